Context: an optimization exercise on an open-source flow, tuned for small area. The choices shown serve that exercise and are no tape-out recipe.
In this exercise RTL edits were held to simulation tests only and were not proved equivalent to the original.
Runs are listed by start time; runs that overlapped did not see each other's results, and the first one shown may already differ from the original design.
Some runs may be left out. An edit can pass the tests and still lose a function that they never use.

===== flow/design.v =====
package dg_timing_pkg;
   localparam int NUM_CHANNELS  = 9;   
   localparam int NUM_PROTOCOLS = 4;   
   localparam int PAGE_WIDTH    = 2;   
   localparam int TIME_WIDTH    = 32;  
   localparam int STAMP_WIDTH   = 64;  
   localparam logic [TIME_WIDTH-1:0] MIN_INTERVAL     = 32'd1000;    
   localparam logic [TIME_WIDTH-1:0] DEFAULT_INTERVAL = 32'd2000;    
   typedef struct packed {
      logic [TIME_WIDTH-1:0] delay;  
      logic [TIME_WIDTH-1:0] width;  
   } delay_width_t;
   typedef enum logic [1:0] {
      CH_IDLE  = 2'd0,
      CH_DELAY = 2'd1,
      CH_WIDTH = 2'd2
   } chan_state_e;
endpackage
package dg_regs_pkg;
   localparam int HOST_DATA_WIDTH = 64;
   localparam int ADDR_WIDTH      = 4;
   typedef enum logic [ADDR_WIDTH-1:0] {
      REG_INTERVAL = 4'd0,
      REG_PAIR_0   = 4'd1,
      REG_PAIR_1   = 4'd2,
      REG_PAIR_2   = 4'd3,
      REG_PAIR_3   = 4'd4,
      REG_PAIR_4   = 4'd5,
      REG_PAIR_5   = 4'd6,
      REG_PAIR_6   = 4'd7,
      REG_PAIR_7   = 4'd8,
      REG_PAIR_8   = 4'd9,
      REG_PAGE     = 4'd13,  
      REG_PROTOCOL = 4'd14,  
      REG_COMMIT   = 4'd15   
   } reg_addr_e;
   localparam int INTERVAL_LSB = 0;   
   localparam int DELAY_LSB    = 32;  
   localparam int WIDTH_LSB    = 0;   
   localparam int SELECT_LSB   = 0;   
   localparam int COMMIT_BIT   = 0;
endpackage
`timescale 1ns/1ps
import dg_timing_pkg::*;
import dg_regs_pkg::*;
module dg_host_port (
   input  logic                                     clk100,
   input  logic                                     hps_fpga_reset_n,
   input  logic                                     host_write,
   input  dg_regs_pkg::reg_addr_e                   host_addr,
   input  logic [dg_regs_pkg::HOST_DATA_WIDTH-1:0]  host_data,
   output logic                                     pair_write,
   output logic [dg_timing_pkg::PAGE_WIDTH-1:0]     pair_page,
   output logic [dg_regs_pkg::ADDR_WIDTH-1:0]       pair_index,
   output dg_timing_pkg::delay_width_t              pair_value,
   output logic [dg_timing_pkg::PAGE_WIDTH-1:0]     protocol_select,
   output logic                                     interval_commit,
   output logic [dg_timing_pkg::TIME_WIDTH-1:0]     interval_value
);
   logic [PAGE_WIDTH-1:0] page;             
   logic [TIME_WIDTH-1:0] staged_interval;  
   logic                  is_pair;
   logic                  is_commit;
   logic [TIME_WIDTH-1:0] clamped;
   assign is_pair   = host_write && (host_addr >= REG_PAIR_0) && (host_addr <= REG_PAIR_8);
   assign is_commit = host_write && (host_addr == REG_COMMIT) && host_data[COMMIT_BIT];
   assign clamped   = (staged_interval < MIN_INTERVAL) ? MIN_INTERVAL : staged_interval;
   always_ff @(posedge clk100) begin
      if (!hps_fpga_reset_n) begin
         pair_write      <= 1'b0;
         interval_commit <= 1'b0;
         page            <= '0;
         protocol_select <= '0;
         staged_interval <= DEFAULT_INTERVAL;
      end else begin
         pair_write      <= is_pair;    
         interval_commit <= is_commit;
         if (host_write) begin
            case (host_addr)
               REG_INTERVAL: staged_interval <= host_data[INTERVAL_LSB +: TIME_WIDTH];
               REG_PAGE:     page            <= host_data[SELECT_LSB +: PAGE_WIDTH];
               REG_PROTOCOL: protocol_select <= host_data[SELECT_LSB +: PAGE_WIDTH];
               default: ;
            endcase
         end
      end
   end
   always_ff @(posedge clk100) begin
      if (is_pair) begin
         pair_page        <= page;
         pair_index       <= ADDR_WIDTH'(host_addr) - ADDR_WIDTH'(REG_PAIR_0);
         pair_value.delay <= host_data[DELAY_LSB +: TIME_WIDTH];
         pair_value.width <= host_data[WIDTH_LSB +: TIME_WIDTH];
      end
      if (is_commit) begin
         interval_value <= clamped;  
      end
   end
endmodule
`timescale 1ns/1ps
import dg_timing_pkg::*;
module dg_protocol_table (
   input  logic                                 clk100,
   input  logic                                 hps_fpga_reset_n,
   input  logic                                 pair_write,
   input  logic [dg_timing_pkg::PAGE_WIDTH-1:0] pair_page,
   input  logic [3:0]                           pair_index,
   input  dg_timing_pkg::delay_width_t          pair_value,
   input  logic [dg_timing_pkg::PAGE_WIDTH-1:0] read_page,
   output logic [dg_timing_pkg::NUM_CHANNELS-1:0][2*dg_timing_pkg::TIME_WIDTH-1:0] page_pairs
);
   logic [NUM_CHANNELS-1:0][2*TIME_WIDTH-1:0] pages [NUM_PROTOCOLS];
   logic         index_ok;
   assign index_ok = (pair_index < NUM_CHANNELS);  
   always_ff @(posedge clk100) begin
      if (!hps_fpga_reset_n) begin
         for (int p = 0; p < NUM_PROTOCOLS; p++) pages[p] <= '0;
      end else if (pair_write && index_ok) begin
         pages[pair_page][pair_index] <= pair_value;
      end
   end
   always_comb begin
      for (int c = 0; c < NUM_CHANNELS; c++) begin
         page_pairs[c] = pages[read_page][c];
      end
   end
endmodule
`timescale 1ns/1ps
import dg_timing_pkg::*;
module dg_pulse_channel (
   input  logic                        clk100,
   input  logic                        hps_fpga_reset_n,
   input  logic                        start,  
   input  dg_timing_pkg::delay_width_t pair,
   output logic                        pin
);
   dg_timing_pkg::chan_state_e           state;
   logic [TIME_WIDTH-1:0] count;       
   logic [TIME_WIDTH-1:0] width_hold;  
   assign pin = (state == CH_WIDTH);
   always_ff @(posedge clk100) begin
      if (!hps_fpga_reset_n) begin
         state <= CH_IDLE;
      end else if (start) begin  
         if (pair.width == '0) begin
            state <= CH_IDLE;
         end else if (pair.delay == '0) begin
            state <= CH_WIDTH;   
         end else begin
            state <= CH_DELAY;
         end
      end else begin
         case (state)
            CH_DELAY: if (count == '0) state <= CH_WIDTH;
            CH_WIDTH: if (count == '0) state <= CH_IDLE;
            default: ;
         endcase
      end
   end
   always_ff @(posedge clk100) begin
      if (start) begin
         width_hold <= pair.width;
         count      <= (pair.delay == '0) ? pair.width - 1'b1 : pair.delay - 1'b1;
      end else if (state == CH_DELAY && count == '0) begin
         count <= width_hold - 1'b1;
      end else if (state != CH_IDLE) begin
         count <= count - 1'b1;
      end
   end
endmodule
`timescale 1ns/1ps
import dg_timing_pkg::*;
module dg_sequencer (
   input  logic                                    clk100,
   input  logic                                    hps_fpga_reset_n,
   input  logic                                    interval_commit,
   input  logic [dg_timing_pkg::TIME_WIDTH-1:0]    interval_value,
   input  logic [dg_timing_pkg::PAGE_WIDTH-1:0]    protocol_select,
   input  logic [dg_timing_pkg::NUM_CHANNELS-1:0][2*dg_timing_pkg::TIME_WIDTH-1:0] page_pairs,
   output logic [dg_timing_pkg::PAGE_WIDTH-1:0]    read_page,
   output logic [dg_timing_pkg::NUM_CHANNELS-1:0]  pins,
   output logic                                    t0,
   output logic [31:0]                             t0_count,
   output logic [dg_timing_pkg::STAMP_WIDTH-1:0]   t0_timestamp
);
   logic [TIME_WIDTH-1:0]  pending_interval;  
   logic [TIME_WIDTH-1:0]  active_interval;   
   logic [TIME_WIDTH-1:0]  next_interval;
   logic [TIME_WIDTH-1:0]  phase;             
   logic [STAMP_WIDTH-1:0] clock_counter;     
   logic                   fire;              
   assign fire = (phase == '0);
   assign next_interval = interval_commit ? interval_value : pending_interval;
   always_ff @(posedge clk100) begin
      if (!hps_fpga_reset_n) begin
         pending_interval <= DEFAULT_INTERVAL;
         active_interval  <= DEFAULT_INTERVAL;
         phase            <= '0;
         t0               <= 1'b0;
         read_page        <= '0;
         clock_counter    <= '0;
         t0_count         <= '0;
         t0_timestamp     <= '0;
      end else begin
         clock_counter <= clock_counter + 1'b1;
         t0            <= fire;
         if (interval_commit) pending_interval <= interval_value;
         if (fire) begin
            active_interval <= next_interval;    
            read_page       <= protocol_select;
         end
         phase <= (phase == active_interval - 1'b1) ? '0 : phase + 1'b1;
         if (t0) begin
            t0_count     <= t0_count + 1'b1;
            t0_timestamp <= clock_counter;       
         end
      end
   end
   for (genvar k = 0; k < NUM_CHANNELS; k++) begin : chan
      dg_pulse_channel pulse_channel_i (
         .clk100             ( clk100 )
         , .hps_fpga_reset_n ( hps_fpga_reset_n )
         , .start            ( t0 )
         , .pair             ( page_pairs[k] )
         , .pin              ( pins[k] )
      );
   end
endmodule
`timescale 1ns/1ps
import dg_timing_pkg::*;
module dg_top (
   input  logic                                    clk100,
   input  logic                                    hps_fpga_reset_n,
   input  logic                                    host_write,
   input  dg_regs_pkg::reg_addr_e                  host_addr,
   input  logic [dg_regs_pkg::HOST_DATA_WIDTH-1:0] host_data,
   output logic [dg_timing_pkg::NUM_CHANNELS-1:0]  pins,
   output logic                                    t0,
   output logic [31:0]                             t0_count,
   output logic [dg_timing_pkg::STAMP_WIDTH-1:0]   t0_timestamp
);
   logic                  pair_write;
   logic [PAGE_WIDTH-1:0] pair_page;
   logic [3:0]            pair_index;
   dg_timing_pkg::delay_width_t pair_value;
   logic [PAGE_WIDTH-1:0] protocol_select;  
   logic                  interval_commit;
   logic [TIME_WIDTH-1:0] interval_value;   
   logic [PAGE_WIDTH-1:0] read_page;        
   logic [NUM_CHANNELS-1:0][2*TIME_WIDTH-1:0] page_pairs;
   dg_host_port host_port_i (
      .clk100, .hps_fpga_reset_n, .host_write, .host_addr, .host_data
      , .pair_write, .pair_page, .pair_index, .pair_value
      , .protocol_select, .interval_commit, .interval_value
   );
   dg_protocol_table protocol_table_i (
      .clk100, .hps_fpga_reset_n
      , .pair_write, .pair_page, .pair_index, .pair_value
      , .read_page, .page_pairs
   );
   dg_sequencer sequencer_i (
      .clk100, .hps_fpga_reset_n
      , .interval_commit, .interval_value, .protocol_select, .page_pairs
      , .read_page, .pins, .t0, .t0_count, .t0_timestamp
   );
endmodule

===== flow/run.sh =====
#!/bin/bash
# synth_recipe.tcl (not shown) runs the flow's synth.tcl, then flattens the netlist and writes it again
# the make line also repeats each setting of config.mk as NAME=value (left out here)
make -C /OpenROAD-flow-scripts/flow DESIGN_CONFIG=/design/flow/config.mk WORK_HOME=/design/flow/orfs CLKGATE_MAP_FILE= SYNTH_SCRIPT=/design/flow/synth_recipe.tcl finish

===== flow/config.mk =====
export PLATFORM = sky130hd
export DESIGN_NAME = dg_top
export DESIGN_NICKNAME = dg_top
export VERILOG_FILES = /design/flow/design.v
export SDC_FILE = /design/flow/constraint.sdc
export NUM_CORES = 4
export LEC_CHECK = 0
export CAP_MARGIN = 20
export CORE_MARGIN = 2
export CORE_UTILIZATION = 40
export SLEW_MARGIN = 20

===== flow/constraint.sdc =====
create_clock -name core_clock -period 10.0 [get_ports {clk100}]
set_input_delay 2.0000 -clock core_clock [delete_from_list [all_inputs] [get_ports {clk100}]]
set_output_delay 2.0000 -clock core_clock [all_outputs]
set_load 0.01 [all_outputs]

==> results by group, run 1 <==
Drt
  – Initial drt markers: 12280
  – Final wirelength: 427800 um
  – Remaining antenna violation count: 0
  – Vias: 93060
  – Routed vias/inst: 5.780
  – Avg WL per Cell: 26.57 um
  – DRC viols: 0
  – First-pass DRT Iterations: 6

Status
  – Outcome: complete, no violations

STA
  – Worst slew pin tran: 1.217 ns
  – RSZ-0062 raised after global routing: no
  – Max Fclk: 145.7 MHz
  – Final setup fails: 0
  – Slew margin rel.: 18.67%
  – Final clock skew: 0.04868 ns
  – Fin. max-slew vios: 0
  – Setup TNS: 0 ns
  – Hold_ws: 0.4446 ns
  – Post-layout min period: 6.865 ns
  – Final Hold Vio Count: 0
  – Final period util: 68.65%

Worst setup path
  – Max FO, Critical Path: 61
  – Required time worst endpoint: 10.64 ns
  – Worst path arrival time: 7.50 ns
  – WS Path Type: in -> reg
  – Crit start category: input pin
  – Critical Path Sink Type: register

Yosys
  – Primary FF master, synth: edfxtp_1
  – Adder-cell share of the synthesized area: 0.3948%
  – Largest family of logic cells by synthesized area: simple AND/OR/NAND/NOR gates
  – Commonest cells post-synth: edfxtp_1, nor2_1, nand2_1
  – Mean Syn Cell Area: 13.25 um^2
  – Post-synth cell types: 101
  – Gate Count Post-Synth: 11000
  – Mux cell area share after synthesis: 9.860%
  – Mapped cell area: 0.1458 mm^2
  – Xor/xnor cell area share of the yosys netlist: 2.373%
  – Area contributors post-synth: edfxtp_1, mux4_2, nor2_1, dfxtp_1, nand2_1
  – Synth top area share: 61.43%
  – Yosys reg bits: 3299
  – Post-synthesis sequential area ratio: 65.78%
  – Fraction of registers with async set/reset: 0%
  – Post-synth EDFFs: 2982
  – Post-synthesis simple-gate area fraction: 12.87%
  – Largest area contributor in the netlist: edfxtp_1
  – Compound-Gate Fraction of Synth Area: 4.798%
  – Top-count cell post-synth: edfxtp_1
  – Post-synth net total: 11120
  – Synth warnings: 4

Global routing
  – Antenna violations before repair: 71
  – GRT Overall Usage: 22.51%
  – Grt ovf: 0
  – Largest net degree at the start of global routing: 258
  – First-pass GRT wire length: 617700 um
  – Number of global-route vias before repair: 91790

CTS
  – CTS Buf Count: 345
  – H-tree depth: 5
  – CTS tree: built
  – Postcts setup bufs: 0
  – Post-CTS Resized: 0
  – Clock Sinks: 3299
  – Clock latency on the worst-skew pair: 0.94 ns
  – Post-CTS Hold Fix Bufs: 0
  – CTS clock-pin slew for the worst setup and hold paths: 0.06 ns
  – Clock tree buffer depth: 4
  – Clk root buf: clkbuf_16

Job
  – MaxCap Viol Count: 0

Floorplan
  – Rows: 221
  – Initial Util: 40.21%
  – DIE HEIGHT: 607.7 um
  – Core area: 0.3625 mm^2
  – Die area: 0.3693 mm^2
  – Die Span X: 607.7 um
  – Io pins: 177

Placed design
  – Area after DPL: 0.1525 mm^2
  – Post-DP HPWL: 250500 um
  – Final Wtd Congestion: 0.8493
  – I/O Buffers: 176

Finish
  – Nets: 11110
  – Share of layout cells above drive strength 1: 11.89%
  – Finished Cell Area: 0.1638 mm^2
  – Area Overhead vs Synth: 12.34%

Hold path
  – Worst hold path type: reg -> reg
==> cells by family after synthesis <==
kind of cell,after synthesis
AO/OA/AOI/OAI,1070
XOR/XNOR,395
adder cells (fa/ha/maj),46
buffers and inverters,1353
flip-flops,3299
multiplexers,688
AND/OR/NAND/NOR,4152
==> cells in the final DEF (no fill, tap or decap), types with 38 or more instances in the layout <==
cell,netlist,layout
nand2_1,954,953
nor3b_1,55,52
nand4_1,95,95
a21o_1,39,39
and2_1,112,111
xnor2_1,180,180
diode_2,0,38
a211o_1,65,65
nor4_1,234,233
and3_1,241,237
buf_4,41,198
a31oi_1,65,65
mux2i_1,110,110
nor3_1,76,72
nor2_1,2003,1999
dfxtp_1,317,313
a41oi_1,68,68
ha_1,46,46
clkinv_1,0,80
mux4_2,502,502
a21oi_1,323,313
mux4_1,74,74
clkinv_2,0,56
o21ai_0,191,164
nand3_1,124,124
o31ai_1,51,50
edfxtp_1,2982,2982
nand2b_1,58,58
clkbuf_16,0,351
xor2_1,215,215
inv_1,600,599
clkdlybuf4s50_1,0,175
clkbuf_1,554,64
a211oi_1,126,126
==> state kept, by name, summed over array words and instances, names as in the netlist, 32 cells and up, named ones only <==
name / count
protocol_table_i.pages: 2304
sequencer_i.chan.pulse_channel_i.count: 288
sequencer_i.chan.pulse_channel_i.width_hold: 288
host_port_i.pair_value: 64
sequencer_i.clock_counter: 64
sequencer_i.t0_timestamp: 64
host_port_i.interval_value: 32
host_port_i.staged_interval: 32
sequencer_i.active_interval: 32
sequencer_i.pending_interval: 32
sequencer_i.phase: 32
sequencer_i.t0_count: 32
==> path summary, 6_finish.rpt <==
path         depth (start not counted)                             start                                                 endpoint  slack, ns
max                                 11                  hps_fpga_reset_n             protocol_table_i.pages[1][202]$_SDFFCE_PN0P_       3.13
min                                  0  host_port_i.page[1]$_SDFFE_PN0P_                       host_port_i.pair_page[1]$_DFFE_PP_       0.44
max reg2reg                         12                          register  sequencer_i.chan[5].pulse_channel_i.count[22]$_DFFE_PP_       3.74
min reg2reg                          0  host_port_i.page[1]$_SDFFE_PN0P_                       host_port_i.pair_page[1]$_DFFE_PP_       0.44
==> per-layer routing <==
metal	global-route usage (%)	routed length [um]
met3	4.585	43010
met2	36.15	200700
met1	30.43	168700
met5	0	349
met4	7.809	15070
==> final cells by class <==
class                           count  area (um^2)
Clock inverter                    201         2022
Antenna cell                       38        95.09
Sequential cell                  3299        95900
Fill cell                       31830       198800
Timing Repair Buffer              395         3655
Clock buffer                      422         9114
Inverter                          601         2271
Multi-Input combinational cell   6351        44700
Tap cell                         4794         5998
==> metrics by stage <==
stage / cells / util [%] / setup slack (ns)
floorplan: 11000 / - / 1.206
global placement: 15440 / 42.05 / 2.334
detailed placement: 15440 / 42.06 / 2.290
CTS: 16060 / 45.13 / 3.284
global route: 16070 / 45.15 / 2.989
finish: 16100 / 45.17 / 3.135
==> worst max-delay path, cell delays in order <==
cell and delay [ns]:
buf_6 0.19, nand2_1 0.23, nor2_1 0.16, nor2_1 0.47, nor2_1 0.19, nand2_4 0.78, buf_4 0.85, buf_4 0.77
buf_4 0.74, buf_4 0.74, nor2_1 0.11
Power of run 1 is not shown: the default activity estimate is doubtful for this run.
==> inputs of run 2 (changes only) <==
==> flow/design.v (replaced) <==
package dg_timing_pkg;
   localparam int NUM_CHANNELS  = 9;   
   localparam int NUM_PROTOCOLS = 4;   
   localparam int PAGE_WIDTH    = 2;   
   localparam int TIME_WIDTH    = 32;  
   localparam int STAMP_WIDTH   = 64;  
   localparam logic [TIME_WIDTH-1:0] MIN_INTERVAL     = 32'd1000;    
   localparam logic [TIME_WIDTH-1:0] DEFAULT_INTERVAL = 32'd2000;    
   typedef struct packed {
      logic [TIME_WIDTH-1:0] delay;  
      logic [TIME_WIDTH-1:0] width;  
   } delay_width_t;
   typedef enum logic [1:0] {
      CH_IDLE  = 2'd0,
      CH_DELAY = 2'd1,
      CH_WIDTH = 2'd2
   } chan_state_e;
endpackage
package dg_regs_pkg;
   localparam int HOST_DATA_WIDTH = 64;
   localparam int ADDR_WIDTH      = 4;
   typedef enum logic [ADDR_WIDTH-1:0] {
      REG_INTERVAL = 4'd0,
      REG_PAIR_0   = 4'd1,
      REG_PAIR_1   = 4'd2,
      REG_PAIR_2   = 4'd3,
      REG_PAIR_3   = 4'd4,
      REG_PAIR_4   = 4'd5,
      REG_PAIR_5   = 4'd6,
      REG_PAIR_6   = 4'd7,
      REG_PAIR_7   = 4'd8,
      REG_PAIR_8   = 4'd9,
      REG_PAGE     = 4'd13,  
      REG_PROTOCOL = 4'd14,  
      REG_COMMIT   = 4'd15   
   } reg_addr_e;
   localparam int INTERVAL_LSB = 0;   
   localparam int DELAY_LSB    = 32;  
   localparam int WIDTH_LSB    = 0;   
   localparam int SELECT_LSB   = 0;   
   localparam int COMMIT_BIT   = 0;
endpackage
`timescale 1ns/1ps
import dg_timing_pkg::*;
import dg_regs_pkg::*;
module dg_host_port (
   input  logic                                     clk100,
   input  logic                                     hps_fpga_reset_n,
   input  logic                                     host_write,
   input  dg_regs_pkg::reg_addr_e                   host_addr,
   input  logic [dg_regs_pkg::HOST_DATA_WIDTH-1:0]  host_data,
   output logic [dg_timing_pkg::NUM_PROTOCOLS-1:0][dg_timing_pkg::NUM_CHANNELS-1:0] pair_we,
   output logic [dg_timing_pkg::TIME_WIDTH-1:0]     pair_delay,
   output logic [dg_timing_pkg::TIME_WIDTH-1:0]     pair_end,
   output logic [dg_timing_pkg::NUM_PROTOCOLS-1:0]  protocol_select,  
   output logic [dg_timing_pkg::TIME_WIDTH-1:0]     pending_interval
);
   logic [PAGE_WIDTH-1:0] page;             
   logic [TIME_WIDTH-1:0] staged_interval;  
   logic                  is_commit;
   logic [TIME_WIDTH:0]   sum;
   assign is_commit = host_write && (host_addr == REG_COMMIT) && host_data[COMMIT_BIT];
   always_comb begin
      for (int p = 0; p < NUM_PROTOCOLS; p++)
         for (int c = 0; c < NUM_CHANNELS; c++)
            pair_we[p][c] = host_write && (page == p) && (host_addr == 4'(REG_PAIR_0 + c));
   end
   assign pair_delay = host_data[DELAY_LSB +: TIME_WIDTH] + 1'b1;
   assign sum        = {1'b0, host_data[DELAY_LSB +: TIME_WIDTH]} + {1'b0, host_data[WIDTH_LSB +: TIME_WIDTH]} + 1'b1;
   assign pair_end   = sum[TIME_WIDTH] ? '0 : sum[TIME_WIDTH-1:0];
   always_ff @(posedge clk100) begin
      if (!hps_fpga_reset_n) begin
         page             <= '0;
         protocol_select  <= NUM_PROTOCOLS'(1);
         staged_interval  <= DEFAULT_INTERVAL;
         pending_interval <= DEFAULT_INTERVAL;
      end else begin
         if (host_write) begin
            case (host_addr)
               REG_INTERVAL: staged_interval <= host_data[INTERVAL_LSB +: TIME_WIDTH];
               REG_PAGE:     page            <= host_data[SELECT_LSB +: PAGE_WIDTH];
               REG_PROTOCOL: protocol_select <= NUM_PROTOCOLS'(1) << host_data[SELECT_LSB +: PAGE_WIDTH];
               default: ;
            endcase
         end
         if (is_commit)
            pending_interval <= (staged_interval < MIN_INTERVAL) ? MIN_INTERVAL : staged_interval;
      end
   end
endmodule
`timescale 1ns/1ps
import dg_timing_pkg::*;
module dg_protocol_table (
   input  logic                                 clk100,
   input  logic                                 hps_fpga_reset_n,
   input  logic [dg_timing_pkg::NUM_PROTOCOLS-1:0][dg_timing_pkg::NUM_CHANNELS-1:0] pair_we,
   input  logic [dg_timing_pkg::TIME_WIDTH-1:0] pair_delay,
   input  logic [dg_timing_pkg::TIME_WIDTH-1:0] pair_end,
   input  logic [dg_timing_pkg::NUM_PROTOCOLS-1:0] read_page,  
   output logic [dg_timing_pkg::NUM_CHANNELS-1:0][dg_timing_pkg::NUM_PROTOCOLS-1:0][dg_timing_pkg::TIME_WIDTH-1:0] page_delay,
   output logic [dg_timing_pkg::NUM_CHANNELS-1:0][dg_timing_pkg::NUM_PROTOCOLS-1:0][dg_timing_pkg::TIME_WIDTH-1:0] page_end,
   output logic [dg_timing_pkg::NUM_CHANNELS-1:0] page_valid
);
   logic [NUM_CHANNELS-1:0][TIME_WIDTH-1:0] delay_q [NUM_PROTOCOLS];
   logic [NUM_CHANNELS-1:0][TIME_WIDTH-1:0] end_q   [NUM_PROTOCOLS];
   logic [NUM_CHANNELS-1:0]                 valid_q [NUM_PROTOCOLS];
   always_ff @(posedge clk100) begin
      for (int p = 0; p < NUM_PROTOCOLS; p++)
         for (int c = 0; c < NUM_CHANNELS; c++)
            if (!hps_fpga_reset_n)   valid_q[p][c] <= 1'b0;
            else if (pair_we[p][c])  valid_q[p][c] <= 1'b1;
   end
   always_ff @(posedge clk100) begin
      for (int p = 0; p < NUM_PROTOCOLS; p++)
         for (int c = 0; c < NUM_CHANNELS; c++)
            if (pair_we[p][c]) begin
               delay_q[p][c] <= pair_delay;
               end_q[p][c]   <= pair_end;
            end
   end
   always_comb begin
      for (int c = 0; c < NUM_CHANNELS; c++) begin
         for (int p = 0; p < NUM_PROTOCOLS; p++) begin
            page_delay[c][p] = delay_q[p][c];
            page_end[c][p]   = end_q[p][c];
         end
         page_valid[c] = 1'b0;
         for (int p = 0; p < NUM_PROTOCOLS; p++)
            page_valid[c] = page_valid[c] | (read_page[p] & valid_q[p][c]);
      end
   end
endmodule
`timescale 1ns/1ps
import dg_timing_pkg::*;
module dg_pulse_channel (
   input  logic                        clk100,
   input  logic                        hps_fpga_reset_n,
   input  logic                        load,         
   input  logic [NUM_PROTOCOLS-1:0]    load_sel,     
   input  logic [NUM_PROTOCOLS-1:0][TIME_WIDTH-1:0] load_rise,
   input  logic [NUM_PROTOCOLS-1:0][TIME_WIDTH-1:0] load_fall,
   input  logic                        load_valid,
   input  logic                        restart,      
   input  logic [TIME_WIDTH-1:0]       offset_next,  
   output logic                        pin
);
   logic [TIME_WIDTH-1:0] rise_q;    
   logic [TIME_WIDTH-1:0] fall_q;    
   logic                  on_q;
   always_ff @(posedge clk100) begin
      rise_q <= ({TIME_WIDTH{load_sel[0]}} & load_rise[0])
              | ({TIME_WIDTH{load_sel[1]}} & load_rise[1])
              | ({TIME_WIDTH{load_sel[2]}} & load_rise[2])
              | ({TIME_WIDTH{load_sel[3]}} & load_rise[3])
              | ({TIME_WIDTH{!load}} & rise_q);
      fall_q <= ({TIME_WIDTH{load_sel[0]}} & load_fall[0])
              | ({TIME_WIDTH{load_sel[1]}} & load_fall[1])
              | ({TIME_WIDTH{load_sel[2]}} & load_fall[2])
              | ({TIME_WIDTH{load_sel[3]}} & load_fall[3])
              | ({TIME_WIDTH{!load}} & fall_q);
   end
   always_ff @(posedge clk100) begin
      if (!hps_fpga_reset_n) begin
         on_q <= 1'b0;
         pin  <= 1'b0;
      end else begin
         if (load) on_q <= load_valid;
         pin <= ((pin && !restart) || (on_q && offset_next == rise_q)) && (offset_next != fall_q);
      end
   end
endmodule
`timescale 1ns/1ps
import dg_timing_pkg::*;
module dg_sequencer (
   input  logic                                    clk100,
   input  logic                                    hps_fpga_reset_n,
   input  logic [dg_timing_pkg::TIME_WIDTH-1:0]    pending_interval,
   output logic                                    fire,
   output logic [dg_timing_pkg::TIME_WIDTH-1:0]    offset_next,
   output logic                                    t0,
   output logic [31:0]                             t0_count,
   output logic [dg_timing_pkg::STAMP_WIDTH-1:0]   t0_timestamp
);
   logic [TIME_WIDTH-1:0] active_interval;
   logic [TIME_WIDTH-1:0] offset;
   logic [TIME_WIDTH-1:0] offset_inc;
   assign offset_inc  = offset + 1'b1;
   assign fire        = !t0 && (offset_inc == active_interval);
   assign offset_next = t0 ? TIME_WIDTH'(1) : offset_inc;
   always_ff @(posedge clk100) begin
      if (!hps_fpga_reset_n) begin
         active_interval <= TIME_WIDTH'(1);  
         offset          <= '0;
         t0              <= 1'b0;
         t0_count        <= '0;
         t0_timestamp    <= '0;
      end else begin
         t0     <= fire;
         offset <= offset_next;
         if (fire) active_interval <= pending_interval;
         if (t0) begin
            t0_count     <= t0_count + 1'b1;
            t0_timestamp <= t0_timestamp + STAMP_WIDTH'(offset);
         end
      end
   end
endmodule
`timescale 1ns/1ps
import dg_timing_pkg::*;
module dg_top (
   input  logic                                    clk100,
   input  logic                                    hps_fpga_reset_n,
   input  logic                                    host_write,
   input  dg_regs_pkg::reg_addr_e                  host_addr,
   input  logic [dg_regs_pkg::HOST_DATA_WIDTH-1:0] host_data,
   output logic [dg_timing_pkg::NUM_CHANNELS-1:0]  pins,
   output logic                                    t0,
   output logic [31:0]                             t0_count,
   output logic [dg_timing_pkg::STAMP_WIDTH-1:0]   t0_timestamp
);
   logic [NUM_PROTOCOLS-1:0][NUM_CHANNELS-1:0] pair_we;
   logic [TIME_WIDTH-1:0] pair_delay;
   logic [TIME_WIDTH-1:0] pair_end;
   logic [NUM_PROTOCOLS-1:0] protocol_select;  
   logic [TIME_WIDTH-1:0] pending_interval;
   logic                  fire;
   logic [TIME_WIDTH-1:0] offset_next;
   logic [NUM_CHANNELS-1:0][NUM_PROTOCOLS-1:0][TIME_WIDTH-1:0] page_delay;
   logic [NUM_CHANNELS-1:0][NUM_PROTOCOLS-1:0][TIME_WIDTH-1:0] page_end;
   logic [NUM_PROTOCOLS-1:0] load_sel;
   always_comb begin
      for (int p = 0; p < NUM_PROTOCOLS; p++) load_sel[p] = fire && protocol_select[p];
   end
   logic [NUM_CHANNELS-1:0] page_valid;
   dg_host_port host_port_i (
      .clk100, .hps_fpga_reset_n, .host_write, .host_addr, .host_data
      , .pair_we, .pair_delay, .pair_end, .protocol_select, .pending_interval
   );
   dg_protocol_table protocol_table_i (
      .clk100, .hps_fpga_reset_n
      , .pair_we, .pair_delay, .pair_end
      , .read_page ( protocol_select )
      , .page_delay, .page_end, .page_valid
   );
   dg_sequencer sequencer_i (
      .clk100, .hps_fpga_reset_n, .pending_interval
      , .fire, .offset_next, .t0, .t0_count, .t0_timestamp
   );
   for (genvar k = 0; k < NUM_CHANNELS; k++) begin : chan
      dg_pulse_channel pulse_channel_i (
         .clk100
         , .hps_fpga_reset_n
         , .load         ( fire )
         , .load_sel
         , .load_rise    ( page_delay[k] )
         , .load_fall    ( page_end[k] )
         , .load_valid   ( page_valid[k] )
         , .restart      ( t0 )
         , .offset_next
         , .pin          ( pins[k] )
      );
   end
endmodule
==> run 2 against run 1 <==
  * Synthesized cell count decreased by 23%
  * Synthesized area decreased by 18%
  * Critical path depth increased by 6
  * Non-clock buffer count increased by 21
  * Clock skew decreased by 0.00081 ns
  * Design area decreased by 16%
  * Maximum frequency decreased by 9.1%
  * Final cell count decreased by 20%
  * Critical path type unchanged
  * Critical endpoint is now protocol_table_i.end_q[3][153]$_DFFE_PP_
==> results by group, run 2 <==
Yosys
  – Yosys reg bits: 3165 (was 3299)
  – Synth top area share: 57.54% (was 61.43%)
  – Post-synth cell types: 76 (was 101)
  – Commonest cells post-synth: edfxtp_1, dfxtp_1, nand2_1 (was edfxtp_1, nor2_1, nand2_1)
  – Mapped cell area: 0.1202 mm^2 (was 0.1458 mm^2)
  – Synth warnings: 8 (was 4)
  – Post-synth EDFFs: 2304 (was 2982)
  – Gate Count Post-Synth: 8509 (was 11000)
  – Mean Syn Cell Area: 14.13 um^2 (was 13.25 um^2)
  – Post-synth net total: 8649 (was 11120)
  – Primary FF master, synth: edfxtp_1 (unchanged)
  – Area contributors post-synth: edfxtp_1, dfxtp_1, a221oi_1, a22o_1, xnor2_1 (was edfxtp_1, mux4_2, nor2_1, dfxtp_1, nand2_1)
  – Post-synthesis sequential area ratio: 71.88% (was 65.78%)
  – Largest area contributor in the netlist: edfxtp_1 (unchanged)
  – Top-count cell post-synth: edfxtp_1 (unchanged)
  – Fraction of registers with async set/reset: 0% (unchanged)

Floorplan
  – Initial Util: 40.14% (was 40.21%)
  – Die area: 0.3050 mm^2 (was 0.3693 mm^2)
  – Rows: 201 (was 221)
  – Core area: 0.2995 mm^2 (was 0.3625 mm^2)
  – Io pins: 177 (unchanged)
  – Die Span X: 552.2 um (was 607.7 um)
  – DIE HEIGHT: 552.2 um (was 607.7 um)

STA
  – Final period util: 75.56% (was 68.65%)
  – Worst setup margin: 2.444 ns (was 3.135 ns)
  – Worst slew pin tran: 1.295 ns (was 1.217 ns)
  – Max Fclk: 132.3 MHz (was 145.7 MHz)
  – RSZ-0062 raised after global routing: no (unchanged)
  – Fin. max-slew vios: 0 (unchanged)
  – Final clock skew: 0.04786 ns (was 0.04868 ns)
  – Post-layout min period: 7.556 ns (was 6.865 ns)
  – Slew margin rel.: 13.69% (was 18.67%)
  – Final Hold Vio Count: 0 (unchanged)
  – Final setup fails: 0 (unchanged)
  – Setup TNS: 0 ns (unchanged)

Global routing
  – First-pass GRT wire length: 579300 um (was 617700 um)
  – Largest net degree at the start of global routing: 233 (was 258)
  – Grt ovf: 0 (unchanged)
  – Antenna violations before repair: 35 (was 71)
  – GRT Overall Usage: 26.64% (was 22.51%)
  – Number of global-route vias before repair: 73690 (was 91790)

Drt
  – DRC viols: 0 (unchanged)
  – Vias: 78810 (was 93060)
  – Remaining antenna violation count: 0 (unchanged)
  – Avg WL per Cell: 32.34 um (was 26.57 um)
  – First-pass DRT Iterations: 7 (was 6)
  – Routed vias/inst: 6.088 (was 5.780)
  – Final wirelength: 418600 um (was 427800 um)
  – Initial drt markers: 10290 (was 12280)

Worst setup path
  – Critical Path Max Stage Delay: 0.95 ns (was 0.85 ns)
  – Slowest cell on the critical path: nor3_2 (was buf_4)
  – Worst path cell trace: clkdlybuf4s50_1 > inv_1 > buf_4 > ha_1 > fa_1 > nor2b_1 > o21ai_0 > nand2_1 > a31oi_1 > o31ai_1 > buf_4 > a2111oi_1 > o31ai_1 > nand3_1 > nand2_4 > nor3_2 > buf_4 (was buf_6 > nand2_1 > nor2_1 > nor2_1 > nor2_1 > nand2_4 > buf_4 > buf_4 > buf_4 > buf_4 > nor2_1)
  – WS Path Type: in -> reg (unchanged)
  – Max FO, Critical Path: 37 (was 61)
  – Cell repeated most along the worst path: buf_4
  – Required time worst endpoint: 10.66 ns (was 10.64 ns)
  – Critical Path Sink Type: register (unchanged)
  – Worst path arrival time: 8.22 ns (was 7.50 ns)
  – Crit start category: input pin (unchanged)

Status
  – Outcome: complete, no violations (unchanged)

CTS
  – CTS Buf Count: 324 (was 345)
  – Post-CTS Resized: 0 (unchanged)
  – Clock Sinks: 3165 (was 3299)
  – H-tree depth: 5 (unchanged)
  – Clock tree buffer depth: 4 (unchanged)
  – Clock latency on the worst-skew pair: 0.89 ns (was 0.94 ns)
  – Clk root buf: clkbuf_16 (unchanged)
  – Postcts setup bufs: 0 (unchanged)
  – Post-CTS Hold Fix Bufs: 0 (unchanged)
  – CTS tree: built (unchanged)
  – CTS clock-pin slew for the worst setup and hold paths: 0.06 ns (about the same)

Placed design
  – Final Wtd Congestion: 0.9516 (was 0.8493)
  – I/O Buffers: 176 (unchanged)
  – Pre-CTS setup slack: 1.781 ns (was 2.290 ns)
  – Post-DP HPWL: 250600 um (was 250500 um)

Hold path
  – Worst hold path type: reg -> reg (unchanged)

Finish
  – Commonest non-fill, non-tap cells in the layout: edfxtp_1, dfxtp_1, nand2_1 (was edfxtp_1, nor2_1, nand2_1)
  – Share of layout cells above drive strength 1: 10.01% (was 11.89%)
  – Final core utilization: 46.17% (was 45.17%)
  – Largest regs: protocol_table_i.delay_q: 1152 flops, protocol_table_i.end_q: 1152 flops (was protocol_table_i.pages: 2304 flops, sequencer_i.chan.pulse_channel_i.count: 288 flops, sequencer_i.chan.pulse_channel_i.width_hold: 288 flops)
  – Nets: 8844 (was 11110)
  – Commonest non-fill, non-tap cell in the layout: edfxtp_1 (unchanged)
  – Area Overhead vs Synth: 15.02% (was 12.34%)

Job
  – MaxCap Viol Count: 0 (unchanged)
[run 2: cell count changes after synthesis, moves of 173 or more]
cell      previous run  this run
nor2_1            2003       341
dfxtp_1            317       861
edfxtp_1          2982      2304
and3_1             241        32
a22o_1               1       576
o21ai_1              0       371
nor4_1             234        61
mux4_2             502         0
inv_1              600        42
a221oi_1             6       586
xnor2_1            180       412
[run 2: layout make-up]
| type | instances | area (um^2) |
|---|---|---|
| clock inverter | 148 | 1329 |
| antenna | 17 | 42.54 |
| inverter | 44 | 172.7 |
| tap | 3958 | 4952 |
| clock buffer | 443 | 9022 |
| timing repair buffer | 416 | 3891 |
| sequential | 3165 | 86440 |
| multi-input combinational | 4753 | 32440 |
| fill | 26130 | 161200 |
[run 2: cells by family after synthesis]
kind of cell	after synthesis	share of synthesized area, %
flops	3165	71.88
simple gates	1673	6.213
compound gates	2285	13.83
buf+inv	591	1.991
xor+xnor	666	4.852
mux	60	0.5026
fa+ha+maj	69	0.7305
[run 2: final timing paths]
kind                                               from                                         end  slack, ns  cells past startpoint
max                                       host_data[32]    protocol_table_i.end_q[3][153]$_DFFE_PP_       2.44                     17
min          chan[4].pulse_channel_i.rise_q[14]$_DFF_P_  chan[4].pulse_channel_i.rise_q[14]$_DFF_P_       0.46                      2
max reg2reg            sequencer_i.offset[0]$_SDFF_PN0_  chan[0].pulse_channel_i.rise_q[14]$_DFF_P_       3.50                     14
min reg2reg  chan[4].pulse_channel_i.rise_q[14]$_DFF_P_  chan[4].pulse_channel_i.rise_q[14]$_DFF_P_       0.46                      2
[run 2: critical path: cells and delay by family]
| family | cells | cell delay (ns) |
|---|---|---|
| AO/OA/AOI/OAI | 5 | 2.04 |
| buffers and inverters | 5 | 1.61 |
| adder cells (fa/ha/maj) | 2 | 0.50 |
| AND/OR/NAND/NOR | 5 | 2.03 |
[run 2: per-stage QoR]
stage	hold WS, ns	area, um^2	cells
2_1_floorplan	0.4295	120200	8509
3_3_place_gp	0.4368	127700	12330
3_5_place_dp	0.4490	127800	12340
4_1_cts	0.4570	138100	12930
5_1_grt	0.4732	138300	12930
6_report	0.4562	138300	12940
[run 2: per-layer routing]
metal	part of all wire, %	routed length (um)	vias up	track usage [%]
met2	45	188100	4355	41.16
li1	-	-	33280	-
met5	0.020	85	-	0
met3	10	43410	758	5.086
met4	4.6	19170	14	10.57
met1	40	167900	40400	37.00
Power of run 2 is not shown: the default activity estimate is doubtful for this run.
==> inputs of run 3 (changes only) <==
--- a/flow/config.mk
+++ b/flow/config.mk
@@ -8,4 +8,6 @@
 export CAP_MARGIN = 20
 export CORE_MARGIN = 2
 export CORE_UTILIZATION = 40
+export CTS_CLUSTER_DIAMETER = 150
+export CTS_CLUSTER_SIZE = 25
 export SLEW_MARGIN = 20
==> run 3 against run 2 <==
  * Critical endpoint is now protocol_table_i.end_q[3][196]$_DFFE_PP_
  * Clock skew shrank 0.0057 ns
  * First-iteration DRC count grew 4.3%
  * Critical path depth grew 1
  * Highest routed layer unchanged
==> results by group, run 3 <==
Status
  – Outcome: complete, no violations (unchanged)

CTS
  – H-tree depth: 4 (was 5)
  – Clk root buf: clkbuf_16 (unchanged)
  – Clock Sinks: 3165 (unchanged)
  – Clock tree buffer depth: 3 (was 4)
  – Postcts setup bufs: 0 (unchanged)
  – Post-CTS Resized: 0 (unchanged)
  – CTS clock-pin slew for the worst setup and hold paths: 0.10 ns (was 0.06 ns)
  – Post-CTS Hold Fix Bufs: 0 (unchanged)
  – CTS Buf Count: 144 (was 324)
  – Clock latency on the worst-skew pair: 0.87 ns (was 0.89 ns)
  – CTS tree: built (unchanged)

Yosys
  – Area contributors post-synth: edfxtp_1, dfxtp_1, a221oi_1, a22o_1, xnor2_1 (unchanged)
  – Commonest cells post-synth: edfxtp_1, dfxtp_1, nand2_1 (unchanged)
  – Mapped cell area: 0.1202 mm^2 (unchanged)
  – Fraction of registers with async set/reset: 0% (unchanged)
  – Gate Count Post-Synth: 8509 (unchanged)
  – Synth warnings: 8 (unchanged)
  – Synth top area share: 57.54% (unchanged)
  – Top-count cell post-synth: edfxtp_1 (unchanged)
  – Post-synth cell types: 76 (unchanged)
  – Post-synth net total: 8649 (unchanged)
  – Primary FF master, synth: edfxtp_1 (unchanged)
  – Largest area contributor in the netlist: edfxtp_1 (unchanged)
  – Mean Syn Cell Area: 14.13 um^2 (unchanged)
  – Post-synthesis sequential area ratio: 71.88% (unchanged)
  – Post-synth EDFFs: 2304 (unchanged)
  – Yosys reg bits: 3165 (unchanged)

Floorplan
  – DIE HEIGHT: 552.2 um (unchanged)
  – Core area: 0.2995 mm^2 (unchanged)
  – Die area: 0.3050 mm^2 (unchanged)
  – Initial Util: 40.14% (unchanged)
  – Die Span X: 552.2 um (unchanged)
  – Rows: 201 (unchanged)
  – Io pins: 177 (unchanged)

Finish
  – Finished Cell Area: 0.1323 mm^2 (was 0.1383 mm^2)
  – Largest regs: protocol_table_i.delay_q: 1152 flops, protocol_table_i.end_q: 1152 flops (unchanged)
  – Commonest non-fill, non-tap cells in the layout: edfxtp_1, dfxtp_1, nand2_1 (unchanged)
  – Final std cells w/o fill: 12610 (was 12940)
  – Commonest non-fill, non-tap cell in the layout: edfxtp_1 (unchanged)
  – Nets: 8667 (was 8844)
  – Share of layout cells above drive strength 1: 6.837% (was 10.01%)
  – Area Overhead vs Synth: 10.01% (was 15.02%)

Drt
  – Final wirelength: 414100 um (was 418600 um)
  – Vias: 77620 (was 78810)
  – DRC viols: 0 (unchanged)
  – Avg WL per Cell: 32.84 um (was 32.34 um)
  – Routed vias/inst: 6.155 (was 6.088)
  – Remaining antenna violation count: 0 (unchanged)
  – First-pass DRT Iterations: 6 (was 7)
  – Initial drt markers: 10730 (was 10290)

Worst setup path
  – Critical Path Max Stage Delay: 0.82 ns (was 0.95 ns)
  – Max FO, Critical Path: 37 (unchanged)
  – WS Path Type: in -> reg (unchanged)
  – Critical Path Sink Type: register (unchanged)
  – Slowest cell on the critical path: a2111oi_1 (was nor3_2)
  – WP buf/inv: 6 (was 5)
  – Worst path arrival time: 8.17 ns (was 8.22 ns)
  – Required time worst endpoint: 10.69 ns (was 10.66 ns)
  – Worst path top cell family by delay: compound AO/OA/AOI/OAI gates (unchanged)
  – Crit start category: input pin (unchanged)
  – Worst path cell trace: clkdlybuf4s50_1 > inv_1 > buf_4 > ha_1 > fa_1 > nor2b_1 > o21ai_0 > nand2_1 > a31oi_1 > o31ai_1 > buf_4 > a2111oi_1 > o31ai_1 > nand3_1 > nand2_4 > buf_12 > nor2_2 > buf_8 (was clkdlybuf4s50_1 > inv_1 > buf_4 > ha_1 > fa_1 > nor2b_1 > o21ai_0 > nand2_1 > a31oi_1 > o31ai_1 > buf_4 > a2111oi_1 > o31ai_1 > nand3_1 > nand2_4 > nor3_2 > buf_4)

STA
  – Final clock skew: 0.04220 ns (was 0.04786 ns)
  – Final setup fails: 0 (unchanged)
  – Fin. max-slew vios: 0 (unchanged)
  – Slew margin rel.: 14.77% (was 13.69%)
  – Max Fclk: 133.8 MHz (was 132.3 MHz)
  – Final period util: 74.72% (was 75.56%)
  – Final Hold Vio Count: 0 (unchanged)
  – Post-layout min period: 7.472 ns (was 7.556 ns)
  – Setup TNS: 0 ns (unchanged)
  – RSZ-0062 raised after global routing: no (unchanged)
  – Worst slew pin tran: 1.275 ns (was 1.295 ns)

Global routing
  – Grt ovf: 0 (unchanged)
  – Number of global-route vias before repair: 71850 (was 73690)
  – GRT Overall Usage: 26.36% (was 26.64%)
  – Antenna violations before repair: 34 (was 35)
  – Largest net degree at the start of global routing: 233 (unchanged)
  – First-pass GRT wire length: 571600 um (was 579300 um)

Placed design
  – Post-DP HPWL: 250600 um (unchanged)
  – I/O Buffers: 176 (unchanged)
  – Final Wtd Congestion: 0.9516 (unchanged)
  – Area after DPL: 0.1278 mm^2 (unchanged)
  – Inst Count DP: 12340 (unchanged)

Job
  – MaxCap Viol Count: 0 (unchanged)

Hold path
  – Worst hold path type: reg -> reg (unchanged)
-- run 3: layout make-up --
cell class / instances / area (um^2)
fillers: 26710 / 167300
flip-flops and latches: 3165 / 86440
multi-input cells: 4753 / 32440
well taps: 3958 / 4952
clock buffers: 253 / 4098
repair buffers: 419 / 3974
inverters: 44 / 172.7
clock inverters: 10 / 163.9
diodes: 10 / 25.02
-- run 3: final timing paths --
| check | to | cells after the start | slack [ns] | startpoint |
|---|---|---|---|---|
| max reg2reg | chan[0].pulse_channel_i.rise_q[14]$_DFF_P_ | 14 | 3.50 | sequencer_i.offset[0]$_SDFF_PN0_ |
| min reg2reg | chan[4].pulse_channel_i.rise_q[14]$_DFF_P_ | 2 | 0.46 | chan[4].pulse_channel_i.rise_q[14]$_DFF_P_ |
| min | chan[4].pulse_channel_i.rise_q[14]$_DFF_P_ | 2 | 0.46 | chan[4].pulse_channel_i.rise_q[14]$_DFF_P_ |
| max | protocol_table_i.end_q[3][196]$_DFFE_PP_ | 18 | 2.53 | host_data[32] |
-- run 3: through the flow --
stage / hold WS (ns) / util, % / worst slack (ns)
after floorplan: 0.4295 / - / 3.245
after global placement: 0.4368 / 42.63 / 1.350
after detailed placement: 0.4490 / 42.66 / 1.781
after CTS: 0.4628 / 44.08 / 2.638
after global routing: 0.4793 / 44.15 / 2.446
final: 0.4612 / 44.16 / 2.528
-- run 3: worst min-delay path: stages (launching register included) --
cell and delay, ns:
dfxtp_1 0.32, nand2_1 0.05, o21ai_1 0.05
-- run 3: per-layer routing --
metal	vias up	track usage (%)	part of all wire [%]
li1	32730	-	-
met1	40040	36.88	40
met2	4206	40.74	45
met3	642	4.810	10
met4	10	10.12	4.7
met5	-	0	0.016
-- run 3: logic make-up after synthesis --
| logic type | count (synthesis) | share of synthesized area [%] |
|---|---|---|
| buffers and inverters | 591 | 1.991 |
| AO/OA/AOI/OAI | 2285 | 13.83 |
| AND/OR/NAND/NOR | 1673 | 6.213 |
| flip-flops | 3165 | 71.88 |
| adder cells (fa/ha/maj) | 69 | 0.7305 |
| multiplexers | 60 | 0.5026 |
| XOR/XNOR | 666 | 4.852 |
Power of run 3 is not shown: the default activity estimate is doubtful for this run.
==> inputs of run 4 (changes only) <==
--- a/flow/design.v
+++ b/flow/design.v
@@ -65,9 +65,9 @@
          for (int c = 0; c < NUM_CHANNELS; c++)
             pair_we[p][c] = host_write && (page == p) && (host_addr == 4'(REG_PAIR_0 + c));
    end
-   assign pair_delay = host_data[DELAY_LSB +: TIME_WIDTH] + 1'b1;
-   assign sum        = {1'b0, host_data[DELAY_LSB +: TIME_WIDTH]} + {1'b0, host_data[WIDTH_LSB +: TIME_WIDTH]} + 1'b1;
-   assign pair_end   = sum[TIME_WIDTH] ? '0 : sum[TIME_WIDTH-1:0];
+   assign pair_delay = host_data[DELAY_LSB +: TIME_WIDTH];
+   assign sum        = {1'b0, host_data[DELAY_LSB +: TIME_WIDTH]} + {1'b0, host_data[WIDTH_LSB +: TIME_WIDTH]};
+   assign pair_end   = sum[TIME_WIDTH] ? '1 : sum[TIME_WIDTH-1:0];
    always_ff @(posedge clk100) begin
       if (!hps_fpga_reset_n) begin
          page             <= '0;
@@ -137,27 +137,27 @@
    input  logic                        hps_fpga_reset_n,
    input  logic                        load,         
    input  logic [NUM_PROTOCOLS-1:0]    load_sel,     
-   input  logic [NUM_PROTOCOLS-1:0][TIME_WIDTH-1:0] load_rise,
-   input  logic [NUM_PROTOCOLS-1:0][TIME_WIDTH-1:0] load_fall,
+   input  logic [NUM_PROTOCOLS-1:0][TIME_WIDTH-1:0] load_delay,
+   input  logic [NUM_PROTOCOLS-1:0][TIME_WIDTH-1:0] load_end,
    input  logic                        load_valid,
    input  logic                        restart,      
-   input  logic [TIME_WIDTH-1:0]       offset_next,  
+   input  logic [TIME_WIDTH-1:0]       offset,       
    output logic                        pin
 );
-   logic [TIME_WIDTH-1:0] rise_q;    
-   logic [TIME_WIDTH-1:0] fall_q;    
+   logic [TIME_WIDTH-1:0] delay_q;   
+   logic [TIME_WIDTH-1:0] end_q;     
    logic                  on_q;
    always_ff @(posedge clk100) begin
-      rise_q <= ({TIME_WIDTH{load_sel[0]}} & load_rise[0])
-              | ({TIME_WIDTH{load_sel[1]}} & load_rise[1])
-              | ({TIME_WIDTH{load_sel[2]}} & load_rise[2])
-              | ({TIME_WIDTH{load_sel[3]}} & load_rise[3])
-              | ({TIME_WIDTH{!load}} & rise_q);
-      fall_q <= ({TIME_WIDTH{load_sel[0]}} & load_fall[0])
-              | ({TIME_WIDTH{load_sel[1]}} & load_fall[1])
-              | ({TIME_WIDTH{load_sel[2]}} & load_fall[2])
-              | ({TIME_WIDTH{load_sel[3]}} & load_fall[3])
-              | ({TIME_WIDTH{!load}} & fall_q);
+      delay_q <= ({TIME_WIDTH{load_sel[0]}} & load_delay[0])
+              | ({TIME_WIDTH{load_sel[1]}} & load_delay[1])
+              | ({TIME_WIDTH{load_sel[2]}} & load_delay[2])
+              | ({TIME_WIDTH{load_sel[3]}} & load_delay[3])
+              | ({TIME_WIDTH{!load}} & delay_q);
+      end_q <= ({TIME_WIDTH{load_sel[0]}} & load_end[0])
+              | ({TIME_WIDTH{load_sel[1]}} & load_end[1])
+              | ({TIME_WIDTH{load_sel[2]}} & load_end[2])
+              | ({TIME_WIDTH{load_sel[3]}} & load_end[3])
+              | ({TIME_WIDTH{!load}} & end_q);
    end
    always_ff @(posedge clk100) begin
       if (!hps_fpga_reset_n) begin
@@ -165,7 +165,7 @@
          pin  <= 1'b0;
       end else begin
          if (load) on_q <= load_valid;
-         pin <= ((pin && !restart) || (on_q && offset_next == rise_q)) && (offset_next != fall_q);
+         pin <= ((pin && !restart) || (on_q && offset == delay_q)) && (offset != end_q);
       end
    end
 endmodule
@@ -176,31 +176,33 @@
    input  logic                                    hps_fpga_reset_n,
    input  logic [dg_timing_pkg::TIME_WIDTH-1:0]    pending_interval,
    output logic                                    fire,
-   output logic [dg_timing_pkg::TIME_WIDTH-1:0]    offset_next,
+   output logic [dg_timing_pkg::TIME_WIDTH-1:0]    offset,       
    output logic                                    t0,
    output logic [31:0]                             t0_count,
    output logic [dg_timing_pkg::STAMP_WIDTH-1:0]   t0_timestamp
 );
    logic [TIME_WIDTH-1:0] active_interval;
-   logic [TIME_WIDTH-1:0] offset;
-   logic [TIME_WIDTH-1:0] offset_inc;
-   assign offset_inc  = offset + 1'b1;
-   assign fire        = !t0 && (offset_inc == active_interval);
-   assign offset_next = t0 ? TIME_WIDTH'(1) : offset_inc;
+   logic [TIME_WIDTH-1:0] count;       
+   logic [TIME_WIDTH-1:0] count_inc;
+   logic                  first;       
+   assign count_inc = count + 1'b1;
+   assign fire      = first || (!t0 && (count_inc == active_interval));
+   assign offset    = t0 ? '0 : count;
+   always_ff @(posedge clk100) begin
+      first <= !hps_fpga_reset_n;
+      count <= (t0 || first) ? TIME_WIDTH'(1) : count_inc;
+      if (fire) active_interval <= pending_interval;
+   end
    always_ff @(posedge clk100) begin
       if (!hps_fpga_reset_n) begin
-         active_interval <= TIME_WIDTH'(1);  
-         offset          <= '0;
          t0              <= 1'b0;
          t0_count        <= '0;
          t0_timestamp    <= '0;
       end else begin
          t0     <= fire;
-         offset <= offset_next;
-         if (fire) active_interval <= pending_interval;
          if (t0) begin
             t0_count     <= t0_count + 1'b1;
-            t0_timestamp <= t0_timestamp + STAMP_WIDTH'(offset);
+            t0_timestamp <= t0_timestamp + STAMP_WIDTH'(count);
          end
       end
    end
@@ -224,7 +226,7 @@
    logic [NUM_PROTOCOLS-1:0] protocol_select;  
    logic [TIME_WIDTH-1:0] pending_interval;
    logic                  fire;
-   logic [TIME_WIDTH-1:0] offset_next;
+   logic [TIME_WIDTH-1:0] offset;
    logic [NUM_CHANNELS-1:0][NUM_PROTOCOLS-1:0][TIME_WIDTH-1:0] page_delay;
    logic [NUM_CHANNELS-1:0][NUM_PROTOCOLS-1:0][TIME_WIDTH-1:0] page_end;
    logic [NUM_PROTOCOLS-1:0] load_sel;
@@ -244,7 +246,7 @@
    );
    dg_sequencer sequencer_i (
       .clk100, .hps_fpga_reset_n, .pending_interval
-      , .fire, .offset_next, .t0, .t0_count, .t0_timestamp
+      , .fire, .offset, .t0, .t0_count, .t0_timestamp
    );
    for (genvar k = 0; k < NUM_CHANNELS; k++) begin : chan
       dg_pulse_channel pulse_channel_i (
@@ -252,11 +254,11 @@
          , .hps_fpga_reset_n
          , .load         ( fire )
          , .load_sel
-         , .load_rise    ( page_delay[k] )
-         , .load_fall    ( page_end[k] )
+         , .load_delay   ( page_delay[k] )
+         , .load_end     ( page_end[k] )
          , .load_valid   ( page_valid[k] )
          , .restart      ( t0 )
-         , .offset_next
+         , .offset
          , .pin          ( pins[k] )
       );
    end
--- a/flow/config.mk
+++ b/flow/config.mk
@@ -11,3 +11,4 @@
 export CTS_CLUSTER_DIAMETER = 150
 export CTS_CLUSTER_SIZE = 25
 export SLEW_MARGIN = 20
+export SYNTH_HIERARCHICAL = 1
==> run 4 against run 3 <==
  * Critical path type is now reg -> reg
  * Via count is 8.9% lower
  * Setup slack improved by 0.90 ns
  * Register-to-register slack got worse by 0.07 ns
  * Die area is 3.1% lower
  * Hold slack worse by 0.046 ns
  * Critical path depth is 6 lower
  * Highest routed layer unchanged
  * Design area fell by 3.2%
  * Still clean
  * Global-route usage shrank 2.3 points
==> results by group, run 4 <==
Worst setup path
  – WS Path Type: reg -> reg (was in -> reg)
  – Worst path arrival time: 7.31 ns (was 8.17 ns)
  – Required time worst endpoint: 10.74 ns (was 10.69 ns)
  – Max FO, Critical Path: 34 (was 37)
  – Worst path cell trace: ha_1 > nand4_4 > nor4_1 > o32ai_1 > nor4_1 > and4_1 > a41o_2 > buf_4 > clkinv_2 > buf_4 > a222oi_1 > nand2_1 (was clkdlybuf4s50_1 > inv_1 > buf_4 > ha_1 > fa_1 > nor2b_1 > o21ai_0 > nand2_1 > a31oi_1 > o31ai_1 > buf_4 > a2111oi_1 > o31ai_1 > nand3_1 > nand2_4 > buf_12 > nor2_2 > buf_8)
  – Critical Path Max Stage Delay: 1.02 ns (was 0.82 ns)
  – Slowest cell on the critical path: clkinv_2 (was a2111oi_1)
  – Crit start category: register (was input pin)
  – Critical Path Sink Type: register (unchanged)

CTS
  – CTS tree: built (unchanged)
  – Clk root buf: clkbuf_16 (unchanged)
  – H-tree depth: 4 (unchanged)
  – Postcts setup bufs: 0 (unchanged)
  – CTS clock-pin slew for the worst setup and hold paths: 0.10 ns (about the same)
  – Post-CTS Hold Fix Bufs: 0 (unchanged)
  – CTS Buf Count: 152 (was 144)
  – Clock tree buffer depth: 4 (was 3)
  – Clock latency on the worst-skew pair: 0.91 ns (was 0.87 ns)
  – Clock Sinks: 3166 (was 3165)
  – Post-CTS Resized: 0 (unchanged)

Global routing
  – Largest net degree at the start of global routing: 166 (was 233)
  – Grt met3 use: 3.244% (was 4.810%)
  – First-pass GRT wire length: 510200 um (was 571600 um)
  – Grt ovf: 0 (unchanged)
  – Global route hottest layer: met2 (unchanged)
  – Met1 Use GR: 33.49% (was 36.88%)
  – Number of global-route vias before repair: 67500 (was 71850)
  – GRT Overall Usage: 24.05% (was 26.36%)
  – GR Layer Usage met2: 38.24% (was 40.74%)
  – Antenna violations before repair: 17 (was 34)

STA
  – Fin. max-slew vios: 0 (unchanged)
  – Max Fclk: 152.2 MHz (was 133.8 MHz)
  – Post-layout min period: 6.568 ns (was 7.472 ns)
  – Final setup fails: 0 (unchanged)
  – Hold_ws: 0.4147 ns (was 0.4612 ns)
  – Slew margin rel.: 18.00% (was 14.77%)
  – Final period util: 65.68% (was 74.72%)
  – RSZ-0062 raised after global routing: no (unchanged)
  – Worst setup margin: 3.432 ns (was 2.528 ns)
  – Final Hold Vio Count: 0 (unchanged)
  – Setup TNS: 0 ns (unchanged)
  – Worst slew pin tran: 1.221 ns (was 1.275 ns)
  – Final clock skew: 0.07392 ns (was 0.04220 ns)

Yosys
  – Yosys reg bits: 3166 (was 3165)
  – Largest area contributor in the netlist: edfxtp_1 (unchanged)
  – Synth top area share: 60.22% (was 57.54%)
  – Post-synth net total: 7743 (was 8649)
  – Primary FF master, synth: edfxtp_1 (unchanged)
  – Mean Syn Cell Area: 15.32 um^2 (was 14.13 um^2)
  – Commonest cells post-synth: edfxtp_1, dfxtp_1, nand2_1 (unchanged)
  – Post-synth EDFFs: 2336 (was 2304)
  – Top-count cell post-synth: edfxtp_1 (unchanged)
  – Post-synth cell types: 85 (was 76)
  – Synth warnings: 14 (was 8)
  – Mapped cell area: 0.1165 mm^2 (was 0.1202 mm^2)
  – Gate Count Post-Synth: 7604 (was 8509)
  – Post-synthesis sequential area ratio: 74.48% (was 71.88%)
  – Fraction of registers with async set/reset: 0% (unchanged)
  – Area contributors post-synth: edfxtp_1, dfxtp_1, a222oi_1, a22oi_1, xor2_1 (was edfxtp_1, dfxtp_1, a221oi_1, a22o_1, xnor2_1)

Finish
  – Fillers: 25660 (was 26710)
  – Final core utilization: 44.09% (was 44.16%)
  – Commonest non-fill, non-tap cells in the layout: edfxtp_1, dfxtp_1, nand2_1 (unchanged)
  – Largest regs: protocol_table_i.delay_q: 1152 flops, protocol_table_i.end_q: 1152 flops (unchanged)
  – Commonest non-fill, non-tap cell in the layout: edfxtp_1 (unchanged)
  – Multi-input logic area: 0.02829 mm^2 (was 0.03244 mm^2)
  – Nets: 7839 (was 8667)
  – Area Overhead vs Synth: 9.881% (was 10.01%)
  – Sequential cell area: 0.08677 mm^2 (was 0.08644 mm^2)
  – Share of layout cells above drive strength 1: 6.562% (was 6.837%)

Drt
  – Vias: 70680 (was 77620)
  – Avg WL per Cell: 31.32 um (was 32.84 um)
  – Remaining antenna violation count: 0 (unchanged)
  – Final wirelength: 367100 um (was 414100 um)
  – First-pass DRT Iterations: 12 (was 6)
  – Initial drt markers: 11390 (was 10730)
  – Routed vias/inst: 6.031 (was 6.155)
  – DRC viols: 0 (unchanged)

Placed design
  – Post-DP HPWL: 206900 um (was 250600 um)
  – I/O Buffers: 176 (unchanged)
  – Pre-CTS setup slack: 2.902 ns (was 1.781 ns)
  – Final Wtd Congestion: 0.9081 (was 0.9516)

Floorplan
  – Die area: 0.2956 mm^2 (was 0.3050 mm^2)
  – Io pins: 177 (unchanged)
  – Initial Util: 40.12% (was 40.14%)
  – Core area: 0.2903 mm^2 (was 0.2995 mm^2)
  – Die Span X: 543.7 um (was 552.2 um)
  – Rows: 198 (was 201)
  – DIE HEIGHT: 543.7 um (was 552.2 um)

Hold path
  – Worst hold path type: reg -> reg (unchanged)

Status
  – Outcome: complete, no violations (unchanged)

Job
  – MaxCap Viol Count: 0 (unchanged)
run 4: changes by cell type after synthesis, moves of 41 or more:
cell,change
nor2_1,-127
nor3_1,-48
xnor2_1,-75
a22o_1,-576
xor2_1,+150
a21oi_1,-41
buf_1,+63
o21ai_0,-245
a22oi_1,+574
a221oi_1,-585
a222oi_1,+576
o21ai_1,-362
clkbuf_1,-194
run 4: worst max-delay path: cells and delay by family (launching register included):
kind	cells	cell delay, ns
compound gates	3	1.18
buf+inv	3	2.31
fa+ha+maj	1	0.38
simple gates	5	1.88
flops	1	0.52
run 4: final timing paths:
check | from | to | slack, ns | depth (start not counted)
worst min-delay path | protocol_table_i.delay_q[3][186]$_DFFE_PP_ | chan[5].pulse_channel_i.delay_q[26]$_DFF_P_ | 0.41 | 2
worst max register to register | sequencer_i.count[0]$_SDFF_PP1_ | chan[5].pulse_channel_i.end_q[30]$_DFF_P_ | 3.43 | 12
worst max-delay path | sequencer_i.count[0]$_SDFF_PP1_ | chan[5].pulse_channel_i.end_q[30]$_DFF_P_ | 3.43 | 12
worst min register to register | protocol_table_i.delay_q[3][186]$_DFFE_PP_ | chan[5].pulse_channel_i.delay_q[26]$_DFF_P_ | 0.41 | 2
run 4: final cells by class:
type,instances,share of cell area [%]
inverter,46,0.1437
tap,3900,3.812
timing repair buffer,371,2.780
clock buffer,250,3.275
antenna,17,0.03323
sequential,3166,67.78
multi-input combinational,3963,22.10
clock inverter,7,0.07331
run 4: routing by layer:
metal | share of wire, % | routed length, um | up-vias
met5 | 0.0065 | 24 | -
met4 | 4.2 | 15280 | 4
met3 | 9.1 | 33470 | 512
met2 | 46 | 170200 | 3684
met1 | 40 | 148100 | 36510
li1 | - | - | 29970
run 4: per-module statistics from Yosys (local to each module, per instance):
module	cell area [um^2]	flops+latches	cells inside
dg_pulse_channel	3552	66	384
dg_host_port	4875	70	688
dg_sequencer	9186	162	1045
dg_protocol_table	70440	2340	2411
dg_top	25.02	0	4
run 4: cells by family after synthesis:
logic type	count (synthesis)	share of synthesized area (%)
adders and majority gates	68	0.7432
AOI/OAI and AO/OA	1560	10.93
xor gates and xnor gates	741	5.571
and+or+nand+nor	1560	6.213
buffers and inverters	475	1.766
muxes	34	0.2932
DFF	3166	74.48
run 4: through the flow:
stage,std cells,area (um^2)
after floorplan,7604,116500
after CTS,11700,127800
after detailed placement,11440,123600
after global placement,11440,123400
final,11720,128000
after global routing,11720,128000
Power of run 4 is not shown: the default activity estimate is doubtful for this run.
==> inputs of run 5 (changes only) <==
--- a/flow/design.v
+++ b/flow/design.v
@@ -185,6 +185,10 @@
    logic [TIME_WIDTH-1:0] count;       
    logic [TIME_WIDTH-1:0] count_inc;
    logic                  first;       
+   logic [TIME_WIDTH:0]   stamp_lo;    
+   logic [STAMP_WIDTH-TIME_WIDTH-1:0] stamp_hi;
+   assign stamp_lo = {1'b0, t0_timestamp[TIME_WIDTH-1:0]} + {1'b0, count};
+   assign stamp_hi = t0_timestamp[STAMP_WIDTH-1:TIME_WIDTH] + stamp_lo[TIME_WIDTH];
    assign count_inc = count + 1'b1;
    assign fire      = first || (!t0 && (count_inc == active_interval));
    assign offset    = t0 ? '0 : count;
@@ -202,7 +206,7 @@
          t0     <= fire;
          if (t0) begin
             t0_count     <= t0_count + 1'b1;
-            t0_timestamp <= t0_timestamp + STAMP_WIDTH'(count);
+            t0_timestamp <= {stamp_hi, stamp_lo[TIME_WIDTH-1:0]};
          end
       end
    end
--- a/flow/config.mk
+++ b/flow/config.mk
@@ -8,7 +8,7 @@
 export CAP_MARGIN = 20
 export CORE_MARGIN = 2
 export CORE_UTILIZATION = 40
-export CTS_CLUSTER_DIAMETER = 150
-export CTS_CLUSTER_SIZE = 25
+export CTS_CLUSTER_DIAMETER = 100
+export CTS_CLUSTER_SIZE = 30
 export SLEW_MARGIN = 20
 export SYNTH_HIERARCHICAL = 1
==> run 5 against run 4 <==
  * Still clean on timing, DRC and antenna
  * Via count fell by 0.81%
  * Hold slack worse by 0.0063 ns
  * Setup slack worse by 0.14 ns
  * Clock skew decreased by 0.0058 ns
  * Register-to-register slack got worse by 0.14 ns
  * Utilization down 0.20 points
  * Final cell count is 0.14% lower
  * Global-route usage down 0.31 points
  * Critical endpoint is now chan[6].pulse_channel_i.end_q[30]$_DFF_P_
==> results by group, run 5 <==
Floorplan
  – Io pins: 177 (unchanged)
  – Initial Util: 40.12% (about the same)
  – DIE HEIGHT: 543.4 um (was 543.7 um)
  – Die Span X: 543.4 um (was 543.7 um)
  – Core area: 0.2901 mm^2 (was 0.2903 mm^2)
  – Die area: 0.2953 mm^2 (was 0.2956 mm^2)
  – Rows: 198 (unchanged)

Global routing
  – First-pass GRT wire length: 503900 um (was 510200 um)
  – Antenna violations before repair: 22 (was 17)
  – Number of global-route vias before repair: 66640 (was 67500)
  – Largest net degree at the start of global routing: 166 (unchanged)
  – Grt ovf: 0 (unchanged)
  – GRT Overall Usage: 23.74% (was 24.05%)

Hold path
  – Worst hold path type: reg -> reg (unchanged)
  – HP Start: protocol_table_i.end_q[2][201]$_DFFE_PP_ (was protocol_table_i.delay_q[3][186]$_DFFE_PP_)
  – Hold Path Stages: 2 (unchanged)
  – Worst Hold Path EP: chan[6].pulse_channel_i.end_q[9]$_DFF_P_ (was chan[5].pulse_channel_i.delay_q[26]$_DFF_P_)

Finish
  – Commonest non-fill, non-tap cell in the layout: edfxtp_1 (unchanged)
  – Share of layout cells above drive strength 1: 6.436% (was 6.562%)
  – Area Overhead vs Synth: 9.400% (was 9.881%)
  – Largest regs: protocol_table_i.delay_q: 1152 flops, protocol_table_i.end_q: 1152 flops (unchanged)
  – Commonest non-fill, non-tap cells in the layout: edfxtp_1, dfxtp_1, nand2_1 (unchanged)
  – Multi-input logic area: 0.02824 mm^2 (was 0.02829 mm^2)
  – Final std cells w/o fill: 11700 (was 11720)
  – Fillers: 25530 (was 25660)
  – Finished Cell Area: 0.1273 mm^2 (was 0.1280 mm^2)
  – Nets: 7826 (was 7839)
  – Sequential cell area: 0.08677 mm^2 (unchanged)

Worst setup path
  – Max FO, Critical Path: 65 (was 34)
  – Required time worst endpoint: 10.79 ns (was 10.74 ns)
  – Worst path arrival time: 7.50 ns (was 7.31 ns)
  – Cell repeated most along the worst path: buf_4
  – Worst path top cell family by delay: simple AND/OR/NAND/NOR gates (was buffers and inverters)
  – WP buf/inv: 3 (unchanged)
  – Critical Path Max Stage Delay: 0.88 ns (was 1.02 ns)
  – WS Path Type: reg -> reg (unchanged)
  – Slowest cell on the critical path: nor3_1 (was clkinv_2)
  – Worst path cell trace: ha_1 > nand3_1 > nor3_1 > nand3_1 > xor2_1 > o221ai_1 > nor4_1 > and4_1 > or2_2 > buf_4 > and2_4 > buf_4 > buf_4 > a22oi_1 > nand2_1 (was ha_1 > nand4_4 > nor4_1 > o32ai_1 > nor4_1 > and4_1 > a41o_2 > buf_4 > clkinv_2 > buf_4 > a222oi_1 > nand2_1)
  – Reg-to-reg endpoint: chan[6].pulse_channel_i.end_q[30]$_DFF_P_ (was chan[5].pulse_channel_i.end_q[30]$_DFF_P_)
  – Crit start category: register (unchanged)
  – Critical Path Sink Type: register (unchanged)
  – R2R setup slack: 3.29 ns (was 3.43 ns)
  – Reg2reg path depth: 15 (was 12)
  – R2R Path Start: sequencer_i.count[0]$_SDFF_PP1_ (unchanged)
  – Cell count along the critical path: 15 (was 12)

STA
  – Setup TNS: 0 ns (unchanged)
  – Slew margin rel.: 13.95% (was 18.00%)
  – Max Fclk: 149.0 MHz (was 152.2 MHz)
  – Hold_ws: 0.4084 ns (was 0.4147 ns)
  – Final setup fails: 0 (unchanged)
  – Worst slew pin tran: 1.279 ns (was 1.221 ns)
  – Fin. max-slew vios: 0 (unchanged)
  – RSZ-0062 raised after global routing: no (unchanged)
  – Post-layout min period: 6.711 ns (was 6.568 ns)
  – Final Hold Vio Count: 0 (unchanged)
  – Final clock skew: 0.06814 ns (was 0.07392 ns)
  – Final period util: 67.11% (was 65.68%)

Drt
  – First-pass DRT Iterations: 9 (was 12)
  – Vias: 70110 (was 70680)
  – DRC viols: 0 (unchanged)
  – Routed vias/inst: 5.990 (was 6.031)
  – Avg WL per Cell: 30.83 um (was 31.32 um)
  – Final wirelength: 360800 um (was 367100 um)
  – Remaining antenna violation count: 0 (unchanged)
  – Initial drt markers: 11410 (was 11390)

Yosys
  – Mapped cell area: 0.1164 mm^2 (was 0.1165 mm^2)
  – Largest area contributor in the netlist: edfxtp_1 (unchanged)
  – Fraction of registers with async set/reset: 0% (unchanged)
  – Top-count cell post-synth: edfxtp_1 (unchanged)
  – Post-synth net total: 7744 (was 7743)
  – Area contributors post-synth: edfxtp_1, dfxtp_1, a222oi_1, a22oi_1, xor2_1 (unchanged)
  – Mean Syn Cell Area: 15.31 um^2 (was 15.32 um^2)
  – Synth top area share: 60.28% (was 60.22%)
  – Post-synth EDFFs: 2336 (unchanged)
  – Post-synthesis sequential area ratio: 74.55% (was 74.48%)
  – Synth warnings: 14 (unchanged)
  – Yosys reg bits: 3166 (unchanged)
  – Post-synth cell types: 83 (was 85)
  – Commonest cells post-synth: edfxtp_1, dfxtp_1, nand2_1 (unchanged)
  – Gate Count Post-Synth: 7602 (was 7604)
  – Primary FF master, synth: edfxtp_1 (unchanged)

Placed design
  – Inst Count DP: 11460 (was 11440)
  – I/O Buffers: 176 (unchanged)
  – Area after DPL: 0.1234 mm^2 (was 0.1236 mm^2)
  – Final Wtd Congestion: 0.8866 (was 0.9081)
  – Post-DP HPWL: 207300 um (was 206900 um)

CTS
  – Post-CTS Hold Fix Bufs: 0 (unchanged)
  – Clock tree buffer depth: 3 (was 4)
  – Postcts setup bufs: 0 (unchanged)
  – CTS Buf Count: 120 (was 152)
  – Clock Sinks: 3166 (unchanged)
  – Clk root buf: clkbuf_16 (unchanged)
  – H-tree depth: 3 (was 4)
  – CTS tree: built (unchanged)
  – Clock latency on the worst-skew pair: 0.90 ns (was 0.91 ns)
  – Post-CTS Resized: 0 (unchanged)
  – CTS clock-pin slew for the worst setup and hold paths: 0.12 ns (was 0.10 ns)

Status
  – Outcome: complete, no violations (unchanged)

Job
  – MaxCap Viol Count: 0 (unchanged)
-- run 5: per-module statistics from Yosys (local to each module, per instance) --
| module | flip-flops and latches | copies in the design | cells |
|---|---|---|---|
| dg_pulse_channel | 66 | 9 | 384 |
| dg_top | 0 | 1 | 4 |
| dg_sequencer | 162 | 1 | 1043 |
| dg_host_port | 70 | 1 | 688 |
| dg_protocol_table | 2340 | 1 | 2411 |
-- run 5: how the worst max path moves through the flow --
stage	startpoint	to	slack, ns
2_1_floorplan	host_write	protocol_table_i.delay_q[0][64]$_DFFE_PP_	3.95
3_3_place_gp	host_data[0]	protocol_table_i.end_q[0][237]$_DFFE_PP_	2.54
3_5_place_dp	host_data[0]	protocol_table_i.end_q[2][222]$_DFFE_PP_	2.50
4_1_cts	sequencer_i.count[2]$_SDFF_PP0_	chan[6].pulse_channel_i.end_q[30]$_DFF_P_	3.37
5_1_grt	sequencer_i.count[0]$_SDFF_PP1_	chan[6].pulse_channel_i.end_q[30]$_DFF_P_	2.90
6_report	sequencer_i.count[0]$_SDFF_PP1_	chan[6].pulse_channel_i.end_q[30]$_DFF_P_	3.29
-- run 5: worst reg2reg max path, stage by stage (launching register included) --
cell and delay, ns:
dfxtp_1 0.49, ha_1 0.28, nand3_1 0.20, nor3_1 0.88, nand3_1 0.31, xor2_1 0.22
o221ai_1 0.14, nor4_1 0.39, and4_1 0.35, or2_2 0.37, buf_4 0.66, and2_4 0.52
buf_4 0.61, buf_4 0.84, a22oi_1 0.26, nand2_1 0.11
-- run 5: area by class of cell --
class | instances | area share [%]
flip-flops and latches | 3166 | 68.15
multi-input cells | 3965 | 22.18
well taps | 3900 | 3.833
clock inverters | 25 | 0.3007
clock buffers | 197 | 2.627
repair buffers | 378 | 2.701
inverters | 53 | 0.1651
diodes | 20 | 0.03931
-- run 5: per-layer routing --
metal	wire (um)	vias up	global-route usage (%)
li1	-	29960	-
met1	144500	36210	32.41
met2	167700	3431	38.02
met3	32110	508	3.578
met4	16500	6	9.563
met5	40	-	0
-- run 5: kinds of logic (layout without fill, tap and decap cells) --
kind of cell    after synthesis  after routing  synth area share (%)
buf+inv                     471            653                 1.743
mux                          30             30                0.2580
fa+ha+maj                    71             71                0.7762
other cells                   0             20                     0
compound gates             1580           1580                 11.04
flops                      3166           3166                 74.55
xor+xnor                    727            727                 5.483
simple gates               1557           1557                 6.143
-- run 5: per-stage QoR --
| step | setup WS [ns] | util, % |
|---|---|---|
| after floorplan | 3.953 | - |
| after global placement | 2.540 | 42.54 |
| after detailed placement | 2.499 | 42.54 |
| after CTS | 3.369 | 43.83 |
| after global routing | 2.902 | 43.89 |
| final | 3.289 | 43.89 |
Power of run 5 is not shown: the default activity estimate is doubtful for this run.
==> inputs of run 6 (changes only) <==
--- a/flow/config.mk
+++ b/flow/config.mk
@@ -7,7 +7,7 @@
 export LEC_CHECK = 0
 export CAP_MARGIN = 20
 export CORE_MARGIN = 2
-export CORE_UTILIZATION = 40
+export CORE_UTILIZATION = 60
 export CTS_CLUSTER_DIAMETER = 100
 export CTS_CLUSTER_SIZE = 30
 export SLEW_MARGIN = 20
==> run 6 against run 5 <==
  * Utilization up 21 points
  * Design area down 1.6%
  * Clock-buffer cell count up 10
  * Critical endpoint is now chan[3].pulse_channel_i.delay_q[18]$_DFF_P_
  * Largest cell class unchanged
  * Via count up 0.53%
==> results by group, run 6 <==
Finish
  – Share of layout cells above drive strength 1: 5.912% (was 6.436%)
  – Fillers: 13760 (was 25530)
  – Area Overhead vs Synth: 7.669% (was 9.400%)
  – Final core utilization: 65.06% (was 43.89%)
  – Commonest non-fill, non-tap cell in the layout: edfxtp_1 (unchanged)
  – Multi-input logic area: 0.02822 mm^2 (was 0.02824 mm^2)
  – Sequential cell area: 0.08677 mm^2 (unchanged)
  – Commonest non-fill, non-tap cells in the layout: edfxtp_1, dfxtp_1, nand2_1 (unchanged)
  – Largest regs: protocol_table_i.delay_q: 1152 flops, protocol_table_i.end_q: 1152 flops (unchanged)
  – Finished Cell Area: 0.1253 mm^2 (was 0.1273 mm^2)
  – Nets: 7804 (was 7826)

CTS
  – CTS clock-pin slew for the worst setup and hold paths: 0.12 ns (about the same)
  – Clock latency on the worst-skew pair: 0.85 ns (was 0.90 ns)
  – Postcts setup bufs: 0 (unchanged)
  – Clock tree buffer depth: 3 (unchanged)
  – H-tree depth: 3 (unchanged)
  – Post-CTS Resized: 0 (unchanged)
  – CTS Buf Count: 117 (was 120)
  – Post-CTS Hold Fix Bufs: 0 (unchanged)
  – Clk root buf: clkbuf_16 (unchanged)
  – Clock Sinks: 3166 (unchanged)
  – CTS tree: built (unchanged)

Yosys
  – Primary FF master, synth: edfxtp_1 (unchanged)
  – Post-synth EDFFs: 2336 (unchanged)
  – Synth top area share: 60.28% (unchanged)
  – Largest area contributor in the netlist: edfxtp_1 (unchanged)
  – Mean Syn Cell Area: 15.31 um^2 (unchanged)
  – Area contributors post-synth: edfxtp_1, dfxtp_1, a222oi_1, a22oi_1, xor2_1 (unchanged)
  – Post-synth cell types: 83 (unchanged)
  – Post-synth net total: 7744 (unchanged)
  – Commonest cells post-synth: edfxtp_1, dfxtp_1, nand2_1 (unchanged)
  – Fraction of registers with async set/reset: 0% (unchanged)
  – Mapped cell area: 0.1164 mm^2 (unchanged)
  – Yosys reg bits: 3166 (unchanged)
  – Post-synthesis sequential area ratio: 74.55% (unchanged)
  – Synth warnings: 14 (unchanged)
  – Top-count cell post-synth: edfxtp_1 (unchanged)
  – Gate Count Post-Synth: 7602 (unchanged)

Floorplan
  – Core area: 0.1926 mm^2 (was 0.2901 mm^2)
  – Rows: 161 (was 198)
  – Io pins: 177 (unchanged)
  – Initial Util: 60.43% (was 40.12%)
  – Die Span X: 444.4 um (was 543.4 um)
  – Die area: 0.1975 mm^2 (was 0.2953 mm^2)
  – DIE HEIGHT: 444.4 um (was 543.4 um)

Worst setup path
  – Slowest cell on the critical path: buf_4 (was nor3_1)
  – Worst path arrival time: 7.61 ns (was 7.50 ns)
  – Worst path cell trace: nand4_2 > nor4_1 > xnor2_1 > o21ai_0 > or4_1 > nor4b_2 > and4_1 > or2_2 > buf_4 > and2_4 > buf_4 > a222oi_1 > nand2_1 (was ha_1 > nand3_1 > nor3_1 > nand3_1 > xor2_1 > o221ai_1 > nor4_1 > and4_1 > or2_2 > buf_4 > and2_4 > buf_4 > buf_4 > a22oi_1 > nand2_1)
  – R2R Path Start: sequencer_i.count[4]$_SDFF_PP0_ (was sequencer_i.count[0]$_SDFF_PP1_)
  – Worst path top cell family by delay: simple AND/OR/NAND/NOR gates (unchanged)
  – Max FO, Critical Path: 83 (was 65)
  – WS Path Type: reg -> reg (unchanged)
  – Cell count along the critical path: 13 (was 15)
  – Crit start category: register (unchanged)
  – WP buf/inv: 2 (was 3)
  – Critical Path Max Stage Delay: 1.00 ns (was 0.88 ns)
  – Required time worst endpoint: 10.75 ns (was 10.79 ns)
  – R2R setup slack: 3.14 ns (was 3.29 ns)
  – Reg-to-reg endpoint: chan[3].pulse_channel_i.delay_q[18]$_DFF_P_ (was chan[6].pulse_channel_i.end_q[30]$_DFF_P_)
  – Critical Path Sink Type: register (unchanged)
  – Critical path capture point: chan[3].pulse_channel_i.delay_q[18]$_DFF_P_ (was chan[6].pulse_channel_i.end_q[30]$_DFF_P_)
  – Worst Setup SP: sequencer_i.count[4]$_SDFF_PP0_ (was sequencer_i.count[0]$_SDFF_PP1_)
  – Reg2reg path depth: 13 (was 15)
  – Cell repeated most along the worst path: buf_4 (unchanged)

STA
  – Post-layout min period: 6.858 ns (was 6.711 ns)
  – Max Fclk: 145.8 MHz (was 149.0 MHz)
  – Final setup fails: 0 (unchanged)
  – Slew margin rel.: 9.359% (was 13.95%)
  – Final Hold Vio Count: 0 (unchanged)
  – RSZ-0062 raised after global routing: no (unchanged)
  – Final period util: 68.58% (was 67.11%)
  – Setup TNS: 0 ns (unchanged)
  – Final clock skew: 0.04639 ns (was 0.06814 ns)
  – Hold_ws: 0.4423 ns (was 0.4084 ns)
  – Fin. max-slew vios: 0 (unchanged)
  – Worst slew pin tran: 1.360 ns (was 1.279 ns)

Global routing
  – Antenna violations before repair: 14 (was 22)
  – Number of global-route vias before repair: 66310 (was 66640)
  – Grt ovf: 0 (unchanged)
  – First-pass GRT wire length: 494500 um (was 503900 um)
  – GRT Overall Usage: 35.31% (was 23.74%)
  – Largest net degree at the start of global routing: 187 (was 166)

Placed design
  – Area after DPL: 0.1217 mm^2 (was 0.1234 mm^2)
  – I/O Buffers: 176 (unchanged)
  – Post-DP HPWL: 200500 um (was 207300 um)
  – Final Wtd Congestion: 0.9059 (was 0.8866)

Drt
  – Final wirelength: 355500 um (was 360800 um)
  – Top Layer Used: met5 (unchanged)
  – First-pass DRT Iterations: 10 (was 9)
  – Met3 wire len: 35550 um (was 32110 um)
  – Vias: 70480 (was 70110)
  – Initial drt markers: 12350 (was 11410)
  – Met2 Wirelength: 163500 um (was 167700 um)
  – M1 WL: 135800 um (was 144500 um)
  – Avg WL per Cell: 34.52 um (was 30.83 um)
  – Routed vias/inst: 6.845 (was 5.990)
  – Remaining antenna violation count: 0 (unchanged)
  – DRC viols: 0 (unchanged)

Job
  – MaxCap Viol Count: 0 (unchanged)

Status
  – Outcome: complete, no violations (unchanged)

Hold path
  – Worst hold path type: reg -> reg (unchanged)
## run 6: changes by cell type in the layout (fill, tap and decap cells not counted), moves of 8 or more
cell	before	now
buf_4	188	159
clkbuf_1	74	88
diode_2	20	7
nor4_1	87	99
nor4_2	21	11
buf_12	13	21
## run 6: layout make-up
class	count	share of cell area, %
sequential	3166	69.25
multi-input combinational	3965	22.52
timing repair buffer	359	2.720
clock buffer	207	2.640
tap	2526	2.522
inverter	53	0.1708
clock inverter	14	0.1658
antenna	7	0.01398
## run 6: per-stage QoR
step	setup WS, ns	instances
6_report	3.142	10300
5_1_grt	2.826	10300
4_1_cts	3.291	10290
3_5_place_dp	2.673	10070
3_3_place_gp	2.779	10070
2_1_floorplan	3.953	7602
## run 6: worst min-delay path by stage
stage / startpoint / end / slack [ns] / cells after the start
4_1_cts: host_port_i.pending_interval[17]$_SDFFE_PN0P_ / sequencer_i.active_interval[17]$_DFFE_PP_ / 0.45 / 0
6_report: host_port_i.pending_interval[22]$_SDFFE_PN0P_ / sequencer_i.active_interval[22]$_DFFE_PP_ / 0.44 / 0
3_5_place_dp: host_port_i.pending_interval[9]$_SDFFE_PN1P_ / sequencer_i.active_interval[9]$_DFFE_PP_ / 0.42 / 0
3_3_place_gp: host_port_i.pending_interval[18]$_SDFFE_PN0P_ / sequencer_i.active_interval[18]$_DFFE_PP_ / 0.42 / 0
2_1_floorplan: host_port_i.pending_interval[10]$_SDFFE_PN1P_ / sequencer_i.active_interval[10]$_DFFE_PP_ / 0.41 / 0
5_1_grt: host_port_i.pending_interval[4]$_SDFFE_PN1P_ / sequencer_i.active_interval[4]$_DFFE_PP_ / 0.46 / 0
## run 6: modules after synthesis (local to each module, per instance)
module / cells / copies in the design / cell area, um^2 / flip-flops and latches
dg_pulse_channel: 384 / 9 / 3552 / 66
dg_sequencer: 1043 / 1 / 9070 / 162
dg_top: 4 / 1 / 25.02 / 0
dg_protocol_table: 2411 / 1 / 70440 / 2340
dg_host_port: 688 / 1 / 4875 / 70
## run 6: layer usage
layer  vias to the layer above  global-route usage, %
met3                       623                  5.660
met4                        10                  17.41
met1                     35870                  48.83
met2                      4031                  55.04
met5                         -                      0
li1                      29950                      -
## run 6: cell families (layout without fill, tap and decap cells)
family,Yosys count,count (layout),share of synthesized area (%)
compound gates,1580,1580,11.04
simple gates,1557,1557,6.143
buf+inv,471,633,1.743
xor+xnor,727,727,5.483
mux,30,30,0.2580
fa+ha+maj,71,71,0.7762
other cells,0,7,0
flops,3166,3166,74.55
Power of run 6 is not shown: the default activity estimate is doubtful for this run.

what the ideal ports hide:
In the flow no input, the clock included, has a driving cell. The finished layouts below were timed again as built, in two steps. Step 1 sets driving cells, clkbuf_16 on the clock port and buf_2 on the other inputs (assumed; they add their load-dependent delay and slew). Step 2 adds t to the input delays and takes it off the output delays; t is the mean of the earliest and latest rising clock arrival at the registers after step 1. Input paths then give back, and output paths get back, about the clock's delay inside the block. a / b / c = ideal / step 1 / step 2; a / b = the first two.
run	t (ns)	slack for setup (ns)	worst setup path after step 2	pins driven straight from the clock port
run 1	1.024	3.135 / 3.198 / 2.174	input to register	1
run 2	0.978	2.444 / 2.529 / 1.551	input to register	1
run 3	0.954	2.528 / 2.615 / 1.661	input to register	1
run 4	0.986	3.432 / 3.432 / 2.912	input to register	1
run 5	0.952	3.289 / 3.289 / 2.969	input to register	1
run 6	0.927	3.142 / 3.142 / 2.723	input to register	1
After both steps every run listed still meets setup and hold. The setup slack of run 1, which loses most, moves by +0.063 ns with the drivers and by -0.961 ns with both steps.
